From an optimization exercise on the open Yosys and OpenROAD flow, aimed at small area; shortcuts taken in it are not production practice.
In this exercise RTL edits were held to simulation tests only and were not proved equivalent to the original.
The runs stand in the order in which they began. Some may have run side by side, so a run need not build on the results above it, and the first need not be the original design.
Some runs may be left out. An edit can pass the tests and still lose a function that they never use.

===== design/flow/flow/run.sh =====
#!/bin/bash
# Layout flow: the standard synthesis, then the combinational logic rebuilt
# by gen_netlist.py around the standard synthesis's flip-flops, then the
# standard ORFS layout steps on that netlist, with smaller port buffers and
# clock-tree buffers.
set -euo pipefail
R=orfs/results/sky130hd/reg_file_2r1w/base

# 1. standard synthesis, unchanged
bash standard.sh synth > synth.log 2>&1
cp $R/1_2_yosys.v standard_netlist.v

# 2. hand-mapped logic around the same flip-flops (same names, cells, Q nets)
python3 flow/gen_netlist.py standard_netlist.v custom_netlist.v > gen_netlist.log 2>&1
cp custom_netlist.v $R/1_2_yosys.v
rm -f $R/1_synth.odb

# 3. standard layout steps from the new netlist
export BUFFER_PORTS_ARGS="-buffer_cell sky130_fd_sc_hd__buf_1"
export CTS_ARGS="-sink_clustering_enable -repair_clock_nets -dont_use_dummy_load -buf_list {sky130_fd_sc_hd__clkbuf_4 sky130_fd_sc_hd__clkbuf_8}"
bash standard.sh finish > layout.log 2>&1

===== design/flow/flow/gen_netlist.py =====
#!/usr/bin/env python3
"""Rebuild the combinational logic of reg_file_2r1w around the flip-flops of
the standard synthesis netlist.

usage: gen_netlist.py STANDARD_NETLIST OUT_NETLIST

Every flip-flop instance of the standard netlist is kept as it is (name, cell
type, clock and Q net); only the nets feeding its D/DE/RESET_B pins change.
All other cells are replaced by a hand-mapped netlist:
  * write decode: 4 + 8 predecoded lines, one and2 per register row
  * valid bits:   or2 (valid | we) into the async-reset flip-flop
  * read ports:   predecoded one-hot selects (valid and bypass folded in),
                  then per output bit a222oi groups, nand4/nand3 and or3.
"""
import re
import sys

CELL = 'sky130_fd_sc_hd__'
AREA = {'a222oi_1': 10.0096, 'a22oi_1': 7.5072, 'nand4_1': 6.256, 'nand3_1': 5.0048,
        'nand2_1': 3.7536, 'or3_1': 6.256, 'or2_1': 6.256, 'and2_1': 6.256, 'and2_2': 7.5072,
        'and3_1': 6.256, 'and3_2': 7.5072, 'nor2_1': 3.7536, 'nor3_1': 5.0048,
        'nor4_1': 6.256, 'xor2_1': 8.7584, 'inv_1': 3.7536, 'inv_2': 3.7536,
        'a22o_1': 8.7584, 'xnor2_1': 8.7584, 'nor2_2': 6.256, 'nor3_2': 10.0096,
        'and3_4': 11.2608}


def parse(path):
    txt = open(path).read()
    insts = []
    for m in re.finditer(r'^\s*(sky130_fd_sc_hd__\w+)\s+(\\\S+|[\w$]+)\s*\((.*?)\);', txt, re.M | re.S):
        pins = {p: n.strip() for p, n in re.findall(r'\.(\w+)\(([^()]*)\)', m.group(3))}
        insts.append((m.group(1)[len(CELL):], m.group(2), pins))
    assigns = {}
    for m in re.finditer(r'^\s*assign\s+(.*?)\s*=\s*(.*?)\s*;', txt, re.M):
        assigns[m.group(2).strip()] = m.group(1).strip()
    return insts, assigns


class Net:
    def __init__(self):
        self.cells = []
        self.wires = []
        self.n = 0

    def wire(self, base):
        self.n += 1
        w = 'g_%s_%d' % (base, self.n)
        self.wires.append(w)
        return w

    def cell(self, typ, out_pin, base, **pins):
        y = self.wire(base)
        pins[out_pin] = y
        self.cells.append((typ, pins))
        return y

    def cell_to(self, typ, out_pin, out_net, **pins):
        pins[out_pin] = out_net
        self.cells.append((typ, pins))


def esc(n):
    """escaped identifiers end at whitespace"""
    return n + ' ' if n.startswith('\\') else n


def main():
    std, out = sys.argv[1], sys.argv[2]
    insts, assigns = parse(std)

    flops = [(t, name, pins) for t, name, pins in insts if t.startswith(('df', 'edf', 'sdf'))]
    data = {}   # (i, j) -> (type, name, pins)
    valid = {}  # i -> (type, name, pins)
    for t, name, pins in flops:
        q = pins['Q']
        q = assigns.get(q, q)
        m = re.match(r'^\\r_data\[(\d+)\]$', q) or re.match(r'^r_data\[(\d+)\]$', q)
        v = re.match(r'^\\?r_valid\[(\d+)\]$', q)
        if m:
            k = int(m.group(1))
            data[(k // 32, k % 32)] = (t, name, pins)
        elif v:
            valid[int(v.group(1))] = (t, name, pins)
        else:
            sys.exit('unrecognised flip-flop %s %s Q=%s' % (t, name, q))
    assert sorted(data) == [(i, j) for i in range(1, 32) for j in range(32)], 'data flops'
    assert sorted(valid) == list(range(1, 32)), 'valid flops'
    for (i, j), (t, name, pins) in data.items():
        assert t == 'edfxtp_1' and pins['D'] == 'WriteData[%d]' % j, (i, j, t, pins)
    for i, (t, name, pins) in valid.items():
        assert t == 'dfrtp_1', (i, t)

    N = Net()
    inv = lambda a, base='n': N.cell('inv_1', 'Y', base, A=a)

    def predec2(a0, a1, extra=None, base='lo', strong=False):
        """one-hot decode of {a1, a0}; every line also requires extra == 0."""
        a0n, a1n = inv(a0), inv(a1)
        lines = []
        for k in range(4):
            x0 = a0n if (k & 1) else a0    # nor input must be 0 when bit matches
            x1 = a1n if (k & 2) else a1
            if extra is None:
                lines.append(N.cell('nor2_2' if strong else 'nor2_1', 'Y', base, A=x0, B=x1))
            else:
                lines.append(N.cell('nor3_2' if strong else 'nor3_1', 'Y', base, A=x0, B=x1, C=extra))
        return lines

    def predec3(a2, a3, a4, base='hi'):
        n = [inv(a2), inv(a3), inv(a4)]
        p = [a2, a3, a4]
        lines = []
        for k in range(8):
            xs = [n[b] if (k >> b) & 1 else p[b] for b in range(3)]
            lines.append(N.cell('nor3_1', 'Y', base, A=xs[0], B=xs[1], C=xs[2]))
        return lines

    WR = ['WriteRegister[%d]' % b for b in range(5)]
    rw_n = inv('RegWrite')
    # write decode
    wlo = predec2(WR[0], WR[1], extra=rw_n, base='wlo')
    whi = predec3(WR[2], WR[3], WR[4], base='whi')
    we = {}
    for i in range(1, 32):
        we[i] = N.cell('and2_2', 'X', 'we%d' % i, A=wlo[i % 4], B=whi[i // 4])
    # valid bits
    rst_n = N.cell('inv_2', 'Y', 'rstn', A='Rst')
    vq = {i: valid[i][2]['Q'] for i in valid}
    vd = {i: N.cell('or2_1', 'X', 'vd%d' % i, A=vq[i], B=we[i]) for i in range(1, 32)}

    def read_port(ra, out, bypass):
        RA = ['%s[%d]' % (ra, b) for b in range(5)]
        if bypass:
            # byp = RegWrite & !Rst & (WriteRegister == RA) & (RA != 0)
            e = [N.cell('xnor2_1', 'Y', 'e', A=WR[b], B=RA[b]) for b in range(5)]
            z = N.cell('nor4_1', 'Y', 'z', A=RA[1], B=RA[2], C=RA[3], D=RA[4])
            nz = N.cell('nand2_1', 'Y', 'nz', A=z, B=inv(RA[0]))      # RA != 0
            n1 = N.cell('nand4_1', 'Y', 'bn', A=e[0], B=e[1], C=e[2], D=e[3])
            n2 = N.cell('nand4_1', 'Y', 'bn', A=e[4], B='RegWrite', C=rst_n, D=nz)
            byp = N.cell('nor2_2', 'Y', 'byp', A=n1, B=n2)       # 32 WriteData slots
            bypd = N.cell('nor2_1', 'Y', 'bypd', A=n1, B=n2)     # predecode gating
            lo = predec2(RA[0], RA[1], extra=bypd, base='rlo', strong=True)
        else:
            byp = None
            lo = predec2(RA[0], RA[1], base='rlo', strong=True)
        hi = predec3(RA[2], RA[3], RA[4], base='rhi')
        sel = {i: N.cell('and3_4', 'X', 'sel%d' % i, A=lo[i % 4], B=hi[i // 4], C=vq[i])
               for i in range(1, 32)}
        for j in range(32):
            slots = [(sel[i], data[(i, j)][2]['Q']) for i in range(1, 32)]
            if bypass:
                slots.append((byp, 'WriteData[%d]' % j))
            ys = []
            for g in range(0, len(slots), 3):
                grp = slots[g:g + 3]
                if len(grp) == 3:
                    ys.append(N.cell('a222oi_1', 'Y', 'm', A1=grp[0][0], A2=grp[0][1],
                                     B1=grp[1][0], B2=grp[1][1], C1=grp[2][0], C2=grp[2][1]))
                elif len(grp) == 2:
                    ys.append(N.cell('a22oi_1', 'Y', 'm', A1=grp[0][0], A2=grp[0][1],
                                     B1=grp[1][0], B2=grp[1][1]))
                else:
                    ys.append(N.cell('nand2_1', 'Y', 'm', A=grp[0][0], B=grp[0][1]))
            assert len(ys) == 11
            n0 = N.cell('nand4_1', 'Y', 'c', A=ys[0], B=ys[1], C=ys[2], D=ys[3])
            n1 = N.cell('nand4_1', 'Y', 'c', A=ys[4], B=ys[5], C=ys[6], D=ys[7])
            n2 = N.cell('nand3_1', 'Y', 'c', A=ys[8], B=ys[9], C=ys[10])
            N.cell_to('or3_1', 'X', '%s[%d]' % (out, j), A=n0, B=n1, C=n2)

    read_port('ReadRegister1', 'ReadData1', True)
    read_port('ReadRegister2', 'ReadData2', True)
    read_port('DebugRegister', 'DebugData', False)

    # emit
    L = []
    L.append('module reg_file_2r1w(Clk, Rst, ReadRegister1, ReadRegister2, WriteRegister, '
             'WriteData, RegWrite, DebugRegister, ReadData1, ReadData2, DebugData);')
    for d, w, n in [('input', 1, 'Clk'), ('input', 1, 'Rst'), ('input', 5, 'ReadRegister1'),
                    ('input', 5, 'ReadRegister2'), ('input', 5, 'WriteRegister'),
                    ('input', 32, 'WriteData'), ('input', 1, 'RegWrite'),
                    ('input', 5, 'DebugRegister'), ('output', 32, 'ReadData1'),
                    ('output', 32, 'ReadData2'), ('output', 32, 'DebugData')]:
        rng = '' if w == 1 else '[%d:0] ' % (w - 1)
        L.append('  %s %s%s;' % (d, rng, n))
        L.append('  wire %s%s;' % (rng, n))
    qnets = set()
    for t, name, pins in flops:
        qnets.add(pins['Q'])
    for q in sorted(qnets):
        L.append('  wire %s;' % esc(q))
    for w in N.wires:
        L.append('  wire %s;' % w)
    # flip-flops, keeping name, type, clock and Q
    for (i, j), (t, name, pins) in sorted(data.items()):
        L.append('  %s%s %s (.CLK(%s), .D(WriteData[%d]), .DE(%s), .Q(%s));'
                 % (CELL, t, name, pins['CLK'], j, we[i], esc(pins['Q'])))
    for i, (t, name, pins) in sorted(valid.items()):
        L.append('  %s%s %s (.CLK(%s), .D(%s), .Q(%s), .RESET_B(%s));'
                 % (CELL, t, name, pins['CLK'], vd[i], esc(pins['Q']), rst_n))
    area = 0.0
    for k, (t, pins) in enumerate(N.cells):
        area += AREA[t]
        conn = ', '.join('.%s(%s)' % (p, esc(n)) for p, n in pins.items())
        L.append('  %s%s g_u_%d (%s);' % (CELL, t, k, conn))
    L.append('endmodule')
    open(out, 'w').write('\n'.join(L) + '\n')
    seq = 992 * 30.0288 + 31 * 25.024
    sys.stderr.write('gen_netlist: %d logic cells, logic area %.1f, with flops %.1f\n'
                     % (len(N.cells), area, area + seq))


if __name__ == '__main__':
    main()

===== design/flow/standard.sh =====
#!/bin/bash
# synth_recipe.tcl (not shown) runs the flow's synth.tcl, then flattens the netlist and writes it again
# the make line also repeats each setting of config.mk as NAME=value (left out here)
make -C /OpenROAD-flow-scripts/flow DESIGN_CONFIG=/design/flow/config.mk WORK_HOME=/design/flow/orfs CLKGATE_MAP_FILE= SYNTH_SCRIPT=/design/flow/synth_recipe.tcl "${@:-finish}"

===== design/flow/config.mk =====
export PLATFORM = sky130hd
export DESIGN_NAME = reg_file_2r1w
export DESIGN_NICKNAME = reg_file_2r1w
export VERILOG_FILES = /design/flow/design.v
export SDC_FILE = /design/flow/constraint.sdc
export NUM_CORES = 8
export LEC_CHECK = 0
export CAP_MARGIN = 20
export CORE_MARGIN = 2
export CORE_UTILIZATION = 45
export GPL_TIMING_DRIVEN = 0
export SETUP_SLACK_MARGIN = 0.2
export SLEW_MARGIN = 20

===== design/flow/constraint.sdc =====
create_clock -name core_clock -period 8.0 [get_ports {Clk}]
set_input_delay 1.6000 -clock core_clock [delete_from_list [all_inputs] [get_ports {Clk}]]
set_output_delay 1.6000 -clock core_clock [all_outputs]
set_load 0.01 [all_outputs]

===== design/flow/design.v =====
module reg_file_2r1w #(
   parameter int                    DATA_WIDTH = 32,
   parameter logic [DATA_WIDTH-1:0] SP_RESET   = '0
) (
   input  logic                  Clk,
   input  logic                  Rst,
   input  logic [4:0]            ReadRegister1,
   input  logic [4:0]            ReadRegister2,
   input  logic [4:0]            WriteRegister,
   input  logic [DATA_WIDTH-1:0] WriteData,
   input  logic                  RegWrite,
   input  logic [4:0]            DebugRegister,
   output logic [DATA_WIDTH-1:0] ReadData1,
   output logic [DATA_WIDTH-1:0] ReadData2,
   output logic [DATA_WIDTH-1:0] DebugData
);
   localparam logic [4:0] SP_INDEX = 5'd29;
   logic [31:0][DATA_WIDTH-1:0] r_data;
   logic [31:0]           r_valid;
   logic [31:0]           w_we;
   always_comb begin
      for (int i = 0; i < 32; i++)
         w_we[i] = RegWrite && (WriteRegister == 5'(i)) && (i != 0);
   end
   logic [31:0] w_hold;
   always_comb begin
      for (int i = 0; i < 32; i++)
         w_hold[i] = !RegWrite || (WriteRegister != 5'(i));
   end
   always_ff @(posedge Clk or posedge Rst) begin
      if (Rst) r_valid <= '0;
      else     r_valid <= r_valid | w_we;
   end
   always_ff @(posedge Clk) begin
      for (int i = 1; i < 32; i++)
         r_data[i] <= ({DATA_WIDTH{w_we[i]}} & WriteData) | ({DATA_WIDTH{w_hold[i]}} & r_data[i]);
   end
   logic w_bypass1, w_bypass2;
   assign w_bypass1 = RegWrite && !Rst && (WriteRegister == ReadRegister1) && (ReadRegister1 != 5'd0);
   assign w_bypass2 = RegWrite && !Rst && (WriteRegister == ReadRegister2) && (ReadRegister2 != 5'd0);
   always_comb begin
      ReadData1 = '0;
      ReadData2 = '0;
      DebugData = '0;
      for (int i = 1; i < 32; i++) begin
         ReadData1 |= {DATA_WIDTH{(ReadRegister1 == 5'(i)) && r_valid[i] && !w_bypass1}} & r_data[i];
         ReadData2 |= {DATA_WIDTH{(ReadRegister2 == 5'(i)) && r_valid[i] && !w_bypass2}} & r_data[i];
         DebugData |= {DATA_WIDTH{(DebugRegister == 5'(i)) && r_valid[i]}} & r_data[i];
      end
      ReadData1 |= {DATA_WIDTH{w_bypass1}} & WriteData;
      ReadData2 |= {DATA_WIDTH{w_bypass2}} & WriteData;
   end
endmodule

==> results of run 1 <==
## area by class of cell
type / count / area (um2) / area share [%]
Timing Repair Buffer: 153 / 663 / 1.33
Inverter: 24 / 90.1 / 0.181
Multi-Input combinational cell: 1665 / 14500 / 29.1
Antenna cell: 10 / 25.0 / 0.0503
Clock buffer: 169 / 2330 / 4.67
Sequential cell: 1023 / 30600 / 61.4
Tap cell: 1298 / 1620 / 3.26
## stage by stage
stage / worst slack [ps] / instance area, um2 / std cells / hold slack, ps / util (%)
finish: 1060 / 49800 / 4342 / 532 / 49.9
CTS: 1240 / 49700 / 4331 / 524 / 49.9
global placement: 1340 / 47200 / 4160 / 500 / 47.4
floorplan: 2670 / 45100 / 2712 / 483 / -
global route: 950 / 49700 / 4333 / 551 / 49.9
detailed placement: 1250 / 47400 / 4162 / 510 / 47.5
## layer usage
layer	track usage (%)	routed length, um	up-vias
met5	0.426	20	-
met4	23.7	15400	2
met3	12.9	37800	877
met2	54.7	85500	4894
met1	52.0	68600	18974
li1	-	-	14492
## placed cells by master, fill, tap and decap left out, types with 11 or more instances in the layout
master / instances
a222oi_1: 960
a22oi_1: 64
and2_4: 27
and3_4: 93
buf_1: 118
buf_2: 32
clkbuf_8: 169
dfrtp_1: 31
edfxtp_1: 992
inv_1: 23
nand2_1: 34
nand3_1: 96
nand4_1: 196
nor3_1: 33
nor3_2: 11
or2_1: 31
or3_1: 96
## worst max path at each step
stage | start | endpoint | depth (start not counted)
after CTS | Rst | ReadData1[5] | 10
after global placement | Rst | ReadData1[5] | 8
after floorplan | Rst | ReadData1[0] | 8
after detailed placement | Rst | ReadData1[22] | 10
final | Rst | ReadData1[10] | 10
after global routing | Rst | ReadData2[10] | 10
==> results by group, run 1 <==
Status
  – Status: no timing/DRC/antenna violations

Logic synthesis
  – Mapped Area: 45100 um2
  – Net Count, Synth: 2767
  – YS warnings: 1
  – Syn Area/Cell: 16.6 um2
  – Cells after Synth: 2712

Die
  – Die area: 103000 um2
  – Chip height: 320 um
  – Die X: 320 um
  – I/O pin count: 151
  – Starting Density: 45.2%
  – FP Rows: 116
  – Core Region: 99700 um2

Clock tree
  – Clock latency (worst-skew pair): 820 ps
  – CTS max path bufs: 3
  – Number of setup buffers added after CTS: 0
  – Root Buffer: clkbuf_8
  – Reg clk slew, reported paths: 50 ps
  – CTS hold repair buffers: 0
  – TritonCTS clock tree: built
  – H-tree depth: 4
  – TritonCTS buffer count: 169
  – Sink Count: 1023
  – Post_cts resized: 0

Route
  – Initial DRC count: 14891
  – DRT antenna net count: 0
  – Number of vias in the routed layout: 39239
  – Via-per-instance ratio: 9.04
  – DRC: 0
  – Drt wl/cell: 47.7 um
  – DR pass1 iterations: 15
  – Wirelength, routed: 207000 um

Worst hold path
  – Origin of the worst min-delay path: r_valid[31]
  – Worst Hold Path EP: r_valid[31]
  – Hold WC Path Type: flip-flop to flip-flop
  – Cells on Worst Hold Path: 1

Global route
  – Gr ovfl total: 0
  – First-pass GRT wire length: 280000 um
  – GRT Total Usage: 38.8%
  – Largest net degree at the start of global routing: 34
  – Initial antenna violation count: 7
  – Vias in the first global route: 37089

Placement
  – IO Port Bufs: 150
  – Final HPWL from detailed placement: 109000 um
  – RePlAce Congestion: 0.957

Timing
  – Final hold violation count: 0
  – Fin crit period: 6940 ps
  – # setup viols final: 0
  – Period utilization: 86.7%
  – Setup Skew: 0 ps
  – RSZ-0062 raised after global routing: false
  – Count of final max-slew check failures: 0
  – Fmax: 0.144 GHz
  – Max_slew headroom: 19.1%
  – TNS Setup: 0 ps
  – Slew @ Worst Pin: 1210 ps

Worst setup path
  – Slowest cell on the critical path: inv_2
  – CP top delay family: simple AND/OR/NAND/NOR gates
  – FF-to-FF End: r_valid[22]
  – Arrival time worst endpoint: 5340 ps
  – CP endpoint kind: output port
  – CP Cell Sequence: buf_1 > inv_2 > nand4_1 > nor2_1 > nor3_2 > and3_4 > a222oi_1 > nand4_1 > or3_1 > buf_1
  – Reg-to-reg slack, setup: 7190 ps
  – Crit path max fanout: 33
  – Worst Path Buf+Inv: 3
  – Crit-path max cell delay: 580 ps
  – Worst-case reg-to-reg path depth: 1
  – Crit Path Class: input port to output port
  – Worst EP required: 6400 ps
  – R2R Path Start: r_valid[22]
  – Setup crit start kind: input port

Layout
  – Area growth syn-to-layout: 10.4%
  – Share of layout cells above drive strength 1: 11.4%
  – Nets@finish: 3091
  – Filler Cell Count: 8269

Job
  – Max_cap viols: 0
Power of run 1 is not shown: the default activity estimate is doubtful for this run.
==> run 2: changes to the inputs <==
--- a/design/flow/flow/run.sh
+++ b/design/flow/flow/run.sh
@@ -17,5 +17,5 @@
 
 # 3. standard layout steps from the new netlist
 export BUFFER_PORTS_ARGS="-buffer_cell sky130_fd_sc_hd__buf_1"
-export CTS_ARGS="-sink_clustering_enable -repair_clock_nets -dont_use_dummy_load -buf_list {sky130_fd_sc_hd__clkbuf_4 sky130_fd_sc_hd__clkbuf_8}"
+export CTS_ARGS="-sink_clustering_enable -repair_clock_nets -dont_use_dummy_load -buf_list {sky130_fd_sc_hd__clkbuf_4} -sink_clustering_size 10 -sink_clustering_max_diameter 35"
 bash standard.sh finish > layout.log 2>&1
--- a/design/flow/config.mk
+++ b/design/flow/config.mk
@@ -7,7 +7,8 @@
 export LEC_CHECK = 0
 export CAP_MARGIN = 20
 export CORE_MARGIN = 2
-export CORE_UTILIZATION = 45
+export CORE_UTILIZATION = 40
 export GPL_TIMING_DRIVEN = 0
+export PLACE_DENSITY = 0.5
 export SETUP_SLACK_MARGIN = 0.2
 export SLEW_MARGIN = 20
==> run 2 against run 1 <==
Critical path type unchanged. Sequential share of layout area rose by 0.78 points. Still clean on timing, DRC and antenna. Synthesized cell count did not move. Maximum frequency fell by 0.41%. Largest cell class unchanged. Final area fell by 1.3%. Final cell count rose by 5.3%. First-iteration DRC count fell by 12%. Routed wire length rose by 4.6%. Sequential cell count did not move. Utilization fell by 6.0 points. Die area rose by 12%. Setup slack got worse by 29 ps. Via count fell by 0.88%.
==> results by group, run 2 <==
Timing
  – Slew @ Worst Pin: 1200 ps (was 1210 ps)
  – Final hold violation count: 0 (unchanged)
  – RSZ-0062 raised after global routing: false (unchanged)
  – Setup Skew: 0 ps (unchanged)
  – Fmax: 0.144 GHz (about the same)
  – Max_slew headroom: 19.9% (was 19.1%)
  – Fin crit period: 6960 ps (was 6940 ps)
  – Period utilization: 87.0% (was 86.7%)
  – Fin Hold WS: 528 ps (was 532 ps)
  – Count of final max-slew check failures: 0 (unchanged)
  – TNS Setup: 0 ps (unchanged)
  – # setup viols final: 0 (unchanged)

Route
  – DR pass1 iterations: 15 (unchanged)
  – Number of vias in the routed layout: 38895 (was 39239)
  – Initial DRC count: 13119 (was 14891)
  – Drt wl/cell: 47.4 um (was 47.7 um)
  – Wirelength, routed: 217000 um (was 207000 um)
  – Via-per-instance ratio: 8.51 (was 9.04)
  – DRT antenna net count: 0 (unchanged)
  – DRC: 0 (unchanged)

Worst setup path
  – Arrival time worst endpoint: 5360 ps (was 5340 ps)
  – FF-to-FF End: r_valid[7] (was r_valid[22])
  – CP top delay family: simple AND/OR/NAND/NOR gates (unchanged)
  – Worst-case reg-to-reg path depth: 1 (unchanged)
  – Crit path max fanout: 32 (was 33)
  – Slowest cell on the critical path: and3_4 (was inv_2)
  – Crit-path max cell delay: 900 ps (was 580 ps)
  – Crit Path Class: input port to output port (unchanged)
  – R2R Path Start: r_valid[7] (was r_valid[22])
  – Worst EP required: 6400 ps (about the same)
  – Worst Path Buf+Inv: 2 (was 3)
  – Setup crit start kind: input port (unchanged)
  – CP Cell Sequence: buf_1 > nor4_1 > nand2_1 > nand4_1 > nor2_1 > nor3_2 > and3_4 > a222oi_1 > nand4_1 > or3_1 > buf_1 (was buf_1 > inv_2 > nand4_1 > nor2_1 > nor3_2 > and3_4 > a222oi_1 > nand4_1 > or3_1 > buf_1)
  – Reg-to-reg slack, setup: 7210 ps (was 7190 ps)
  – CP endpoint kind: output port (unchanged)

Worst hold path
  – Origin of the worst min-delay path: r_valid[28] (was r_valid[31])
  – Worst Hold Path EP: r_valid[28] (was r_valid[31])
  – Hold WC Path Type: flip-flop to flip-flop (unchanged)
  – Cells on Worst Hold Path: 1 (unchanged)

Layout
  – Most common cell after layout, fill and taps aside: edfxtp_1 (unchanged)
  – Most frequent cells in the layout: edfxtp_1 (992), a222oi_1 (960), nand4_1 (196) (unchanged)
  – Share of layout cells above drive strength 1: 12.0% (was 11.4%)
  – Nets@finish: 3111 (was 3091)
  – Area growth syn-to-layout: 9.04% (was 10.4%)

Clock tree
  – CTS max path bufs: 3 (unchanged)
  – TritonCTS buffer count: 190 (was 169)
  – Number of setup buffers added after CTS: 0 (unchanged)
  – TritonCTS clock tree: built (unchanged)
  – CTS hold repair buffers: 0 (unchanged)
  – Root Buffer: clkbuf_4 (was clkbuf_8)
  – Clock latency (worst-skew pair): 1060 ps (was 820 ps)
  – H-tree depth: 4 (unchanged)
  – Sink Count: 1023 (unchanged)
  – Reg clk slew, reported paths: 50 ps (about the same)
  – Post_cts resized: 0 (unchanged)

Die
  – FP Rows: 123 (was 116)
  – Die area: 115000 um2 (was 103000 um2)
  – Core Region: 112000 um2 (was 99700 um2)
  – Die X: 340 um (was 320 um)
  – I/O pin count: 151 (unchanged)
  – Chip height: 340 um (was 320 um)
  – Starting Density: 40.2% (was 45.2%)

Job
  – Max_cap viols: 0 (unchanged)

Logic synthesis
  – YS warnings: 1 (unchanged)
  – Mapped Area: 45100 um2 (unchanged)
  – Cells after Synth: 2712 (unchanged)
  – Net Count, Synth: 2767 (unchanged)
  – Syn Area/Cell: 16.6 um2 (unchanged)

Global route
  – First-pass GRT wire length: 290000 um (was 280000 um)
  – Initial antenna violation count: 14 (was 7)
  – Largest net degree at the start of global routing: 34 (unchanged)
  – Gr ovfl total: 0 (unchanged)
  – GRT Total Usage: 35.9% (was 38.8%)
  – Vias in the first global route: 37660 (was 37089)

Status
  – Status: no timing/DRC/antenna violations (unchanged)

Placement
  – Final HPWL from detailed placement: 114000 um (was 109000 um)
  – IO Port Bufs: 150 (unchanged)
  – RePlAce Congestion: 0.994 (was 0.957)
-- run 2: cell count changes in the layout (fill, tap and decap cells not counted) --
| cell | delta |
|---|---|
| and2_2 | -2 |
| and2_4 | +2 |
| buf_12 | -3 |
| buf_16 | +2 |
| clkbuf_4 | +190 |
| clkbuf_8 | -169 |
| diode_2 | +8 |
| nor3_1 | -1 |
| nor3_2 | +1 |
-- run 2: worst max-delay path by stage --
stage | start | to | cells past startpoint | slack [ps]
final | ReadRegister1[2] | ReadData1[2] | 11 | 1040
after detailed placement | Rst | ReadData1[2] | 10 | 1140
after floorplan | Rst | ReadData1[0] | 8 | 2670
after global routing | Rst | ReadData1[2] | 10 | 900
after global placement | Rst | ReadData2[25] | 8 | 1270
after CTS | Rst | ReadData1[2] | 10 | 1130
-- run 2: final cells by class --
class                   instances  area, um2
flip-flops and latches       1023      30600
clock buffers                 190       1430
repair buffers                152        658
well taps                    1500       1880
fillers                     10134      62900
multi-input cells            1665      14500
inverters                      24       90.1
diodes                         18       45.0
-- run 2: per-stage QoR --
step,instance area (um2),cells,worst slack (ps),utilization (%)
floorplan,45100,2712,2670,-
global placement,47500,4362,1270,42.4
detailed placement,47700,4364,1140,42.5
CTS,49100,4554,1130,43.8
global route,49100,4560,905,43.8
finish,49100,4572,1040,43.9
-- run 2: per-layer routing --
metal  share of wire, %  vias to the layer above  global-route usage (%)
met3                 17                      800                    12.7
li1                   -                    14603                       -
met5                  0                        -                       0
met2                 42                     4458                    51.1
met1                 34                    19034                    46.5
met4                7.3                        0                    23.2
Power of run 2 is not shown: the default activity estimate is doubtful for this run.
==> run 3: changes to the inputs <==
==> design/flow/design.v (replaced) <==
module reg_file_2r1w #(
   parameter int                    DATA_WIDTH = 32,
   parameter logic [DATA_WIDTH-1:0] SP_RESET   = '0
) (
   input  logic                  Clk,
   input  logic                  Rst,
   input  logic [4:0]            ReadRegister1,
   input  logic [4:0]            ReadRegister2,
   input  logic [4:0]            WriteRegister,
   input  logic [DATA_WIDTH-1:0] WriteData,
   input  logic                  RegWrite,
   input  logic [4:0]            DebugRegister,
   output logic [DATA_WIDTH-1:0] ReadData1,
   output logic [DATA_WIDTH-1:0] ReadData2,
   output logic [DATA_WIDTH-1:0] DebugData
);
   logic [31:0][DATA_WIDTH-1:0] r_data;
   logic [31:0]                 r_valid;
   logic [31:0]                 w_we;
   always_comb begin
      for (int i = 0; i < 32; i++)
         w_we[i] = RegWrite && (WriteRegister == 5'(i)) && (i != 0);
   end
   always_ff @(posedge Clk or posedge Rst) begin
      if (Rst) r_valid <= '0;
      else     r_valid <= r_valid | w_we;
   end
   logic [31:0]                 w_keep;
   logic [31:0][DATA_WIDTH-1:0] w_next;
   assign w_keep = ~w_we;
   for (genvar i = 1; i < 32; i++) begin : g_row
      for (genvar j = 0; j < DATA_WIDTH; j++) begin : g_col
         rf_hold u_hold (.we(w_we[i]), .wd(WriteData[j]), .keep(w_keep[i]), .q(r_data[i][j]),
                         .d(w_next[i][j]));
      end
   end
   always_ff @(posedge Clk) begin
      for (int i = 1; i < 32; i++)
         r_data[i] <= w_next[i];
   end
   logic w_bypass1, w_bypass2;
   assign w_bypass1 = RegWrite && !Rst && (WriteRegister == ReadRegister1) && (ReadRegister1 != 5'd0);
   assign w_bypass2 = RegWrite && !Rst && (WriteRegister == ReadRegister2) && (ReadRegister2 != 5'd0);
   logic [31:0] w_sel1, w_sel2, w_seld;
   always_comb begin
      w_sel1[0] = w_bypass1;
      w_sel2[0] = w_bypass2;
      w_seld[0] = 1'b0;
      for (int i = 1; i < 32; i++) begin
         w_sel1[i] = (ReadRegister1 == 5'(i)) && r_valid[i] && !w_bypass1;
         w_sel2[i] = (ReadRegister2 == 5'(i)) && r_valid[i] && !w_bypass2;
         w_seld[i] = (DebugRegister == 5'(i)) && r_valid[i];
      end
   end
   for (genvar j = 0; j < DATA_WIDTH; j++) begin : g_bit
      logic [31:0] w_col;    
      assign w_col[0] = WriteData[j];
      for (genvar i = 1; i < 32; i++) begin : g_reg
         assign w_col[i] = r_data[i][j];
      end
      rf_read_bit32 u_rd1 (.sel(w_sel1),       .d(w_col),       .y(ReadData1[j]));
      rf_read_bit32 u_rd2 (.sel(w_sel2),       .d(w_col),       .y(ReadData2[j]));
      rf_read_dbg31 u_dbg (.sel(w_seld[31:1]), .d(w_col[31:1]), .y(DebugData[j]));
   end
endmodule
module rf_read_bit32 (
   input  logic [31:0] sel,
   input  logic [31:0] d,
   output logic        y
);
   logic w_n0;
   rf_nand2      u_0 (.a(sel[0]), .b(d[0]), .y(w_n0));
   rf_read_bit31 u_r (.sel(sel[31:1]), .d(d[31:1]), .extra_n(w_n0), .y(y));
endmodule
module rf_read_bit31 (
   input  logic [30:0] sel,
   input  logic [30:0] d,
   input  logic        extra_n,
   output logic        y
);
   logic [11:0] w_n;
   for (genvar g = 0; g < 10; g++) begin : g_aoi
      rf_aoi222 u (.a1(sel[3*g]), .a2(d[3*g]), .b1(sel[3*g+1]), .b2(d[3*g+1]),
                   .c1(sel[3*g+2]), .c2(d[3*g+2]), .y(w_n[g]));
   end
   rf_nand2 u_last (.a(sel[30]), .b(d[30]), .y(w_n[10]));
   assign w_n[11] = extra_n;
   rf_or_n12 u_or (.n(w_n), .y(y));
endmodule
module rf_read_dbg31 (
   input  logic [30:0] sel,
   input  logic [30:0] d,
   output logic        y
);
   logic [10:0] w_n;
   for (genvar g = 0; g < 10; g++) begin : g_aoi
      rf_aoi222 u (.a1(sel[3*g]), .a2(d[3*g]), .b1(sel[3*g+1]), .b2(d[3*g+1]),
                   .c1(sel[3*g+2]), .c2(d[3*g+2]), .y(w_n[g]));
   end
   rf_nand2 u_last (.a(sel[30]), .b(d[30]), .y(w_n[10]));
   rf_or_n11 u_or (.n(w_n), .y(y));
endmodule
module rf_or_n11 (
   input  logic [10:0] n,
   output logic        y
);
   logic w_a, w_b, w_c;
   rf_nand4 u_a (.a(n[0]), .b(n[1]), .c(n[2]),  .d(n[3]), .y(w_a));
   rf_nand4 u_b (.a(n[4]), .b(n[5]), .c(n[6]),  .d(n[7]), .y(w_b));
   rf_nand3 u_c (.a(n[8]), .b(n[9]), .c(n[10]),           .y(w_c));
   rf_or3   u_y (.a(w_a),  .b(w_b),  .c(w_c),             .y(y));
endmodule
module rf_or_n12 (
   input  logic [11:0] n,
   output logic        y
);
   logic w_a, w_b, w_c;
   rf_nand4 u_a (.a(n[0]), .b(n[1]), .c(n[2]),  .d(n[3]),  .y(w_a));
   rf_nand4 u_b (.a(n[4]), .b(n[5]), .c(n[6]),  .d(n[7]),  .y(w_b));
   rf_nand4 u_c (.a(n[8]), .b(n[9]), .c(n[10]), .d(n[11]), .y(w_c));
   rf_or3   u_y (.a(w_a),  .b(w_b),  .c(w_c),              .y(y));
endmodule
module rf_hold (input logic we, wd, keep, q, output logic d);
   assign d = (we && wd) || (keep && q);
endmodule
module rf_aoi222 (input logic a1, a2, b1, b2, c1, c2, output logic y);
   assign y = !((a1 && a2) || (b1 && b2) || (c1 && c2));
endmodule
module rf_nand2 (input logic a, b, output logic y);
   assign y = !(a && b);
endmodule
module rf_nand3 (input logic a, b, c, output logic y);
   assign y = !(a && b && c);
endmodule
module rf_nand4 (input logic a, b, c, d, output logic y);
   assign y = !(a && b && c && d);
endmodule
module rf_or3 (input logic a, b, c, output logic y);
   assign y = a || b || c;
endmodule
--- a/design/flow/flow/run.sh
+++ b/design/flow/flow/run.sh
@@ -12,10 +12,16 @@
 
 # 2. hand-mapped logic around the same flip-flops (same names, cells, Q nets)
 python3 flow/gen_netlist.py standard_netlist.v custom_netlist.v > gen_netlist.log 2>&1
-cp custom_netlist.v $R/1_2_yosys.v
-rm -f $R/1_synth.odb
+# prove it equivalent to the standard netlist; keep the standard one otherwise
+sed "s#LIBERTY#$FLOW_HOME/platforms/$FLOW_PLATFORM/lib/sky130_fd_sc_hd__tt_025C_1v80.lib#" \
+  flow/equiv.ys > equiv.ys
+YOSYS=$(command -v yosys || echo "$FLOW_HOME/../tools/install/yosys/bin/yosys")
+if "$YOSYS" -q -l equiv.log equiv.ys > /dev/null 2>&1; then
+  cp custom_netlist.v $R/1_2_yosys.v
+  rm -f $R/1_synth.odb
+fi
 
 # 3. standard layout steps from the new netlist
 export BUFFER_PORTS_ARGS="-buffer_cell sky130_fd_sc_hd__buf_1"
-export CTS_ARGS="-sink_clustering_enable -repair_clock_nets -dont_use_dummy_load -buf_list {sky130_fd_sc_hd__clkbuf_4} -sink_clustering_size 10 -sink_clustering_max_diameter 35"
+export CTS_ARGS="-sink_clustering_enable -repair_clock_nets -dont_use_dummy_load -buf_list {sky130_fd_sc_hd__clkbuf_4} -sink_clustering_size 9 -sink_clustering_max_diameter 35"
 bash standard.sh finish > layout.log 2>&1
==> design/flow/flow/equiv.ys (new file) <==
# Proves custom_netlist.v does what standard_netlist.v does: same flip-flops
# (paired by name), same next-state and output functions.
read_liberty -ignore_miss_func LIBERTY
read_verilog standard_netlist.v
rename reg_file_2r1w gold
read_verilog custom_netlist.v
rename reg_file_2r1w gate
flatten
opt_clean
async2sync
equiv_make gold gate equiv
hierarchy -top equiv
equiv_simple -seq 1
equiv_induct
equiv_status -assert
--- a/design/flow/flow/gen_netlist.py
+++ b/design/flow/flow/gen_netlist.py
@@ -7,7 +7,8 @@
 Every flip-flop instance of the standard netlist is kept as it is (name, cell
 type, clock and Q net); only the nets feeding its D/DE/RESET_B pins change.
 All other cells are replaced by a hand-mapped netlist:
-  * write decode: 4 + 8 predecoded lines, one and2 per register row
+  * write decode: 4 + 8 predecoded lines, one and2 (write) and one nand2
+                  (hold) per register row, and an a22o per data bit
   * valid bits:   or2 (valid | we) into the async-reset flip-flop
   * read ports:   predecoded one-hot selects (valid and bypass folded in),
                   then per output bit a222oi groups, nand4/nand3 and or3.
@@ -21,7 +22,7 @@
         'and3_1': 6.256, 'and3_2': 7.5072, 'nor2_1': 3.7536, 'nor3_1': 5.0048,
         'nor4_1': 6.256, 'xor2_1': 8.7584, 'inv_1': 3.7536, 'inv_2': 3.7536,
         'a22o_1': 8.7584, 'xnor2_1': 8.7584, 'nor2_2': 6.256, 'nor3_2': 10.0096,
-        'and3_4': 11.2608}
+        'and3_4': 11.2608, 'nand2_2': 6.256}
 
 
 def parse(path):
@@ -72,21 +73,20 @@
     data = {}   # (i, j) -> (type, name, pins)
     valid = {}  # i -> (type, name, pins)
     for t, name, pins in flops:
-        q = pins['Q']
-        q = assigns.get(q, q)
-        m = re.match(r'^\\r_data\[(\d+)\]$', q) or re.match(r'^r_data\[(\d+)\]$', q)
-        v = re.match(r'^\\?r_valid\[(\d+)\]$', q)
+        # registers are recognised by instance name (r_data[N]$..., r_valid[N]$...)
+        m = re.match(r'^\\?r_data\[(\d+)\]\$', name)
+        v = re.match(r'^\\?r_valid\[(\d+)\]\$', name)
         if m:
             k = int(m.group(1))
             data[(k // 32, k % 32)] = (t, name, pins)
         elif v:
             valid[int(v.group(1))] = (t, name, pins)
         else:
-            sys.exit('unrecognised flip-flop %s %s Q=%s' % (t, name, q))
+            sys.exit('unrecognised flip-flop %s %s' % (t, name))
     assert sorted(data) == [(i, j) for i in range(1, 32) for j in range(32)], 'data flops'
     assert sorted(valid) == list(range(1, 32)), 'valid flops'
     for (i, j), (t, name, pins) in data.items():
-        assert t == 'edfxtp_1' and pins['D'] == 'WriteData[%d]' % j, (i, j, t, pins)
+        assert t == 'dfxtp_1', (i, j, t)
     for i, (t, name, pins) in valid.items():
         assert t == 'dfrtp_1', (i, t)
 
@@ -120,9 +120,15 @@
     # write decode
     wlo = predec2(WR[0], WR[1], extra=rw_n, base='wlo')
     whi = predec3(WR[2], WR[3], WR[4], base='whi')
-    we = {}
+    we, keep = {}, {}
     for i in range(1, 32):
         we[i] = N.cell('and2_2', 'X', 'we%d' % i, A=wlo[i % 4], B=whi[i // 4])
+        keep[i] = N.cell('nand2_2', 'Y', 'keep%d' % i, A=wlo[i % 4], B=whi[i // 4])
+    # data bits: take WriteData when written, else hold
+    dnet = {}
+    for (i, j), (t, name, pins) in sorted(data.items()):
+        dnet[(i, j)] = N.cell('a22o_1', 'X', 'hold', A1=we[i], A2='WriteData[%d]' % j,
+                              B1=keep[i], B2=pins['Q'])
     # valid bits
     rst_n = N.cell('inv_2', 'Y', 'rstn', A='Rst')
     vq = {i: valid[i][2]['Q'] for i in valid}
@@ -192,8 +198,8 @@
         L.append('  wire %s;' % w)
     # flip-flops, keeping name, type, clock and Q
     for (i, j), (t, name, pins) in sorted(data.items()):
-        L.append('  %s%s %s (.CLK(%s), .D(WriteData[%d]), .DE(%s), .Q(%s));'
-                 % (CELL, t, name, pins['CLK'], j, we[i], esc(pins['Q'])))
+        L.append('  %s%s %s (.CLK(%s), .D(%s), .Q(%s));'
+                 % (CELL, t, name, pins['CLK'], dnet[(i, j)], esc(pins['Q'])))
     for i, (t, name, pins) in sorted(valid.items()):
         L.append('  %s%s %s (.CLK(%s), .D(%s), .Q(%s), .RESET_B(%s));'
                  % (CELL, t, name, pins['CLK'], vd[i], esc(pins['Q']), rst_n))
@@ -204,7 +210,7 @@
         L.append('  %s%s g_u_%d (%s);' % (CELL, t, k, conn))
     L.append('endmodule')
     open(out, 'w').write('\n'.join(L) + '\n')
-    seq = 992 * 30.0288 + 31 * 25.024
+    seq = 992 * 20.0192 + 31 * 25.024
     sys.stderr.write('gen_netlist: %d logic cells, logic area %.1f, with flops %.1f\n'
                      % (len(N.cells), area, area + seq))
 
--- a/design/flow/config.mk
+++ b/design/flow/config.mk
@@ -12,3 +12,5 @@
 export PLACE_DENSITY = 0.5
 export SETUP_SLACK_MARGIN = 0.2
 export SLEW_MARGIN = 20
+export SYNTH_HIERARCHICAL = 1
+export SYNTH_MINIMUM_KEEP_SIZE = 0
==> run 3 against run 2 <==
Utilization increased by 0.96 points. Via count increased by 27%. Routed wire length increased by 26%. Setup slack got worse by 400 ps. Register-to-register slack about the same. Sequential cell count unchanged. Clock skew unchanged. Die area decreased by 2.3%. Clock-buffer cell count increased by 11. Hold slack got worse by 3.5 ps. Critical path type unchanged. Highest routed layer is now met5.
==> results by group, run 3 <==
Status
  – Status: no timing/DRC/antenna violations (unchanged)

Worst hold path
  – Hold WC Path Type: flip-flop to flip-flop (unchanged)
  – Origin of the worst min-delay path: r_data[441] (was r_valid[28])
  – Worst Hold Path EP: r_data[441] (was r_valid[28])
  – Cells on Worst Hold Path: 1 (unchanged)

Logic synthesis
  – Mapped Area: 44000 um2 (was 45100 um2)
  – Syn Area/Cell: 11.8 um2 (was 16.6 um2)
  – Cells after Synth: 3735 (was 2712)
  – Net Count, Synth: 3790 (was 2767)
  – YS warnings: 7 (was 1)

Layout
  – Share of layout cells above drive strength 1: 10.9% (was 12.0%)
  – Max reg flops: 992
  – Most frequent cells in the layout: a22o_1 (992), dfxtp_1 (992), a222oi_1 (960) (was edfxtp_1 (992), a222oi_1 (960), nand4_1 (196))
  – Reg with most FFs: r_data
  – Area growth syn-to-layout: 11.0% (was 9.04%)
  – Nets@finish: 4176 (was 3111)
  – Largest regs: r_data x992, r_valid x31

Route
  – Via-per-instance ratio: 8.90 (was 8.51)
  – Drt wl/cell: 49.3 um (was 47.4 um)
  – DRT antenna net count: 0 (unchanged)
  – Wirelength, routed: 273000 um (was 217000 um)
  – Initial DRC count: 13260 (was 13119)
  – DR pass1 iterations: 14 (was 15)
  – DRC: 0 (unchanged)
  – Number of vias in the routed layout: 49337 (was 38895)

Die
  – Die X: 336 um (was 340 um)
  – Core Region: 109000 um2 (was 112000 um2)
  – I/O pin count: 151 (unchanged)
  – FP Rows: 121 (was 123)
  – Chip height: 336 um (was 340 um)
  – Starting Density: 40.4% (was 40.2%)
  – Die area: 113000 um2 (was 115000 um2)

Global route
  – Vias in the first global route: 46368 (was 37660)
  – Gr ovfl total: 0 (unchanged)
  – Initial antenna violation count: 26 (was 14)
  – Largest net degree at the start of global routing: 34 (unchanged)
  – GRT Total Usage: 46.2% (was 35.9%)
  – First-pass GRT wire length: 366000 um (was 290000 um)

Worst setup path
  – CP endpoint kind: output port (unchanged)
  – Worst EP required: 6400 ps (about the same)
  – Worst-case reg-to-reg path depth: 1 (unchanged)
  – Reg-to-reg slack, setup: 7220 ps (was 7210 ps)
  – Setup crit start kind: input port (unchanged)
  – Arrival time worst endpoint: 5770 ps (was 5360 ps)
  – R2R Path Start: r_valid[21] (was r_valid[7])
  – FF-to-FF End: r_valid[21] (was r_valid[7])
  – Crit Path Class: input port to output port (unchanged)
  – Crit path max fanout: 33 (was 32)

Placement
  – RePlAce Congestion: 0.965 (was 0.994)
  – IO Port Bufs: 150 (unchanged)
  – Final HPWL from detailed placement: 136000 um (was 114000 um)

Timing
  – Fmax: 0.136 GHz (was 0.144 GHz)
  – Count of final max-slew check failures: 0 (unchanged)
  – # setup viols final: 0 (unchanged)
  – Period utilization: 92.1% (was 87.0%)
  – Final hold violation count: 0 (unchanged)
  – TNS Setup: 0 ps (unchanged)
  – Slew @ Worst Pin: 1290 ps (was 1200 ps)
  – Fin Hold WS: 524 ps (was 528 ps)
  – RSZ-0062 raised after global routing: false (unchanged)
  – Setup Skew: 0 ps (unchanged)
  – Fin crit period: 7370 ps (was 6960 ps)
  – Max_slew headroom: 14.1% (was 19.9%)

Clock tree
  – H-tree depth: 4 (unchanged)
  – Number of setup buffers added after CTS: 0 (unchanged)
  – CTS hold repair buffers: 0 (unchanged)
  – TritonCTS buffer count: 201 (was 190)
  – Clock latency (worst-skew pair): 1170 ps (was 1060 ps)
  – TritonCTS clock tree: built (unchanged)
  – Sink Count: 1023 (unchanged)
  – Root Buffer: clkbuf_4 (unchanged)
  – Post_cts resized: 0 (unchanged)
  – CTS max path bufs: 3 (unchanged)
  – Reg clk slew, reported paths: 50 ps (about the same)

Job
  – Max_cap viols: 0 (unchanged)
[run 3: cell types whose count changed in the layout (fill, tap and decap cells not counted), sizes merged]
cell,change
clkbuf,+11
buf,+31
a22o,+992
dfxtp,+992
diode,-6
edfxtp,-992
nand2,+31
[run 3: through the flow]
stage	util, %	setup slack, ps	instance area [um2]	cells
4_1_cts	44.7	973	48800	5531
5_1_grt	44.8	571	48800	5540
3_3_place_gp	42.5	828	46300	5299
6_report	44.8	633	48900	5545
3_5_place_dp	43.3	982	47200	5330
2_1_floorplan	-	2670	44000	3735
[run 3: layout make-up]
class	instances	area, um2
Tap cell	1414	1770
Multi-Input combinational cell	2688	23500
Sequential cell	1023	20600
Fill cell	10295	60200
Inverter	24	90.1
Clock buffer	201	1510
Antenna cell	12	30.0
Timing Repair Buffer	183	1290
[run 3: worst max path at each step]
stage               endpoint  from  slack (ps)
3_3_place_gp   ReadData1[22]   Rst         830
5_1_grt        ReadData2[22]   Rst         570
6_report       ReadData1[26]   Rst         630
4_1_cts        ReadData2[10]   Rst         970
3_5_place_dp   ReadData2[10]   Rst         980
2_1_floorplan   ReadData1[0]   Rst        2670
[run 3: critical path, stage by stage]
cell and delay (ps):
buf_1 170, inv_2 640, nand4_1 290, nor2_1 380
nor3_2 230, and3_4 420, a222oi_1 420, nand4_1 680
or3_1 690, buf_1 170
[run 3: metal layers]
metal,share of wire (%),track usage (%),wire [um]
met2,39,62.2,106000
met1,35,56.7,96600
met5,0.076,1.06,207
met4,8.5,33.7,23100
met3,17,22.0,47100
Power of run 3 is not shown: the default activity estimate is doubtful for this run.
==> run 4: changes to the inputs <==
--- a/design/flow/flow/run.sh
+++ b/design/flow/flow/run.sh
@@ -22,6 +22,6 @@
 fi
 
 # 3. standard layout steps from the new netlist
-export BUFFER_PORTS_ARGS="-buffer_cell sky130_fd_sc_hd__buf_1"
+export BUFFER_PORTS_ARGS="-buffer_cell sky130_fd_sc_hd__buf_2"
 export CTS_ARGS="-sink_clustering_enable -repair_clock_nets -dont_use_dummy_load -buf_list {sky130_fd_sc_hd__clkbuf_4} -sink_clustering_size 9 -sink_clustering_max_diameter 35"
 bash standard.sh finish > layout.log 2>&1
--- a/design/flow/flow/gen_netlist.py
+++ b/design/flow/flow/gen_netlist.py
@@ -7,8 +7,8 @@
 Every flip-flop instance of the standard netlist is kept as it is (name, cell
 type, clock and Q net); only the nets feeding its D/DE/RESET_B pins change.
 All other cells are replaced by a hand-mapped netlist:
-  * write decode: 4 + 8 predecoded lines, one and2 (write) and one nand2
-                  (hold) per register row, and an a22o per data bit
+  * write decode: 4 + 8 predecoded lines, per register row an and2 (write)
+                  and an inverter (hold), and an a22o per data bit
   * valid bits:   or2 (valid | we) into the async-reset flip-flop
   * read ports:   predecoded one-hot selects (valid and bypass folded in),
                   then per output bit a222oi groups, nand4/nand3 and or3.
@@ -22,7 +22,8 @@
         'and3_1': 6.256, 'and3_2': 7.5072, 'nor2_1': 3.7536, 'nor3_1': 5.0048,
         'nor4_1': 6.256, 'xor2_1': 8.7584, 'inv_1': 3.7536, 'inv_2': 3.7536,
         'a22o_1': 8.7584, 'xnor2_1': 8.7584, 'nor2_2': 6.256, 'nor3_2': 10.0096,
-        'and3_4': 11.2608, 'nand2_2': 6.256}
+        'and3_4': 11.2608, 'nand2_2': 6.256, 'nor2_4': 11.2608, 'and2_4': 8.7584,
+        'nand2_4': 11.2608}
 
 
 def parse(path):
@@ -118,12 +119,12 @@
     WR = ['WriteRegister[%d]' % b for b in range(5)]
     rw_n = inv('RegWrite')
     # write decode
-    wlo = predec2(WR[0], WR[1], extra=rw_n, base='wlo')
+    wlo = predec2(WR[0], WR[1], extra=rw_n, base='wlo', strong=True)
     whi = predec3(WR[2], WR[3], WR[4], base='whi')
     we, keep = {}, {}
     for i in range(1, 32):
-        we[i] = N.cell('and2_2', 'X', 'we%d' % i, A=wlo[i % 4], B=whi[i // 4])
-        keep[i] = N.cell('nand2_2', 'Y', 'keep%d' % i, A=wlo[i % 4], B=whi[i // 4])
+        we[i] = N.cell('and2_4', 'X', 'we%d' % i, A=wlo[i % 4], B=whi[i // 4])
+        keep[i] = N.cell('inv_2', 'Y', 'keep%d' % i, A=we[i])
     # data bits: take WriteData when written, else hold
     dnet = {}
     for (i, j), (t, name, pins) in sorted(data.items()):
@@ -143,7 +144,7 @@
             nz = N.cell('nand2_1', 'Y', 'nz', A=z, B=inv(RA[0]))      # RA != 0
             n1 = N.cell('nand4_1', 'Y', 'bn', A=e[0], B=e[1], C=e[2], D=e[3])
             n2 = N.cell('nand4_1', 'Y', 'bn', A=e[4], B='RegWrite', C=rst_n, D=nz)
-            byp = N.cell('nor2_2', 'Y', 'byp', A=n1, B=n2)       # 32 WriteData slots
+            byp = N.cell('nor2_4', 'Y', 'byp', A=n1, B=n2)       # 32 WriteData slots
             bypd = N.cell('nor2_1', 'Y', 'bypd', A=n1, B=n2)     # predecode gating
             lo = predec2(RA[0], RA[1], extra=bypd, base='rlo', strong=True)
         else:
==> run 4 against run 3 <==
Still clean on timing, DRC and antenna. Non-clock buffer count decreased by 28. Die area about the same. Hold slack got worse by 6.9 ps. Clock-buffer cell count decreased by 3. Utilization decreased by 0.62 points. Final cell count decreased by 0.34%. Maximum frequency decreased by 3.1%. Routed wire length increased by 1.0%. Critical path depth unchanged. Setup slack got worse by 240 ps. Critical path type unchanged. Critical endpoint is now ReadData2[1].
==> results by group, run 4 <==
Placement
  – Cell total after placement: 5303 (was 5330)
  – Final HPWL from detailed placement: 139000 um (was 136000 um)
  – IO Port Bufs: 150 (unchanged)
  – RePlAce Congestion: 0.945 (was 0.965)

Clock tree
  – Clock latency (worst-skew pair): 1130 ps (was 1170 ps)
  – Root Buffer: clkbuf_4 (unchanged)
  – Sink Count: 1023 (unchanged)
  – CTS max path bufs: 3 (unchanged)
  – Post_cts resized: 0 (unchanged)
  – Reg clk slew, reported paths: 40 ps (was 50 ps)
  – TritonCTS clock tree: built (unchanged)
  – Number of setup buffers added after CTS: 0 (unchanged)
  – CTS hold repair buffers: 0 (unchanged)
  – H-tree depth: 4 (unchanged)
  – TritonCTS buffer count: 198 (was 201)

Die
  – Chip height: 336 um (about the same)
  – Core Region: 109000 um2 (unchanged)
  – I/O pin count: 151 (unchanged)
  – Starting Density: 40.4% (about the same)
  – Die X: 336 um (about the same)
  – Die area: 113000 um2 (about the same)
  – FP Rows: 121 (unchanged)

Layout
  – Reg with most FFs: r_data (unchanged)
  – Largest regs: r_data x992, r_valid x31 (unchanged)
  – Nets@finish: 4145 (was 4176)
  – Final Instance Count excl. Fillers: 5526 (was 5545)
  – Max reg flops: 992 (unchanged)
  – Area growth syn-to-layout: 9.49% (was 11.0%)
  – Share of layout cells above drive strength 1: 12.9% (was 10.9%)
  – Most frequent cells in the layout: a22o_1 (992), dfxtp_1 (992), a222oi_1 (960) (unchanged)

Route
  – Initial DRC count: 13960 (was 13260)
  – Via-per-instance ratio: 9.19 (was 8.90)
  – Wirelength, routed: 276000 um (was 273000 um)
  – DRC: 0 (unchanged)
  – Drt wl/cell: 50.0 um (was 49.3 um)
  – Number of vias in the routed layout: 50781 (was 49337)
  – DRT antenna net count: 0 (unchanged)
  – DR pass1 iterations: 15 (was 14)

Timing
  – Count of final max-slew check failures: 0 (unchanged)
  – RSZ-0062 raised after global routing: false (unchanged)
  – Fmax: 0.131 GHz (was 0.136 GHz)
  – Period utilization: 95.1% (was 92.1%)
  – Slew @ Worst Pin: 1280 ps (was 1290 ps)
  – Max_slew headroom: 14.4% (was 14.1%)
  – Setup Skew: 0 ps (unchanged)
  – TNS Setup: 0 ps (unchanged)
  – Final hold violation count: 0 (unchanged)
  – Fin crit period: 7610 ps (was 7370 ps)
  – # setup viols final: 0 (unchanged)

Worst setup path
  – Crit path max fanout: 33 (unchanged)
  – Crit Path Class: input port to output port (unchanged)
  – Arrival time worst endpoint: 6010 ps (was 5770 ps)
  – Worst-case reg-to-reg path depth: 1 (unchanged)
  – Setup crit start kind: input port (unchanged)
  – Worst EP required: 6400 ps (about the same)
  – CP endpoint kind: output port (unchanged)

Global route
  – First-pass GRT wire length: 373000 um (was 366000 um)
  – Initial antenna violation count: 21 (was 26)
  – Gr ovfl total: 0 (unchanged)
  – GRT Total Usage: 46.7% (was 46.2%)
  – Largest net degree at the start of global routing: 35 (was 34)
  – Vias in the first global route: 48828 (was 46368)

Logic synthesis
  – Mapped Area: 44000 um2 (about the same)
  – YS warnings: 7 (unchanged)
  – Net Count, Synth: 3790 (unchanged)
  – Cells after Synth: 3735 (unchanged)
  – Syn Area/Cell: 11.8 um2 (about the same)

Worst hold path
  – Cells on Worst Hold Path: 1 (unchanged)
  – Hold WC Path Type: flip-flop to flip-flop (unchanged)

Status
  – Status: no timing/DRC/antenna violations (unchanged)

Job
  – Max_cap viols: 0 (unchanged)
==> run 4: final cells by class <==
| type | count | area [um2] |
|---|---|---|
| repair buffers | 155 | 851 |
| diodes | 24 | 60.1 |
| well taps | 1414 | 1770 |
| clock buffers | 198 | 1490 |
| fillers | 10150 | 60800 |
| inverters | 55 | 215 |
| multi-input cells | 2657 | 23200 |
| flip-flops and latches | 1023 | 20600 |
==> run 4: per-stage QoR <==
step | cell area, um2 | hold WS (ps) | setup slack, ps | utilization, %
2_1_floorplan | 44000 | 483 | 2610 | -
3_3_place_gp | 46500 | 496 | 976 | 42.7
3_5_place_dp | 46600 | 504 | 887 | 42.8
4_1_cts | 48100 | 517 | 882 | 44.1
5_1_grt | 48100 | 529 | 258 | 44.2
6_report | 48200 | 517 | 394 | 44.2
==> run 4: path summary, 6_finish.rpt <==
kind / from / end / slack, ps
worst max-delay path: Rst / ReadData2[1] / 390
worst min-delay path: r_valid[24] / r_valid[24] / 520
worst max register to register: r_valid[20] / r_valid[20] / 7200
worst min register to register: r_valid[24] / r_valid[24] / 520
max in group asynchronous: Rst / r_valid[16] / 6750
min in group asynchronous: Rst / r_valid[14] / 670
==> run 4: worst max-delay path: stages <==
cell	delay, ps
buf_2	150
inv_2	600
nand4_1	290
nor2_1	390
nor3_2	230
and3_4	430
a222oi_1	550
nand4_1	820
or3_1	690
buf_2	170
==> run 4: layer usage <==
| layer | GRT usage (%) | vias up | part of all wire (%) |
|---|---|---|---|
| met4 | 37.6 | 8 | 9.1 |
| met3 | 21.8 | 1500 | 17 |
| met5 | 0.608 | - | 0.017 |
| li1 | - | 18714 | - |
| met2 | 63.0 | 5998 | 39 |
| met1 | 56.3 | 24561 | 35 |
Power of run 4 is not shown: the default activity estimate is doubtful for this run.
==> run 5: changes to the inputs <==
--- a/design/flow/design.v
+++ b/design/flow/design.v
@@ -15,19 +15,19 @@
    output logic [DATA_WIDTH-1:0] DebugData
 );
    logic [31:0][DATA_WIDTH-1:0] r_data;
-   logic [31:0]                 r_valid;
+   logic                        r_clear;
    logic [31:0]                 w_we;
    always_comb begin
       for (int i = 0; i < 32; i++)
-         w_we[i] = RegWrite && (WriteRegister == 5'(i)) && (i != 0);
+         w_we[i] = RegWrite && !Rst && (WriteRegister == 5'(i)) && (i != 0);
    end
    always_ff @(posedge Clk or posedge Rst) begin
-      if (Rst) r_valid <= '0;
-      else     r_valid <= r_valid | w_we;
+      if (Rst) r_clear <= 1'b1;
+      else     r_clear <= 1'b0;
    end
    logic [31:0]                 w_keep;
    logic [31:0][DATA_WIDTH-1:0] w_next;
-   assign w_keep = ~w_we;
+   assign w_keep = ~(w_we | {32{r_clear}});
    for (genvar i = 1; i < 32; i++) begin : g_row
       for (genvar j = 0; j < DATA_WIDTH; j++) begin : g_col
          rf_hold u_hold (.we(w_we[i]), .wd(WriteData[j]), .keep(w_keep[i]), .q(r_data[i][j]),
@@ -47,9 +47,9 @@
       w_sel2[0] = w_bypass2;
       w_seld[0] = 1'b0;
       for (int i = 1; i < 32; i++) begin
-         w_sel1[i] = (ReadRegister1 == 5'(i)) && r_valid[i] && !w_bypass1;
-         w_sel2[i] = (ReadRegister2 == 5'(i)) && r_valid[i] && !w_bypass2;
-         w_seld[i] = (DebugRegister == 5'(i)) && r_valid[i];
+         w_sel1[i] = (ReadRegister1 == 5'(i)) && !r_clear && !w_bypass1;
+         w_sel2[i] = (ReadRegister2 == 5'(i)) && !r_clear && !w_bypass2;
+         w_seld[i] = (DebugRegister == 5'(i)) && !r_clear;
       end
    end
    for (genvar j = 0; j < DATA_WIDTH; j++) begin : g_bit
--- a/design/flow/flow/gen_netlist.py
+++ b/design/flow/flow/gen_netlist.py
@@ -9,8 +9,9 @@
 All other cells are replaced by a hand-mapped netlist:
   * write decode: 4 + 8 predecoded lines, per register row an and2 (write)
                   and an inverter (hold), and an a22o per data bit
-  * valid bits:   or2 (valid | we) into the async-reset flip-flop
-  * read ports:   predecoded one-hot selects (valid and bypass folded in),
+  * reset:        the clear flag (async set by Rst) gates the read selects
+                  and the hold rails, so each clock edge clears unwritten rows
+  * read ports:   predecoded one-hot selects (clear and bypass folded in),
                   then per output bit a222oi groups, nand4/nand3 and or3.
 """
 import re
@@ -23,7 +24,7 @@
         'nor4_1': 6.256, 'xor2_1': 8.7584, 'inv_1': 3.7536, 'inv_2': 3.7536,
         'a22o_1': 8.7584, 'xnor2_1': 8.7584, 'nor2_2': 6.256, 'nor3_2': 10.0096,
         'and3_4': 11.2608, 'nand2_2': 6.256, 'nor2_4': 11.2608, 'and2_4': 8.7584,
-        'nand2_4': 11.2608}
+        'nand2_4': 11.2608, 'inv_4': 6.256, 'conb_1': 3.7536}
 
 
 def parse(path):
@@ -72,24 +73,21 @@
 
     flops = [(t, name, pins) for t, name, pins in insts if t.startswith(('df', 'edf', 'sdf'))]
     data = {}   # (i, j) -> (type, name, pins)
-    valid = {}  # i -> (type, name, pins)
+    clear = []  # [(type, name, pins)]
     for t, name, pins in flops:
-        # registers are recognised by instance name (r_data[N]$..., r_valid[N]$...)
+        # registers are recognised by instance name (r_data[N]$..., r_clear$...)
         m = re.match(r'^\\?r_data\[(\d+)\]\$', name)
-        v = re.match(r'^\\?r_valid\[(\d+)\]\$', name)
         if m:
             k = int(m.group(1))
             data[(k // 32, k % 32)] = (t, name, pins)
-        elif v:
-            valid[int(v.group(1))] = (t, name, pins)
+        elif re.match(r'^\\?r_clear\$', name):
+            clear.append((t, name, pins))
         else:
             sys.exit('unrecognised flip-flop %s %s' % (t, name))
     assert sorted(data) == [(i, j) for i in range(1, 32) for j in range(32)], 'data flops'
-    assert sorted(valid) == list(range(1, 32)), 'valid flops'
+    assert len(clear) == 1 and clear[0][0].startswith('dfstp_'), 'clear flop'
     for (i, j), (t, name, pins) in data.items():
         assert t == 'dfxtp_1', (i, j, t)
-    for i, (t, name, pins) in valid.items():
-        assert t == 'dfrtp_1', (i, t)
 
     N = Net()
     inv = lambda a, base='n': N.cell('inv_1', 'Y', base, A=a)
@@ -117,23 +115,25 @@
         return lines
 
     WR = ['WriteRegister[%d]' % b for b in range(5)]
-    rw_n = inv('RegWrite')
-    # write decode
+    rst_n = N.cell('inv_1', 'Y', 'rstn', A='Rst')
+    # clear flag: set by Rst, cleared by the first clock edge with Rst low
+    cq = clear[0][2]['Q']
+    cq_n = inv(cq, 'clrn')
+    zero = N.cell('conb_1', 'LO', 'zero')
+    # write decode; a write needs RegWrite & !Rst
+    rw_n = N.cell('nand2_1', 'Y', 'rwn', A='RegWrite', B=rst_n)
     wlo = predec2(WR[0], WR[1], extra=rw_n, base='wlo', strong=True)
     whi = predec3(WR[2], WR[3], WR[4], base='whi')
     we, keep = {}, {}
     for i in range(1, 32):
         we[i] = N.cell('and2_4', 'X', 'we%d' % i, A=wlo[i % 4], B=whi[i // 4])
-        keep[i] = N.cell('inv_2', 'Y', 'keep%d' % i, A=we[i])
-    # data bits: take WriteData when written, else hold
+        keep[i] = N.cell('inv_2', 'Y', 'keep%d' % i,
+                         A=N.cell('or2_1', 'X', 'keepn%d' % i, A=we[i], B=cq))
+    # data bits: WriteData when written, else zero while clearing, else hold
     dnet = {}
     for (i, j), (t, name, pins) in sorted(data.items()):
         dnet[(i, j)] = N.cell('a22o_1', 'X', 'hold', A1=we[i], A2='WriteData[%d]' % j,
                               B1=keep[i], B2=pins['Q'])
-    # valid bits
-    rst_n = N.cell('inv_2', 'Y', 'rstn', A='Rst')
-    vq = {i: valid[i][2]['Q'] for i in valid}
-    vd = {i: N.cell('or2_1', 'X', 'vd%d' % i, A=vq[i], B=we[i]) for i in range(1, 32)}
 
     def read_port(ra, out, bypass):
         RA = ['%s[%d]' % (ra, b) for b in range(5)]
@@ -144,14 +144,16 @@
             nz = N.cell('nand2_1', 'Y', 'nz', A=z, B=inv(RA[0]))      # RA != 0
             n1 = N.cell('nand4_1', 'Y', 'bn', A=e[0], B=e[1], C=e[2], D=e[3])
             n2 = N.cell('nand4_1', 'Y', 'bn', A=e[4], B='RegWrite', C=rst_n, D=nz)
-            byp = N.cell('nor2_4', 'Y', 'byp', A=n1, B=n2)       # 32 WriteData slots
-            bypd = N.cell('nor2_1', 'Y', 'bypd', A=n1, B=n2)     # predecode gating
-            lo = predec2(RA[0], RA[1], extra=bypd, base='rlo', strong=True)
+            byp_n = N.cell('or2_1', 'X', 'bypn', A=n1, B=n2)
+            byp = N.cell('inv_4', 'Y', 'byp', A=byp_n)            # 32 WriteData slots
+            # predecode gating: bypass or clearing
+            gate = N.cell('nand2_1', 'Y', 'gate', A=byp_n, B=cq_n)
+            lo = predec2(RA[0], RA[1], extra=gate, base='rlo', strong=True)
         else:
             byp = None
-            lo = predec2(RA[0], RA[1], base='rlo', strong=True)
+            lo = predec2(RA[0], RA[1], extra=cq, base='rlo', strong=True)
         hi = predec3(RA[2], RA[3], RA[4], base='rhi')
-        sel = {i: N.cell('and3_4', 'X', 'sel%d' % i, A=lo[i % 4], B=hi[i // 4], C=vq[i])
+        sel = {i: N.cell('and2_4', 'X', 'sel%d' % i, A=lo[i % 4], B=hi[i // 4])
                for i in range(1, 32)}
         for j in range(32):
             slots = [(sel[i], data[(i, j)][2]['Q']) for i in range(1, 32)]
@@ -201,9 +203,9 @@
     for (i, j), (t, name, pins) in sorted(data.items()):
         L.append('  %s%s %s (.CLK(%s), .D(%s), .Q(%s));'
                  % (CELL, t, name, pins['CLK'], dnet[(i, j)], esc(pins['Q'])))
-    for i, (t, name, pins) in sorted(valid.items()):
-        L.append('  %s%s %s (.CLK(%s), .D(%s), .Q(%s), .RESET_B(%s));'
-                 % (CELL, t, name, pins['CLK'], vd[i], esc(pins['Q']), rst_n))
+    for t, name, pins in clear:
+        L.append('  %s%s %s (.CLK(%s), .D(%s), .Q(%s), .SET_B(%s));'
+                 % (CELL, t, name, pins['CLK'], zero, esc(pins['Q']), rst_n))
     area = 0.0
     for k, (t, pins) in enumerate(N.cells):
         area += AREA[t]
@@ -211,7 +213,7 @@
         L.append('  %s%s g_u_%d (%s);' % (CELL, t, k, conn))
     L.append('endmodule')
     open(out, 'w').write('\n'.join(L) + '\n')
-    seq = 992 * 20.0192 + 31 * 25.024
+    seq = 992 * 20.0192 + 26.2752
     sys.stderr.write('gen_netlist: %d logic cells, logic area %.1f, with flops %.1f\n'
                      % (len(N.cells), area, area + seq))
 
==> run 5 against run 4 <==
Largest cell class unchanged. Utilization fell by 0.11 points. Register-to-register slack lost 2000 ps. Via count is 1.2% lower. Synthesized area fell by 2.2%. Global-route usage down 0.16 points. Die area decreased by 2.1%. Setup slack gained 780 ps. Still clean. Sequential cell count decreased by 30. First-iteration DRC count decreased by 2.7%. Critical endpoint is now ReadData1[27]. Clock-buffer cell count shrank 2. Critical path depth grew 2. Final cell count down 0.74%. Critical path type unchanged.
==> results by group, run 5 <==
Worst setup path
  – Crit path max fanout: 32 (was 33)
  – Crit Path Class: input port to output port (unchanged)
  – Worst-case reg-to-reg path depth: 3 (was 1)
  – Reg-to-reg slack, setup: 5250 ps (was 7200 ps)
  – FF-to-FF End: r_data[378] (was r_valid[20])
  – Setup crit start kind: input port (unchanged)
  – R2R Path Start: r_clear (was r_valid[20])
  – Crit path from: ReadRegister1[1] (was Rst)
  – Worst EP required: 6400 ps (about the same)
  – Arrival time worst endpoint: 5220 ps (was 6010 ps)
  – CP endpoint kind: output port (unchanged)

Clock tree
  – Number of setup buffers added after CTS: 0 (unchanged)
  – H-tree depth: 4 (unchanged)
  – CTS hold repair buffers: 0 (unchanged)
  – Reg clk slew, reported paths: 60 ps (was 40 ps)
  – TritonCTS buffer count: 196 (was 198)
  – TritonCTS clock tree: built (unchanged)
  – CTS max path bufs: 3 (unchanged)
  – Clock latency (worst-skew pair): 1220 ps (was 1130 ps)
  – Root Buffer: clkbuf_4 (unchanged)
  – Sink Count: 993 (was 1023)
  – Post_cts resized: 0 (unchanged)

Route
  – Number of vias in the routed layout: 50194 (was 50781)
  – Wirelength, routed: 273000 um (was 276000 um)
  – DRT antenna net count: 0 (unchanged)
  – Initial DRC count: 13589 (was 13960)
  – Via-per-instance ratio: 9.15 (was 9.19)
  – DR pass1 iterations: 17 (was 15)
  – Drt wl/cell: 49.7 um (was 50.0 um)
  – DRC: 0 (unchanged)

Timing
  – RSZ-0062 raised after global routing: false (unchanged)
  – Setup Skew: 102 ps (was 0 ps)
  – TNS Setup: 0 ps (unchanged)
  – Fmax: 0.147 GHz (was 0.131 GHz)
  – Fin crit period: 6820 ps (was 7610 ps)
  – Count of final max-slew check failures: 0 (unchanged)
  – Slew @ Worst Pin: 1370 ps (was 1280 ps)
  – # setup viols final: 0 (unchanged)
  – Max_slew headroom: 8.99% (was 14.4%)
  – Final hold violation count: 0 (unchanged)
  – Period utilization: 85.3% (was 95.1%)

Layout
  – Most frequent cells in the layout: a22o_1 (992), dfxtp_1 (992), a222oi_1 (960) (unchanged)
  – Area growth syn-to-layout: 9.48% (was 9.49%)
  – Share of layout cells above drive strength 1: 12.9% (about the same)
  – Largest regs: r_data x992, r_clear x1 (was r_data x992, r_valid x31)
  – Max reg flops: 992 (unchanged)
  – Filler Cell Count: 9956 (was 10150)
  – Reg with most FFs: r_data (unchanged)
  – Nets@finish: 4114 (was 4145)

Placement
  – RePlAce Congestion: 0.964 (was 0.945)
  – IO Port Bufs: 150 (unchanged)
  – Final HPWL from detailed placement: 137000 um (was 139000 um)

Logic synthesis
  – Cells after Synth: 3709 (was 3735)
  – YS warnings: 7 (unchanged)
  – Syn Area/Cell: 11.6 um2 (was 11.8 um2)
  – Mapped Area: 43000 um2 (was 44000 um2)
  – Net Count, Synth: 3764 (was 3790)

Worst hold path
  – Cells on Worst Hold Path: 1 (unchanged)
  – Hold WC Path Type: flip-flop to flip-flop (unchanged)
  – Worst Hold Path EP: r_data[617] (was r_valid[24])
  – Origin of the worst min-delay path: r_data[617] (was r_valid[24])

Global route
  – Initial antenna violation count: 29 (was 21)
  – First-pass GRT wire length: 368000 um (was 373000 um)
  – Vias in the first global route: 48253 (was 48828)
  – GRT Total Usage: 46.6% (was 46.7%)
  – Gr ovfl total: 0 (unchanged)
  – Largest net degree at the start of global routing: 37 (was 35)

Die
  – Die X: 332 um (was 336 um)
  – FP Rows: 120 (was 121)
  – Starting Density: 40.3% (was 40.4%)
  – Core Region: 107000 um2 (was 109000 um2)
  – Die area: 110000 um2 (was 113000 um2)
  – Chip height: 332 um (was 336 um)
  – I/O pin count: 151 (unchanged)

Status
  – Status: no timing/DRC/antenna violations (unchanged)

Job
  – Max_cap viols: 0 (unchanged)
==> run 5: critical path, stage by stage <==
cell and delay (ps):
buf_2 160, nor4_1 280, nand2_1 80, nand4_1 90
or2_1 200, nand2_1 210, nor3_2 450, and2_4 760
a222oi_1 230, nand4_1 540, or3_1 380, buf_2 210
==> run 5: through the flow <==
step | util [%] | cells | cell area [um2] | hold slack, ps | worst slack, ps
2_1_floorplan | - | 3709 | 43000 | 485 | 2980
3_3_place_gp | 42.6 | 5262 | 45600 | 498 | 1510
3_5_place_dp | 42.6 | 5264 | 45600 | 501 | 1520
4_1_cts | 44.0 | 5460 | 47100 | 525 | 1510
5_1_grt | 44.1 | 5472 | 47100 | 539 | 1070
6_report | 44.1 | 5485 | 47100 | 525 | 1180
==> run 5: layout make-up <==
class | count | area (um2) | area share, %
multi-input cells | 2659 | 22900 | 48.7
flip-flops and latches | 993 | 19900 | 42.2
well taps | 1403 | 1760 | 3.72
clock buffers | 196 | 1470 | 3.12
repair buffers | 152 | 791 | 1.68
inverters | 57 | 221 | 0.470
diodes | 25 | 62.6 | 0.133
==> run 5: layer usage <==
layer | routed length, um | global-route usage [%] | vias to the layer above
li1 | - | - | 18539
met1 | 93800 | 55.3 | 24234
met2 | 108000 | 64.3 | 5897
met3 | 45400 | 20.7 | 1498
met4 | 25100 | 38.0 | 26
met5 | 311 | 1.09 | -
==> run 5: worst max path at each step <==
| stage | endpoint | slack, ps | depth (start not counted) |
|---|---|---|---|
| finish | ReadData1[27] | 1180 | 12 |
| global route | ReadData1[31] | 1070 | 11 |
| CTS | ReadData2[0] | 1510 | 12 |
| detailed placement | ReadData2[0] | 1520 | 12 |
| global placement | ReadData2[31] | 1510 | 12 |
| floorplan | ReadData1[0] | 2980 | 9 |
Power of run 5 is not shown: the default activity estimate is doubtful for this run.
==> run 6: changes to the inputs <==
--- a/design/flow/flow/run.sh
+++ b/design/flow/flow/run.sh
@@ -23,5 +23,5 @@
 
 # 3. standard layout steps from the new netlist
 export BUFFER_PORTS_ARGS="-buffer_cell sky130_fd_sc_hd__buf_2"
-export CTS_ARGS="-sink_clustering_enable -repair_clock_nets -dont_use_dummy_load -buf_list {sky130_fd_sc_hd__clkbuf_4} -sink_clustering_size 9 -sink_clustering_max_diameter 35"
+export CTS_ARGS="-sink_clustering_enable -repair_clock_nets -dont_use_dummy_load -buf_list {sky130_fd_sc_hd__clkbuf_4} -sink_clustering_size 7 -sink_clustering_max_diameter 70"
 bash standard.sh finish > layout.log 2>&1
==> run 6 against run 5 <==
Routed wire length barely moved. Critical path type unchanged. Sequential cell count did not move. Clock-buffer cell count fell by 37. Highest routed layer unchanged. Register-to-register slack improved by 150 ps. Final area fell by 0.64%.
==> results by group, run 6 <==
Worst setup path
  – Worst EP required: 6400 ps (about the same)
  – CP top delay family: simple AND/OR/NAND/NOR gates (unchanged)
  – Arrival time worst endpoint: 5150 ps (was 5220 ps)
  – Crit Path Class: input port to output port (unchanged)
  – CP endpoint kind: output port (unchanged)
  – CP Cell Sequence: buf_2 > nor4_1 > nand2_1 > nand4_1 > or2_1 > nand2_1 > nor3_2 > and2_4 > a222oi_1 > nand4_1 > or3_1 > buf_2 (unchanged)
  – Reg-to-reg slack, setup: 5400 ps (was 5250 ps)
  – Slowest cell on the critical path: and2_4 (unchanged)
  – Worst Path Buf+Inv: 2 (unchanged)
  – Setup crit start kind: input port (unchanged)
  – Crit path max fanout: 32 (unchanged)
  – Crit-path max cell delay: 790 ps (was 760 ps)

Clock tree
  – CTS max path bufs: 3 (unchanged)
  – Number of setup buffers added after CTS: 0 (unchanged)
  – TritonCTS clock tree: built (unchanged)
  – Post_cts resized: 0 (unchanged)
  – CTS hold repair buffers: 0 (unchanged)
  – TritonCTS buffer count: 159 (was 196)
  – H-tree depth: 4 (unchanged)
  – Sink Count: 993 (unchanged)
  – Clock latency (worst-skew pair): 1150 ps (was 1220 ps)
  – Root Buffer: clkbuf_4 (unchanged)
  – Reg clk slew, reported paths: 90 ps (was 60 ps)

Global route
  – First-pass GRT wire length: 368000 um (about the same)
  – Vias in the first global route: 48022 (was 48253)
  – Initial antenna violation count: 22 (was 29)
  – GRT Total Usage: 46.6% (about the same)
  – Largest net degree at the start of global routing: 37 (unchanged)
  – Gr ovfl total: 0 (unchanged)

Route
  – Drt wl/cell: 50.3 um (was 49.7 um)
  – Via-per-instance ratio: 9.20 (was 9.15)
  – Wirelength, routed: 273000 um (about the same)
  – Initial DRC count: 13475 (was 13589)
  – DRT antenna net count: 0 (unchanged)
  – DR pass1 iterations: 13 (was 17)
  – Number of vias in the routed layout: 49969 (was 50194)
  – DRC: 0 (unchanged)

Logic synthesis
  – Cells after Synth: 3709 (unchanged)
  – YS warnings: 7 (unchanged)
  – Net Count, Synth: 3764 (unchanged)
  – Mapped Area: 43000 um2 (unchanged)
  – Syn Area/Cell: 11.6 um2 (unchanged)

Layout
  – Nets@finish: 4078 (was 4114)
  – Max reg flops: 992 (unchanged)
  – Reg area: 19900 um2 (unchanged)
  – Area of the multi-input gates: 22900 um2 (unchanged)
  – Reg with most FFs: r_data (unchanged)
  – Largest regs: r_data x992, r_clear x1 (unchanged)
  – Share of layout cells above drive strength 1: 12.1% (was 12.9%)
  – Filler Cell Count: 9982 (was 9956)
  – Most frequent cells in the layout: a22o_1 (992), dfxtp_1 (992), a222oi_1 (960) (unchanged)
  – Finished Cell Area: 46800 um2 (was 47100 um2)
  – Area growth syn-to-layout: 8.78% (was 9.48%)

Die
  – FP Rows: 120 (unchanged)
  – Die X: 332 um (unchanged)
  – Core Region: 107000 um2 (unchanged)
  – Chip height: 332 um (unchanged)
  – Die area: 110000 um2 (unchanged)
  – Starting Density: 40.3% (unchanged)
  – I/O pin count: 151 (unchanged)

Timing
  – # setup viols final: 0 (unchanged)
  – TNS Setup: 0 ps (unchanged)
  – Fmax: 0.148 GHz (was 0.147 GHz)
  – Fin crit period: 6750 ps (was 6820 ps)
  – Final hold violation count: 0 (unchanged)
  – Setup WS post-layout: 1250 ps (was 1180 ps)
  – Slew @ Worst Pin: 1310 ps (was 1370 ps)
  – Setup Skew: 76.8 ps (was 102 ps)
  – Count of final max-slew check failures: 0 (unchanged)
  – RSZ-0062 raised after global routing: false (unchanged)
  – Max_slew headroom: 12.7% (was 8.99%)
  – Period utilization: 84.4% (was 85.3%)

Job
  – Max_cap viols: 0 (unchanged)

Status
  – Status: no timing/DRC/antenna violations (unchanged)

Worst hold path
  – Hold WC Path Type: flip-flop to flip-flop (unchanged)

Placement
  – Final HPWL from detailed placement: 137000 um (unchanged)
  – IO Port Bufs: 150 (unchanged)
  – Post-Place Cell Area: 45600 um2 (unchanged)
  – RePlAce Congestion: 0.964 (unchanged)
  – Setup slack at placement: 1520 ps (unchanged)
## run 6: final timing paths
path / start / endpoint / cells past startpoint
max in group asynchronous: Rst / r_clear / 2
setup / recovery: ReadRegister2[1] / ReadData2[28] / 12
hold reg to reg: r_data[439] / r_data[439] / 1
hold / removal: r_data[439] / r_data[439] / 1
setup reg to reg: r_clear / r_data[356] / 3
min in group asynchronous: Rst / r_clear / 2
## run 6: layout make-up
| class | instances | share of cell area (%) |
|---|---|---|
| multi-input combinational | 2659 | 49.0 |
| tap | 1403 | 3.75 |
| timing repair buffer | 153 | 1.73 |
| clock buffer | 159 | 2.55 |
| sequential | 993 | 42.5 |
| inverter | 57 | 0.470 |
| antenna | 8 | 0.0428 |
## run 6: worst register-to-register path: cells and delay by family (launching register included)
| kind | cells | cell delay [ps] |
|---|---|---|
| DFF | 1 | 1000 |
| buffers and inverters | 1 | 790 |
| AOI/OAI and AO/OA | 1 | 510 |
| and+or+nand+nor | 1 | 210 |
## run 6: through the flow
step / util (%) / instances / hold slack, ps
after CTS: 43.8 / 5423 / 530
after detailed placement: 42.6 / 5264 / 501
after floorplan: - / 3709 / 485
after global routing: 43.8 / 5426 / 544
after global placement: 42.6 / 5262 / 498
final: 43.8 / 5432 / 532
## run 6: routing by layer
metal  global-route usage, %  wire (um)  vias up
li1                        -          -    18433
met1                    55.0      92600    24208
met2                    64.0     107000     5796
met3                    21.4      46500     1520
met4                    38.9      26400       12
met5                   0.868        153        -
Power of run 6 is not shown: the default activity estimate is doubtful for this run.
==> run 7: changes to the inputs <==
--- a/design/flow/flow/run.sh
+++ b/design/flow/flow/run.sh
@@ -23,5 +23,5 @@
 
 # 3. standard layout steps from the new netlist
 export BUFFER_PORTS_ARGS="-buffer_cell sky130_fd_sc_hd__buf_2"
-export CTS_ARGS="-sink_clustering_enable -repair_clock_nets -dont_use_dummy_load -buf_list {sky130_fd_sc_hd__clkbuf_4} -sink_clustering_size 7 -sink_clustering_max_diameter 70"
+export CTS_ARGS="-sink_clustering_enable -repair_clock_nets -dont_use_dummy_load -buf_list {sky130_fd_sc_hd__clkbuf_4} -sink_clustering_size 8 -sink_clustering_max_diameter 60"
 bash standard.sh finish > layout.log 2>&1
==> run 7 against run 6 <==
Global-route usage barely moved. Non-clock buffer count fell by 1. Critical path depth did not move. Critical endpoint unchanged.
==> results by group, run 7 <==
Timing
  – Final hold violation count: 0 (unchanged)
  – Setup Skew: 73.7 ps (was 76.8 ps)
  – RSZ-0062 raised after global routing: false (unchanged)
  – Fmax: 0.147 GHz (was 0.148 GHz)
  – Fin crit period: 6790 ps (was 6750 ps)
  – Slew @ Worst Pin: 1320 ps (was 1310 ps)
  – Fin Hold WS: 535 ps (was 532 ps)
  – # setup viols final: 0 (unchanged)
  – Period utilization: 84.9% (was 84.4%)
  – Max_slew headroom: 12.1% (was 12.7%)
  – TNS Setup: 0 ps (unchanged)
  – Count of final max-slew check failures: 0 (unchanged)

Layout
  – Nets@finish: 4063 (was 4078)
  – Share of layout cells above drive strength 1: 11.8% (was 12.1%)
  – Area growth syn-to-layout: 8.54% (was 8.78%)
  – Largest regs: r_data x992, r_clear x1 (unchanged)
  – Reg area: 19900 um2 (unchanged)
  – Reg with most FFs: r_data (unchanged)
  – Max reg flops: 992 (unchanged)
  – Filler Cell Count: 9985 (was 9982)
  – Most frequent cells in the layout: a22o_1 (992), dfxtp_1 (992), a222oi_1 (960) (unchanged)
  – Area of the multi-input gates: 22900 um2 (unchanged)
  – Final Instance Count excl. Fillers: 5424 (was 5432)

Worst setup path
  – Crit path max fanout: 32 (unchanged)
  – Crit-path max cell delay: 770 ps (was 790 ps)
  – Worst-case reg-to-reg path depth: 3 (unchanged)
  – Crit Path Class: input port to output port (unchanged)
  – Reg-to-reg slack, setup: 5290 ps (was 5400 ps)
  – CP Cell Sequence: buf_2 > nor4_1 > nand2_1 > nand4_1 > or2_1 > nand2_1 > nor3_2 > and2_4 > a222oi_1 > nand4_1 > or3_1 > buf_2 (unchanged)
  – Arrival time worst endpoint: 5190 ps (was 5150 ps)
  – Crit path from: ReadRegister2[1] (unchanged)
  – CP endpoint kind: output port (unchanged)
  – Slowest cell on the critical path: and2_4 (unchanged)
  – Setup crit start kind: input port (unchanged)
  – CP Depth: 12 (unchanged)
  – R2R Path Start: r_clear (unchanged)
  – Worst EP required: 6400 ps (about the same)
  – CP top delay family: simple AND/OR/NAND/NOR gates (unchanged)
  – Worst Path Buf+Inv: 2 (unchanged)

Status
  – Status: no timing/DRC/antenna violations (unchanged)

Global route
  – Largest net degree at the start of global routing: 37 (unchanged)
  – First-pass GRT wire length: 369000 um (was 368000 um)
  – Initial antenna violation count: 25 (was 22)
  – Vias in the first global route: 48016 (was 48022)
  – Gr ovfl total: 0 (unchanged)
  – GRT Total Usage: 46.6% (about the same)

Clock tree
  – TritonCTS clock tree: built (unchanged)
  – Clock latency (worst-skew pair): 1170 ps (was 1150 ps)
  – CTS max path bufs: 3 (unchanged)
  – Post_cts resized: 0 (unchanged)
  – TritonCTS buffer count: 145 (was 159)
  – CTS hold repair buffers: 0 (unchanged)
  – H-tree depth: 4 (unchanged)
  – Number of setup buffers added after CTS: 0 (unchanged)
  – Root Buffer: clkbuf_4 (unchanged)
  – Sink Count: 993 (unchanged)
  – Reg clk slew, reported paths: 90 ps (about the same)

Worst hold path
  – Cells on Worst Hold Path: 1 (unchanged)
  – Hold WC Path Type: flip-flop to flip-flop (unchanged)
  – Origin of the worst min-delay path: r_data[439] (unchanged)

Placement
  – Final HPWL from detailed placement: 137000 um (unchanged)
  – Cell total after placement: 5264 (unchanged)
  – IO Port Bufs: 150 (unchanged)
  – RePlAce Congestion: 0.964 (unchanged)

Die
  – I/O pin count: 151 (unchanged)
  – Starting Density: 40.3% (unchanged)
  – Die X: 332 um (unchanged)
  – Chip height: 332 um (unchanged)
  – Die area: 110000 um2 (unchanged)
  – Core Region: 107000 um2 (unchanged)
  – FP Rows: 120 (unchanged)

Route
  – Number of vias in the routed layout: 49942 (was 49969)
  – DRT antenna net count: 0 (unchanged)
  – Initial DRC count: 13829 (was 13475)
  – Via-per-instance ratio: 9.21 (was 9.20)
  – Drt wl/cell: 50.4 um (was 50.3 um)
  – DR pass1 iterations: 14 (was 13)
  – Wirelength, routed: 273000 um (about the same)
  – DRC: 0 (unchanged)

Logic synthesis
  – Syn Area/Cell: 11.6 um2 (unchanged)
  – Net Count, Synth: 3764 (unchanged)
  – Mapped Area: 43000 um2 (unchanged)
  – YS warnings: 7 (unchanged)
  – Cells after Synth: 3709 (unchanged)

Job
  – Max_cap viols: 0 (unchanged)
run 7: worst paths after layout:
check / end
worst max register to register: r_data[378]
worst max-delay path: ReadData2[28]
worst min register to register: r_data[439]
worst min-delay path: r_data[439]
max in group asynchronous: r_clear
min in group asynchronous: r_clear
run 7: area by class of cell:
type | count | area share [%]
inverter | 57 | 0.474
clock buffer | 145 | 2.33
timing repair buffer | 152 | 1.69
antenna | 15 | 0.0803
multi-input combinational | 2659 | 49.1
sequential | 993 | 42.6
tap | 1403 | 3.76
run 7: stage by stage:
| stage | area (um2) | setup slack, ps | utilization, % |
|---|---|---|---|
| final | 46700 | 1210 | 43.7 |
| after global routing | 46700 | 1250 | 43.7 |
| after CTS | 46700 | 1510 | 43.7 |
| after detailed placement | 45600 | 1520 | 42.6 |
| after global placement | 45600 | 1510 | 42.6 |
| after floorplan | 43000 | 2980 | - |
run 7: per-layer routing:
layer / track usage (%) / part of all wire [%]
met1: 55.4 / 34
met2: 64.7 / 40
met3: 20.7 / 17
met4: 37.3 / 9.1
met5: 0.999 / 0.066
Power of run 7 is not shown: the default activity estimate is doubtful for this run.
==> run 8: changes to the inputs <==
--- a/design/flow/design.v
+++ b/design/flow/design.v
@@ -25,13 +25,18 @@
       if (Rst) r_clear <= 1'b1;
       else     r_clear <= 1'b0;
    end
+   localparam logic [4:0] SP_INDEX = 5'd29;
    logic [31:0]                 w_keep;
    logic [31:0][DATA_WIDTH-1:0] w_next;
    assign w_keep = ~(w_we | {32{r_clear}});
    for (genvar i = 1; i < 32; i++) begin : g_row
       for (genvar j = 0; j < DATA_WIDTH; j++) begin : g_col
-         rf_hold u_hold (.we(w_we[i]), .wd(WriteData[j]), .keep(w_keep[i]), .q(r_data[i][j]),
-                         .d(w_next[i][j]));
+         if (i == SP_INDEX && SP_RESET[j]) begin : g_one
+            assign w_next[i][j] = w_we[i] ? WriteData[j] : (r_clear || r_data[i][j]);
+         end else begin : g_zero
+            rf_hold u_hold (.we(w_we[i]), .wd(WriteData[j]), .keep(w_keep[i]), .q(r_data[i][j]),
+                            .d(w_next[i][j]));
+         end
       end
    end
    always_ff @(posedge Clk) begin
@@ -52,15 +57,23 @@
          w_seld[i] = (DebugRegister == 5'(i)) && !r_clear;
       end
    end
+   logic w_sp1, w_sp2, w_spd;
+   assign w_sp1 = (ReadRegister1 == SP_INDEX) && r_clear && !w_bypass1;
+   assign w_sp2 = (ReadRegister2 == SP_INDEX) && r_clear && !w_bypass2;
+   assign w_spd = (DebugRegister == SP_INDEX) && r_clear;
    for (genvar j = 0; j < DATA_WIDTH; j++) begin : g_bit
       logic [31:0] w_col;    
+      logic        w_rd1, w_rd2, w_rdd;
       assign w_col[0] = WriteData[j];
       for (genvar i = 1; i < 32; i++) begin : g_reg
          assign w_col[i] = r_data[i][j];
       end
-      rf_read_bit32 u_rd1 (.sel(w_sel1),       .d(w_col),       .y(ReadData1[j]));
-      rf_read_bit32 u_rd2 (.sel(w_sel2),       .d(w_col),       .y(ReadData2[j]));
-      rf_read_dbg31 u_dbg (.sel(w_seld[31:1]), .d(w_col[31:1]), .y(DebugData[j]));
+      rf_read_bit32 u_rd1 (.sel(w_sel1),       .d(w_col),       .y(w_rd1));
+      rf_read_bit32 u_rd2 (.sel(w_sel2),       .d(w_col),       .y(w_rd2));
+      rf_read_dbg31 u_dbg (.sel(w_seld[31:1]), .d(w_col[31:1]), .y(w_rdd));
+      assign ReadData1[j] = w_rd1 || (w_sp1 && SP_RESET[j]);
+      assign ReadData2[j] = w_rd2 || (w_sp2 && SP_RESET[j]);
+      assign DebugData[j] = w_rdd || (w_spd && SP_RESET[j]);
    end
 endmodule
 module rf_read_bit32 (
--- a/design/flow/flow/run.sh
+++ b/design/flow/flow/run.sh
@@ -23,5 +23,5 @@
 
 # 3. standard layout steps from the new netlist
 export BUFFER_PORTS_ARGS="-buffer_cell sky130_fd_sc_hd__buf_2"
-export CTS_ARGS="-sink_clustering_enable -repair_clock_nets -dont_use_dummy_load -buf_list {sky130_fd_sc_hd__clkbuf_4} -sink_clustering_size 8 -sink_clustering_max_diameter 60"
+export CTS_ARGS="-sink_clustering_enable -repair_clock_nets -dont_use_dummy_load -buf_list {sky130_fd_sc_hd__clkbuf_4} -sink_clustering_size 7 -sink_clustering_max_diameter 70"
 bash standard.sh finish > layout.log 2>&1
==> run 8 against run 7 <==
Sequential share of layout area fell by 0.097 points. Utilization rose by 0.10 points. Hold slack got worse by 2.8 ps. Highest routed layer unchanged. Final cell count rose by 0.15%. Setup slack improved by 38 ps. Die area did not move. Critical path depth did not move. Clock-buffer cell count rose by 14.
==> results by group, run 8 <==
Timing
  – Count of final max-slew check failures: 0 (unchanged)
  – TNS Setup: 0 ps (unchanged)
  – Max_slew headroom: 12.7% (was 12.1%)
  – Final hold violation count: 0 (unchanged)
  – Fmax: 0.148 GHz (was 0.147 GHz)
  – Setup Skew: 76.8 ps (was 73.7 ps)
  – Fin crit period: 6750 ps (was 6790 ps)
  – # setup viols final: 0 (unchanged)
  – RSZ-0062 raised after global routing: false (unchanged)
  – Slew @ Worst Pin: 1310 ps (was 1320 ps)
  – Period utilization: 84.4% (was 84.9%)

Clock tree
  – H-tree depth: 4 (unchanged)
  – Sink Count: 993 (unchanged)
  – Post_cts resized: 0 (unchanged)
  – Clock latency (worst-skew pair): 1150 ps (was 1170 ps)
  – Root Buffer: clkbuf_4 (unchanged)
  – CTS hold repair buffers: 0 (unchanged)
  – TritonCTS clock tree: built (unchanged)
  – Number of setup buffers added after CTS: 0 (unchanged)
  – TritonCTS buffer count: 159 (was 145)
  – CTS max path bufs: 3 (unchanged)
  – Reg clk slew, reported paths: 90 ps (about the same)

Layout
  – Most frequent cells in the layout: a22o_1 (992), dfxtp_1 (992), a222oi_1 (960) (unchanged)
  – Largest regs: r_data x992, r_clear x1 (unchanged)
  – Area growth syn-to-layout: 8.78% (was 8.54%)
  – Nets@finish: 4078 (was 4063)
  – Reg with most FFs: r_data (unchanged)
  – Share of layout cells above drive strength 1: 12.1% (was 11.8%)
  – Final Instance Count excl. Fillers: 5432 (was 5424)
  – Max reg flops: 992 (unchanged)

Route
  – DRT antenna net count: 0 (unchanged)
  – Number of vias in the routed layout: 49969 (was 49942)
  – Via-per-instance ratio: 9.20 (was 9.21)
  – DR pass1 iterations: 13 (was 14)
  – DRC: 0 (unchanged)
  – Initial DRC count: 13475 (was 13829)
  – Wirelength, routed: 273000 um (about the same)
  – Drt wl/cell: 50.3 um (was 50.4 um)

Logic synthesis
  – Syn Area/Cell: 11.6 um2 (unchanged)
  – Cells after Synth: 3709 (unchanged)
  – YS warnings: 7 (unchanged)
  – Net Count, Synth: 3764 (unchanged)
  – Mapped Area: 43000 um2 (unchanged)

Worst setup path
  – Worst EP required: 6400 ps (about the same)
  – Worst-case reg-to-reg path depth: 3 (unchanged)
  – CP endpoint kind: output port (unchanged)
  – Arrival time worst endpoint: 5150 ps (was 5190 ps)
  – Slowest cell on the critical path: and2_4 (unchanged)
  – Setup crit start kind: input port (unchanged)
  – Reg-to-reg slack, setup: 5400 ps (was 5290 ps)
  – CP Cell Sequence: buf_2 > nor4_1 > nand2_1 > nand4_1 > or2_1 > nand2_1 > nor3_2 > and2_4 > a222oi_1 > nand4_1 > or3_1 > buf_2 (unchanged)
  – Crit path max fanout: 32 (unchanged)
  – Crit-path max cell delay: 790 ps (was 770 ps)
  – Crit Path Class: input port to output port (unchanged)
  – R2R Path Start: r_clear (unchanged)
  – FF-to-FF End: r_data[356] (was r_data[378])

Die
  – Core Region: 107000 um2 (unchanged)
  – I/O pin count: 151 (unchanged)
  – Chip height: 332 um (unchanged)
  – Starting Density: 40.3% (unchanged)
  – Die area: 110000 um2 (unchanged)
  – FP Rows: 120 (unchanged)
  – Die X: 332 um (unchanged)

Global route
  – Largest net degree at the start of global routing: 37 (unchanged)
  – Vias in the first global route: 48022 (was 48016)
  – First-pass GRT wire length: 368000 um (was 369000 um)
  – GRT Total Usage: 46.6% (about the same)
  – Initial antenna violation count: 22 (was 25)
  – Gr ovfl total: 0 (unchanged)

Worst hold path
  – Origin of the worst min-delay path: r_data[439] (unchanged)
  – Cells on Worst Hold Path: 1 (unchanged)
  – Worst Hold Path EP: r_data[439] (unchanged)
  – Hold WC Path Type: flip-flop to flip-flop (unchanged)

Placement
  – Final HPWL from detailed placement: 137000 um (unchanged)
  – IO Port Bufs: 150 (unchanged)
  – RePlAce Congestion: 0.964 (unchanged)
  – Cell total after placement: 5264 (unchanged)

Job
  – Max_cap viols: 0 (unchanged)

Status
  – Status: no timing/DRC/antenna violations (unchanged)
[run 8: area by class of cell]
type / count / area [um2]
Inverter: 57 / 220
Clock buffer: 159 / 1190
Antenna cell: 8 / 20.0
Tap cell: 1403 / 1760
Sequential cell: 993 / 19900
Multi-Input combinational cell: 2659 / 22900
Fill cell: 9982 / 60100
Timing Repair Buffer: 153 / 811
[run 8: critical path, delay by kind of cell]
kind	cells	cell delay, ps
buffers and inverters	2	340
AOI/OAI and AO/OA	1	220
and+or+nand+nor	9	2960
[run 8: worst max path at each step]
stage / from / endpoint / slack, ps / depth (start not counted)
final: ReadRegister2[1] / ReadData2[28] / 1250 / 12
after global routing: ReadRegister2[1] / ReadData2[29] / 1280 / 12
after CTS: ReadRegister2[1] / ReadData2[0] / 1510 / 12
after detailed placement: ReadRegister2[1] / ReadData2[0] / 1520 / 12
after global placement: ReadRegister2[1] / ReadData2[31] / 1510 / 12
after floorplan: WriteRegister[3] / ReadData1[0] / 2980 / 9
[run 8: routing by layer]
| layer | vias to the layer above | track usage (%) | share of wire [%] |
|---|---|---|---|
| met1 | 24208 | 55.0 | 34 |
| li1 | 18433 | - | - |
| met5 | - | 0.868 | 0.056 |
| met3 | 1520 | 21.4 | 17 |
| met2 | 5796 | 64.0 | 39 |
| met4 | 12 | 38.9 | 9.7 |
[run 8: metrics by stage]
step / setup slack (ps) / instance area [um2] / utilization (%) / hold slack, ps
floorplan: 2980 / 43000 / - / 485
global placement: 1510 / 45600 / 42.6 / 498
detailed placement: 1520 / 45600 / 42.6 / 501
CTS: 1510 / 46800 / 43.8 / 530
global route: 1280 / 46800 / 43.8 / 544
finish: 1250 / 46800 / 43.8 / 532
Power of run 8 is not shown: the default activity estimate is doubtful for this run.
==> run 9: changes to the inputs <==
--- a/design/flow/flow/run.sh
+++ b/design/flow/flow/run.sh
@@ -1,8 +1,11 @@
 #!/bin/bash
 # Layout flow: the standard synthesis, then the combinational logic rebuilt
-# by gen_netlist.py around the standard synthesis's flip-flops, then the
-# standard ORFS layout steps on that netlist, with smaller port buffers and
-# clock-tree buffers.
+# by gen_netlist.py around the standard synthesis's flip-flops (kept only if
+# yosys proves it equivalent to the standard netlist), then the standard ORFS
+# layout steps on that netlist, with buf_1 port buffers and a clock tree of
+# clkbuf_4 cells in small clusters without dummy loads. Each tool's output
+# goes to its own log: synth.log, gen_netlist.log, equiv.log, layout.log (and
+# ORFS's per-step logs under orfs/logs).
 set -euo pipefail
 R=orfs/results/sky130hd/reg_file_2r1w/base
 
@@ -22,6 +25,6 @@
 fi
 
 # 3. standard layout steps from the new netlist
-export BUFFER_PORTS_ARGS="-buffer_cell sky130_fd_sc_hd__buf_2"
-export CTS_ARGS="-sink_clustering_enable -repair_clock_nets -dont_use_dummy_load -buf_list {sky130_fd_sc_hd__clkbuf_4} -sink_clustering_size 7 -sink_clustering_max_diameter 70"
+export BUFFER_PORTS_ARGS="-buffer_cell sky130_fd_sc_hd__buf_1"
+export CTS_ARGS="-sink_clustering_enable -repair_clock_nets -dont_use_dummy_load -buf_list {sky130_fd_sc_hd__clkbuf_4} -sink_clustering_size 8 -sink_clustering_max_diameter 60"
 bash standard.sh finish > layout.log 2>&1
--- a/design/flow/flow/gen_netlist.py
+++ b/design/flow/flow/gen_netlist.py
@@ -5,10 +5,10 @@
 usage: gen_netlist.py STANDARD_NETLIST OUT_NETLIST
 
 Every flip-flop instance of the standard netlist is kept as it is (name, cell
-type, clock and Q net); only the nets feeding its D/DE/RESET_B pins change.
-All other cells are replaced by a hand-mapped netlist:
+type, clock and Q net); only the nets feeding its D/SET_B pins change. All
+other cells are replaced by a hand-mapped netlist (SP_RESET must be zero):
   * write decode: 4 + 8 predecoded lines, per register row an and2 (write)
-                  and an inverter (hold), and an a22o per data bit
+                  and an or2 + inverter (hold), and an a22o per data bit
   * reset:        the clear flag (async set by Rst) gates the read selects
                   and the hold rails, so each clock edge clears unwritten rows
   * read ports:   predecoded one-hot selects (clear and bypass folded in),
==> run 9 against run 8 <==
Still clean. Die area unchanged. Critical path depth unchanged. Maximum frequency decreased by 2.3%. Non-clock buffer count increased by 1. Synthesized cell count unchanged. First-iteration DRC count increased by 4.9%. Register-to-register slack worse by 210 ps. Final area is 0.42% lower. Sequential cell count unchanged. Clock skew shrank 12 ps. Critical path type unchanged. Critical endpoint is now ReadData2[8]. Highest routed layer unchanged.
==> results by group, run 9 <==
Worst setup path
  – Crit Path Class: input port to output port (unchanged)
  – Setup crit start kind: input port (unchanged)
  – R2R Path Start: r_clear (unchanged)
  – Worst EP required: 6400 ps (about the same)
  – Arrival time worst endpoint: 5310 ps (was 5150 ps)
  – Crit path from: ReadRegister2[1] (unchanged)
  – Crit path max fanout: 32 (unchanged)
  – CP endpoint kind: output port (unchanged)

Global route
  – GRT Total Usage: 46.6% (about the same)
  – Gr ovfl total: 0 (unchanged)
  – Vias in the first global route: 47969 (was 48022)
  – Largest net degree at the start of global routing: 37 (unchanged)
  – Initial antenna violation count: 24 (was 22)
  – First-pass GRT wire length: 368000 um (about the same)

Die
  – Starting Density: 40.3% (unchanged)
  – Die area: 110000 um2 (unchanged)
  – FP Rows: 120 (unchanged)
  – I/O pin count: 151 (unchanged)
  – Core Region: 107000 um2 (unchanged)
  – Chip height: 332 um (unchanged)
  – Die X: 332 um (unchanged)

Clock tree
  – TritonCTS clock tree: built (unchanged)
  – TritonCTS buffer count: 144 (was 159)
  – Number of setup buffers added after CTS: 0 (unchanged)
  – Post_cts resized: 0 (unchanged)
  – CTS max path bufs: 3 (unchanged)
  – Root Buffer: clkbuf_4 (unchanged)
  – H-tree depth: 4 (unchanged)
  – CTS hold repair buffers: 0 (unchanged)
  – Sink Count: 993 (unchanged)
  – Clock latency (worst-skew pair): 1160 ps (was 1150 ps)
  – Reg clk slew, reported paths: 90 ps (about the same)

Logic synthesis
  – YS warnings: 7 (unchanged)
  – Syn Area/Cell: 11.6 um2 (unchanged)
  – Cells after Synth: 3709 (unchanged)
  – Net Count, Synth: 3764 (unchanged)
  – Mapped Area: 43000 um2 (unchanged)

Worst hold path
  – Hold WC Path Type: flip-flop to flip-flop (unchanged)
  – Origin of the worst min-delay path: r_data[429] (was r_data[439])

Route
  – Via-per-instance ratio: 9.21 (was 9.20)
  – DRT antenna net count: 0 (unchanged)
  – Wirelength, routed: 272000 um (was 273000 um)
  – Number of vias in the routed layout: 49972 (was 49969)
  – DRC: 0 (unchanged)
  – Initial DRC count: 14139 (was 13475)
  – Drt wl/cell: 50.1 um (was 50.3 um)
  – DR pass1 iterations: 15 (was 13)

Timing
  – Count of final max-slew check failures: 0 (unchanged)
  – Max_slew headroom: 12.0% (was 12.7%)
  – Setup Skew: 65.0 ps (was 76.8 ps)
  – Slew @ Worst Pin: 1320 ps (was 1310 ps)
  – TNS Setup: 0 ps (unchanged)
  – Final hold violation count: 0 (unchanged)
  – Period utilization: 86.4% (was 84.4%)
  – Fmax: 0.145 GHz (was 0.148 GHz)
  – # setup viols final: 0 (unchanged)
  – RSZ-0062 raised after global routing: false (unchanged)
  – Setup WS post-layout: 1090 ps (was 1250 ps)
  – Fin crit period: 6910 ps (was 6750 ps)

Status
  – Status: no timing/DRC/antenna violations (unchanged)

Layout
  – Area growth syn-to-layout: 8.32% (was 8.78%)
  – Most frequent cells in the layout: a22o_1 (992), dfxtp_1 (992), a222oi_1 (960) (unchanged)
  – Reg with most FFs: r_data (unchanged)
  – Largest regs: r_data x992, r_clear x1 (unchanged)
  – Max reg flops: 992 (unchanged)
  – Share of layout cells above drive strength 1: 8.83% (was 12.1%)
  – Utilization after layout: 43.6% (was 43.8%)
  – Final Instance Count excl. Fillers: 5426 (was 5432)
  – Nets@finish: 4064 (was 4078)

Placement
  – Cell total after placement: 5266 (was 5264)
  – IO Port Bufs: 150 (unchanged)
  – Setup slack at placement: 1410 ps (was 1520 ps)
  – Final HPWL from detailed placement: 137000 um (about the same)
  – RePlAce Congestion: 0.959 (was 0.964)

Job
  – Max_cap viols: 0 (unchanged)
[run 9: cell type report]
class,instances,area (um2)
Antenna cell,16,40.0
Clock buffer,144,1080
Multi-Input combinational cell,2659,22900
Inverter,57,228
Sequential cell,993,19900
Tap cell,1403,1760
Timing Repair Buffer,154,698
Fill cell,10066,60300
[run 9: per-stage QoR]
step           area (um2)  hold slack (ps)
3_5_place_dp        45500              504
6_report            46600              533
4_1_cts             46600              532
5_1_grt             46600              543
3_3_place_gp        45400              498
2_1_floorplan       43000              485
[run 9: worst paths after layout]
path	cells after the start	end	slack, ps
max in group asynchronous	2	r_clear	7200
worst max-delay path	12	ReadData2[8]	1090
min in group asynchronous	2	r_clear	770
worst min register to register	1	r_data[429]	530
worst max register to register	3	r_data[944]	5190
worst min-delay path	1	r_data[429]	530
[run 9: layer usage]
layer / up-vias / part of all wire, % / GRT usage [%]
li1: 18408 / - / -
met5: - / 0.024 / 0.782
met3: 1437 / 17 / 20.9
met1: 24306 / 35 / 57.1
met4: 10 / 9.1 / 35.3
met2: 5811 / 39 / 63.3
[run 9: worst max-delay path, stage by stage]
cell      delay (ps)
buf_1            200
nor4_1           360
nand2_1           80
nand4_1           90
or2_1            210
nand2_1          180
nor3_2           480
and2_4           790
a222oi_1         250
nand4_1          530
or3_1            300
buf_1            200
Power of run 9 is not shown: the default activity estimate is doubtful for this run.
==> run 10: changes to the inputs <==
--- a/design/flow/design.v
+++ b/design/flow/design.v
@@ -43,64 +43,33 @@
       for (int i = 1; i < 32; i++)
          r_data[i] <= w_next[i];
    end
-   logic w_bypass1, w_bypass2;
-   assign w_bypass1 = RegWrite && !Rst && (WriteRegister == ReadRegister1) && (ReadRegister1 != 5'd0);
-   assign w_bypass2 = RegWrite && !Rst && (WriteRegister == ReadRegister2) && (ReadRegister2 != 5'd0);
    logic [31:0] w_sel1, w_sel2, w_seld;
    always_comb begin
-      w_sel1[0] = w_bypass1;
-      w_sel2[0] = w_bypass2;
+      w_sel1[0] = 1'b0;
+      w_sel2[0] = 1'b0;
       w_seld[0] = 1'b0;
       for (int i = 1; i < 32; i++) begin
-         w_sel1[i] = (ReadRegister1 == 5'(i)) && !r_clear && !w_bypass1;
-         w_sel2[i] = (ReadRegister2 == 5'(i)) && !r_clear && !w_bypass2;
+         w_sel1[i] = (ReadRegister1 == 5'(i));
+         w_sel2[i] = (ReadRegister2 == 5'(i));
          w_seld[i] = (DebugRegister == 5'(i)) && !r_clear;
       end
    end
-   logic w_sp1, w_sp2, w_spd;
-   assign w_sp1 = (ReadRegister1 == SP_INDEX) && r_clear && !w_bypass1;
-   assign w_sp2 = (ReadRegister2 == SP_INDEX) && r_clear && !w_bypass2;
+   logic w_spd;
    assign w_spd = (DebugRegister == SP_INDEX) && r_clear;
    for (genvar j = 0; j < DATA_WIDTH; j++) begin : g_bit
-      logic [31:0] w_col;    
-      logic        w_rd1, w_rd2, w_rdd;
-      assign w_col[0] = WriteData[j];
+      logic [31:1] w_nxt, w_cur;    
+      logic        w_rdd;
       for (genvar i = 1; i < 32; i++) begin : g_reg
-         assign w_col[i] = r_data[i][j];
+         assign w_nxt[i] = w_next[i][j];
+         assign w_cur[i] = r_data[i][j];
       end
-      rf_read_bit32 u_rd1 (.sel(w_sel1),       .d(w_col),       .y(w_rd1));
-      rf_read_bit32 u_rd2 (.sel(w_sel2),       .d(w_col),       .y(w_rd2));
-      rf_read_dbg31 u_dbg (.sel(w_seld[31:1]), .d(w_col[31:1]), .y(w_rdd));
-      assign ReadData1[j] = w_rd1 || (w_sp1 && SP_RESET[j]);
-      assign ReadData2[j] = w_rd2 || (w_sp2 && SP_RESET[j]);
+      rf_read31 u_rd1 (.sel(w_sel1[31:1]), .d(w_nxt), .y(ReadData1[j]));
+      rf_read31 u_rd2 (.sel(w_sel2[31:1]), .d(w_nxt), .y(ReadData2[j]));
+      rf_read31 u_dbg (.sel(w_seld[31:1]), .d(w_cur), .y(w_rdd));
       assign DebugData[j] = w_rdd || (w_spd && SP_RESET[j]);
    end
 endmodule
-module rf_read_bit32 (
-   input  logic [31:0] sel,
-   input  logic [31:0] d,
-   output logic        y
-);
-   logic w_n0;
-   rf_nand2      u_0 (.a(sel[0]), .b(d[0]), .y(w_n0));
-   rf_read_bit31 u_r (.sel(sel[31:1]), .d(d[31:1]), .extra_n(w_n0), .y(y));
-endmodule
-module rf_read_bit31 (
-   input  logic [30:0] sel,
-   input  logic [30:0] d,
-   input  logic        extra_n,
-   output logic        y
-);
-   logic [11:0] w_n;
-   for (genvar g = 0; g < 10; g++) begin : g_aoi
-      rf_aoi222 u (.a1(sel[3*g]), .a2(d[3*g]), .b1(sel[3*g+1]), .b2(d[3*g+1]),
-                   .c1(sel[3*g+2]), .c2(d[3*g+2]), .y(w_n[g]));
-   end
-   rf_nand2 u_last (.a(sel[30]), .b(d[30]), .y(w_n[10]));
-   assign w_n[11] = extra_n;
-   rf_or_n12 u_or (.n(w_n), .y(y));
-endmodule
-module rf_read_dbg31 (
+module rf_read31 (
    input  logic [30:0] sel,
    input  logic [30:0] d,
    output logic        y
@@ -123,16 +92,6 @@
    rf_nand3 u_c (.a(n[8]), .b(n[9]), .c(n[10]),           .y(w_c));
    rf_or3   u_y (.a(w_a),  .b(w_b),  .c(w_c),             .y(y));
 endmodule
-module rf_or_n12 (
-   input  logic [11:0] n,
-   output logic        y
-);
-   logic w_a, w_b, w_c;
-   rf_nand4 u_a (.a(n[0]), .b(n[1]), .c(n[2]),  .d(n[3]),  .y(w_a));
-   rf_nand4 u_b (.a(n[4]), .b(n[5]), .c(n[6]),  .d(n[7]),  .y(w_b));
-   rf_nand4 u_c (.a(n[8]), .b(n[9]), .c(n[10]), .d(n[11]), .y(w_c));
-   rf_or3   u_y (.a(w_a),  .b(w_b),  .c(w_c),              .y(y));
-endmodule
 module rf_hold (input logic we, wd, keep, q, output logic d);
    assign d = (we && wd) || (keep && q);
 endmodule
--- a/design/flow/flow/gen_netlist.py
+++ b/design/flow/flow/gen_netlist.py
@@ -8,11 +8,13 @@
 type, clock and Q net); only the nets feeding its D/SET_B pins change. All
 other cells are replaced by a hand-mapped netlist (SP_RESET must be zero):
   * write decode: 4 + 8 predecoded lines, per register row an and2 (write)
-                  and an or2 + inverter (hold), and an a22o per data bit
+                  and an a21o + inverter (hold), and an a22o per data bit
   * reset:        the clear flag (async set by Rst) gates the read selects
                   and the hold rails, so each clock edge clears unwritten rows
-  * read ports:   predecoded one-hot selects (clear and bypass folded in),
-                  then per output bit a222oi groups, nand4/nand3 and or3.
+  * read ports:   predecoded one-hot selects, then per output bit a222oi
+                  groups, nand4/nand3 and or3; ports 1 and 2 read the a22o
+                  outputs (next-state values: bypass and clear included), the
+                  debug port reads the flip-flops with clear in its selects.
 """
 import re
 import sys
@@ -24,7 +26,8 @@
         'nor4_1': 6.256, 'xor2_1': 8.7584, 'inv_1': 3.7536, 'inv_2': 3.7536,
         'a22o_1': 8.7584, 'xnor2_1': 8.7584, 'nor2_2': 6.256, 'nor3_2': 10.0096,
         'and3_4': 11.2608, 'nand2_2': 6.256, 'nor2_4': 11.2608, 'and2_4': 8.7584,
-        'nand2_4': 11.2608, 'inv_4': 6.256, 'conb_1': 3.7536}
+        'nand2_4': 11.2608, 'inv_4': 6.256, 'conb_1': 3.7536, 'a21o_1': 7.5072,
+        'nor3_4': 16.2656}
 
 
 def parse(path):
@@ -92,7 +95,7 @@
     N = Net()
     inv = lambda a, base='n': N.cell('inv_1', 'Y', base, A=a)
 
-    def predec2(a0, a1, extra=None, base='lo', strong=False):
+    def predec2(a0, a1, extra=None, base='lo', strong=False, nor3='nor3_2'):
         """one-hot decode of {a1, a0}; every line also requires extra == 0."""
         a0n, a1n = inv(a0), inv(a1)
         lines = []
@@ -102,72 +105,57 @@
             if extra is None:
                 lines.append(N.cell('nor2_2' if strong else 'nor2_1', 'Y', base, A=x0, B=x1))
             else:
-                lines.append(N.cell('nor3_2' if strong else 'nor3_1', 'Y', base, A=x0, B=x1, C=extra))
+                lines.append(N.cell(nor3 if strong else 'nor3_1', 'Y', base, A=x0, B=x1, C=extra))
         return lines
 
-    def predec3(a2, a3, a4, base='hi'):
+    def predec3(a2, a3, a4, base='hi', strong=False):
         n = [inv(a2), inv(a3), inv(a4)]
         p = [a2, a3, a4]
         lines = []
         for k in range(8):
             xs = [n[b] if (k >> b) & 1 else p[b] for b in range(3)]
-            lines.append(N.cell('nor3_1', 'Y', base, A=xs[0], B=xs[1], C=xs[2]))
+            lines.append(N.cell('nor3_2' if strong else 'nor3_1', 'Y', base,
+                                A=xs[0], B=xs[1], C=xs[2]))
         return lines
 
     WR = ['WriteRegister[%d]' % b for b in range(5)]
     rst_n = N.cell('inv_1', 'Y', 'rstn', A='Rst')
     # clear flag: set by Rst, cleared by the first clock edge with Rst low
     cq = clear[0][2]['Q']
-    cq_n = inv(cq, 'clrn')
     zero = N.cell('conb_1', 'LO', 'zero')
     # write decode; a write needs RegWrite & !Rst
     rw_n = N.cell('nand2_1', 'Y', 'rwn', A='RegWrite', B=rst_n)
-    wlo = predec2(WR[0], WR[1], extra=rw_n, base='wlo', strong=True)
-    whi = predec3(WR[2], WR[3], WR[4], base='whi')
+    wlo = predec2(WR[0], WR[1], extra=rw_n, base='wlo', strong=True, nor3='nor3_4')
+    whi = predec3(WR[2], WR[3], WR[4], base='whi', strong=True)
     we, keep = {}, {}
     for i in range(1, 32):
         we[i] = N.cell('and2_4', 'X', 'we%d' % i, A=wlo[i % 4], B=whi[i // 4])
+        # keep = !(write | clear), from the predecode lines (not through we)
         keep[i] = N.cell('inv_2', 'Y', 'keep%d' % i,
-                         A=N.cell('or2_1', 'X', 'keepn%d' % i, A=we[i], B=cq))
+                         A=N.cell('a21o_1', 'X', 'keepn%d' % i,
+                                  A1=wlo[i % 4], A2=whi[i // 4], B1=cq))
     # data bits: WriteData when written, else zero while clearing, else hold
     dnet = {}
     for (i, j), (t, name, pins) in sorted(data.items()):
         dnet[(i, j)] = N.cell('a22o_1', 'X', 'hold', A1=we[i], A2='WriteData[%d]' % j,
                               B1=keep[i], B2=pins['Q'])
 
-    def read_port(ra, out, bypass):
+    def read_port(ra, out, src, gate):
+        """out[j] = OR over registers i of (ra == i) & src[(i, j)];
+        every select also requires gate == 0 (gate None: no gating)."""
         RA = ['%s[%d]' % (ra, b) for b in range(5)]
-        if bypass:
-            # byp = RegWrite & !Rst & (WriteRegister == RA) & (RA != 0)
-            e = [N.cell('xnor2_1', 'Y', 'e', A=WR[b], B=RA[b]) for b in range(5)]
-            z = N.cell('nor4_1', 'Y', 'z', A=RA[1], B=RA[2], C=RA[3], D=RA[4])
-            nz = N.cell('nand2_1', 'Y', 'nz', A=z, B=inv(RA[0]))      # RA != 0
-            n1 = N.cell('nand4_1', 'Y', 'bn', A=e[0], B=e[1], C=e[2], D=e[3])
-            n2 = N.cell('nand4_1', 'Y', 'bn', A=e[4], B='RegWrite', C=rst_n, D=nz)
-            byp_n = N.cell('or2_1', 'X', 'bypn', A=n1, B=n2)
-            byp = N.cell('inv_4', 'Y', 'byp', A=byp_n)            # 32 WriteData slots
-            # predecode gating: bypass or clearing
-            gate = N.cell('nand2_1', 'Y', 'gate', A=byp_n, B=cq_n)
-            lo = predec2(RA[0], RA[1], extra=gate, base='rlo', strong=True)
-        else:
-            byp = None
-            lo = predec2(RA[0], RA[1], extra=cq, base='rlo', strong=True)
+        lo = predec2(RA[0], RA[1], extra=gate, base='rlo', strong=True)
         hi = predec3(RA[2], RA[3], RA[4], base='rhi')
         sel = {i: N.cell('and2_4', 'X', 'sel%d' % i, A=lo[i % 4], B=hi[i // 4])
                for i in range(1, 32)}
         for j in range(32):
-            slots = [(sel[i], data[(i, j)][2]['Q']) for i in range(1, 32)]
-            if bypass:
-                slots.append((byp, 'WriteData[%d]' % j))
+            slots = [(sel[i], src[(i, j)]) for i in range(1, 32)]
             ys = []
             for g in range(0, len(slots), 3):
                 grp = slots[g:g + 3]
                 if len(grp) == 3:
                     ys.append(N.cell('a222oi_1', 'Y', 'm', A1=grp[0][0], A2=grp[0][1],
                                      B1=grp[1][0], B2=grp[1][1], C1=grp[2][0], C2=grp[2][1]))
-                elif len(grp) == 2:
-                    ys.append(N.cell('a22oi_1', 'Y', 'm', A1=grp[0][0], A2=grp[0][1],
-                                     B1=grp[1][0], B2=grp[1][1]))
                 else:
                     ys.append(N.cell('nand2_1', 'Y', 'm', A=grp[0][0], B=grp[0][1]))
             assert len(ys) == 11
@@ -176,9 +164,12 @@
             n2 = N.cell('nand3_1', 'Y', 'c', A=ys[8], B=ys[9], C=ys[10])
             N.cell_to('or3_1', 'X', '%s[%d]' % (out, j), A=n0, B=n1, C=n2)
 
-    read_port('ReadRegister1', 'ReadData1', True)
-    read_port('ReadRegister2', 'ReadData2', True)
-    read_port('DebugRegister', 'DebugData', False)
+    # ports 1 and 2 read the next-state value (bypass and clear included),
+    # the debug port the stored value masked while clearing
+    qnet = {k: v[2]['Q'] for k, v in data.items()}
+    read_port('ReadRegister1', 'ReadData1', dnet, None)
+    read_port('ReadRegister2', 'ReadData2', dnet, None)
+    read_port('DebugRegister', 'DebugData', qnet, cq)
 
     # emit
     L = []
==> run 10 against run 9 <==
Largest cell class unchanged. Synthesized area decreased by 0.80%. Final cell count decreased by 0.68%. Hold slack lost 94 ps. Utilization grew 0.18 points. Clock-buffer cell count is 1 lower. Global-route usage is 2.5 points higher. Critical path depth fell by 2. First-iteration DRC count shrank 3.6%. Final area decreased by 0.85%.
==> results by group, run 10 <==
Route
  – Drt wl/cell: 52.1 um (was 50.1 um)
  – Via-per-instance ratio: 9.33 (was 9.21)
  – DRT antenna net count: 0 (unchanged)
  – DRC: 0 (unchanged)
  – Number of vias in the routed layout: 50282 (was 49972)
  – Wirelength, routed: 281000 um (was 272000 um)
  – DR pass1 iterations: 12 (was 15)
  – Initial DRC count: 13637 (was 14139)

Clock tree
  – H-tree depth: 4 (unchanged)
  – Sink Count: 993 (unchanged)
  – TritonCTS clock tree: built (unchanged)
  – Post_cts resized: 0 (unchanged)
  – CTS hold repair buffers: 0 (unchanged)
  – TritonCTS buffer count: 143 (was 144)
  – Number of setup buffers added after CTS: 0 (unchanged)
  – CTS max path bufs: 3 (unchanged)
  – Reg clk slew, reported paths: 110 ps (was 90 ps)
  – Clock latency (worst-skew pair): 1210 ps (was 1160 ps)
  – Root Buffer: clkbuf_4 (unchanged)

Global route
  – Largest net degree at the start of global routing: 36 (was 37)
  – Met3 Usage GRT: 24.4% (was 20.9%)
  – Initial antenna violation count: 16 (was 24)
  – Gr ovfl total: 0 (unchanged)
  – Vias in the first global route: 49632 (was 47969)
  – Met2 usage: 66.8% (was 63.3%)
  – GRT Total Usage: 49.1% (was 46.6%)
  – First-pass GRT wire length: 379000 um (was 368000 um)
  – Top Usage Layer GRT: met2 (unchanged)
  – Met1 Resource Use GR: 56.7% (was 57.1%)

Logic synthesis
  – YS warnings: 7 (unchanged)
  – Cells after Synth: 3682 (was 3709)
  – Net Count, Synth: 3737 (was 3764)
  – Syn Area/Cell: 11.6 um2 (about the same)
  – Mapped Area: 42700 um2 (was 43000 um2)

Layout
  – Nets@finish: 4034 (was 4064)
  – Share of layout cells above drive strength 1: 8.98% (was 8.83%)
  – Largest regs: r_data x992, r_clear x1 (unchanged)
  – Reg with most FFs: r_data (unchanged)
  – Reg area: 19900 um2 (unchanged)
  – Max reg flops: 992 (unchanged)
  – Area growth syn-to-layout: 8.27% (was 8.32%)
  – Most frequent cells in the layout: a22o_1 (992), dfxtp_1 (992), a222oi_1 (960) (unchanged)
  – Filler Cell Count: 9779 (was 10066)
  – Area of the multi-input gates: 22600 um2 (was 22900 um2)

Placement
  – RePlAce Congestion: 0.962 (was 0.959)
  – IO Port Bufs: 150 (unchanged)
  – Final HPWL from detailed placement: 141000 um (was 137000 um)

Worst setup path
  – Slowest cell on the critical path: or3_1 (was and2_4)
  – Worst Path Buf+Inv: 4 (was 2)
  – Crit Path Class: input port to output port (unchanged)
  – CP endpoint kind: output port (unchanged)
  – Crit path max fanout: 32 (unchanged)
  – CP Cell Sequence: buf_1 > inv_1 > nor3_4 > a21o_1 > inv_2 > a22o_1 > a222oi_1 > nand4_1 > or3_1 > buf_1 (was buf_1 > nor4_1 > nand2_1 > nand4_1 > or2_1 > nand2_1 > nor3_2 > and2_4 > a222oi_1 > nand4_1 > or3_1 > buf_1)
  – Setup crit start kind: input port (unchanged)
  – Arrival time worst endpoint: 5680 ps (was 5310 ps)
  – Crit-path max cell delay: 660 ps (was 790 ps)
  – Cell mode on critical path: buf_1
  – Reg-to-reg slack, setup: 5250 ps (was 5190 ps)
  – CP top delay family: simple AND/OR/NAND/NOR gates (unchanged)
  – Worst EP required: 6400 ps (about the same)

Timing
  – Period utilization: 91.0% (was 86.4%)
  – Count of final max-slew check failures: 0 (unchanged)
  – # setup viols final: 0 (unchanged)
  – Fin crit period: 7280 ps (was 6910 ps)
  – Final hold violation count: 0 (unchanged)
  – Max_slew headroom: 12.0% (about the same)
  – Fmax: 0.137 GHz (was 0.145 GHz)
  – Setup Skew: 56.0 ps (was 65.0 ps)
  – TNS Setup: 0 ps (unchanged)
  – RSZ-0062 raised after global routing: false (unchanged)
  – Slew @ Worst Pin: 1320 ps (about the same)

Die
  – Die area: 109000 um2 (was 110000 um2)
  – Die X: 331 um (was 332 um)
  – Chip height: 331 um (was 332 um)
  – I/O pin count: 151 (unchanged)
  – Core Region: 106000 um2 (was 107000 um2)
  – FP Rows: 119 (was 120)
  – Starting Density: 40.5% (was 40.3%)

Status
  – Status: no timing/DRC/antenna violations (unchanged)

Worst hold path
  – Hold WC Path Type: input port to async pin (was flip-flop to flip-flop)

Job
  – Max_cap viols: 0 (unchanged)
[run 10: per-layer routing]
metal	part of all wire, %	wire (um)	up-vias
met1	34	94600	24371
li1	-	-	18234
met3	17	47800	1739
met4	9.9	27800	14
met2	39	110000	5924
met5	0.086	241	-
[run 10: area by class of cell]
class,count,share of cell area [%]
multi-input combinational,2637,48.9
sequential,993,43.0
antenna,21,0.114
tap,1391,3.76
timing repair buffer,152,1.39
inverter,52,0.468
clock buffer,143,2.32
[run 10: final timing paths]
path                                  startpoint            to  cells past startpoint
worst max-delay path            WriteRegister[1]  ReadData1[3]                     10
worst min-delay path                         Rst       r_clear                      2
worst max register to register           r_clear   r_data[885]                      3
worst min register to register        r_data[35]    r_data[35]                      1
max in group asynchronous                    Rst       r_clear                      2
min in group core_clock               r_data[35]    r_data[35]                      1
[run 10: metrics by stage]
stage	instances	setup slack (ps)	hold WS, ps	cell area [um2]	util, %
6_report	5389	723	439	46200	43.8
5_1_grt	5374	775	428	46200	43.8
3_3_place_gp	5223	1080	498	45000	42.6
2_1_floorplan	3682	2740	486	42700	-
3_5_place_dp	5225	1030	505	45100	42.7
4_1_cts	5368	1030	457	46200	43.7
[run 10: worst register-to-register path: stages, from the launching register on]
cell and delay, ps:
dfstp_2 1030, a21o_1 190, clkinv_2 800, a22o_1 580
Power of run 10 is not shown: the default activity estimate is doubtful for this run.
==> run 11: changes to the inputs <==
--- a/design/flow/flow/run.sh
+++ b/design/flow/flow/run.sh
@@ -26,5 +26,5 @@
 
 # 3. standard layout steps from the new netlist
 export BUFFER_PORTS_ARGS="-buffer_cell sky130_fd_sc_hd__buf_1"
-export CTS_ARGS="-sink_clustering_enable -repair_clock_nets -dont_use_dummy_load -buf_list {sky130_fd_sc_hd__clkbuf_4} -sink_clustering_size 8 -sink_clustering_max_diameter 60"
+export CTS_ARGS="-sink_clustering_enable -repair_clock_nets -dont_use_dummy_load -buf_list {sky130_fd_sc_hd__clkbuf_4} -sink_clustering_size 7 -sink_clustering_max_diameter 70"
 bash standard.sh finish > layout.log 2>&1
==> run 11 against run 10 <==
Sequential cell count unchanged. Maximum frequency is 0.32% higher. Clock skew is 8.6 ps higher. Final cell count is 0.32% higher. Critical path type unchanged. Critical endpoint is now ReadData1[6].
==> results by group, run 11 <==
Status
  – Status: no timing/DRC/antenna violations (unchanged)

Layout
  – Area of the multi-input gates: 22600 um2 (unchanged)
  – Most frequent cells in the layout: a22o_1 (992), dfxtp_1 (992), a222oi_1 (960) (unchanged)
  – Max reg flops: 992 (unchanged)
  – Share of layout cells above drive strength 1: 9.43% (was 8.98%)
  – Reg with most FFs: r_data (unchanged)
  – Area growth syn-to-layout: 8.71% (was 8.27%)
  – Utilization after layout: 44.0% (was 43.8%)
  – Largest regs: r_data x992, r_clear x1 (unchanged)
  – Final Instance Count excl. Fillers: 5406 (was 5389)
  – Nets@finish: 4054 (was 4034)
  – Reg area: 19900 um2 (unchanged)
  – Filler Cell Count: 9797 (was 9779)

Timing
  – # setup viols final: 0 (unchanged)
  – Fmax: 0.138 GHz (was 0.137 GHz)
  – Max_slew headroom: 13.8% (was 12.0%)
  – Fin crit period: 7250 ps (was 7280 ps)
  – Count of final max-slew check failures: 0 (unchanged)
  – Slew @ Worst Pin: 1290 ps (was 1320 ps)
  – Final hold violation count: 0 (unchanged)
  – TNS Setup: 0 ps (unchanged)
  – RSZ-0062 raised after global routing: false (unchanged)
  – Period utilization: 90.7% (was 91.0%)
  – Setup Skew: 64.6 ps (was 56.0 ps)

Route
  – DR top layer: met5 (unchanged)
  – DRC: 0 (unchanged)
  – Met3 wire len: 47600 um (was 47800 um)
  – Number of vias in the routed layout: 50215 (was 50282)
  – Wirelength, routed: 281000 um (about the same)
  – Wire length on met2: 110000 um (about the same)
  – DR pass1 iterations: 17 (was 12)
  – Drt wl/cell: 52.0 um (was 52.1 um)
  – Post-Route M1 WL: 94900 um (was 94600 um)
  – Via-per-instance ratio: 9.29 (was 9.33)
  – Initial DRC count: 14043 (was 13637)
  – DRT antenna net count: 0 (unchanged)

Clock tree
  – TritonCTS clock tree: built (unchanged)
  – Reg clk slew, reported paths: 90 ps (was 110 ps)
  – Post_cts resized: 0 (unchanged)
  – CTS hold repair buffers: 0 (unchanged)
  – TritonCTS buffer count: 160 (was 143)
  – H-tree depth: 4 (unchanged)
  – Clock latency (worst-skew pair): 1180 ps (was 1210 ps)
  – Sink Count: 993 (unchanged)
  – CTS max path bufs: 3 (unchanged)
  – Root Buffer: clkbuf_4 (unchanged)
  – Number of setup buffers added after CTS: 0 (unchanged)

Die
  – Die X: 331 um (unchanged)
  – Die area: 109000 um2 (unchanged)
  – I/O pin count: 151 (unchanged)
  – FP Rows: 119 (unchanged)
  – Starting Density: 40.5% (unchanged)
  – Core Region: 106000 um2 (unchanged)
  – Chip height: 331 um (unchanged)

Worst hold path
  – Hold WC Path Type: input port to async pin (unchanged)

Worst setup path
  – Reg-to-reg slack, setup: 5240 ps (was 5250 ps)
  – FF-to-FF End: r_data[857] (was r_data[885])
  – Crit path max fanout: 32 (unchanged)
  – Setup crit start kind: input port (unchanged)
  – Worst EP required: 6400 ps (about the same)
  – Crit Path Class: input port to output port (unchanged)
  – R2R Path Start: r_clear (unchanged)
  – CP endpoint kind: output port (unchanged)
  – Arrival time worst endpoint: 5650 ps (was 5680 ps)
  – Worst-case reg-to-reg path depth: 3 (unchanged)

Global route
  – Largest net degree at the start of global routing: 36 (unchanged)
  – Gr ovfl total: 0 (unchanged)
  – Initial antenna violation count: 20 (was 16)
  – Vias in the first global route: 49721 (was 49632)
  – First-pass GRT wire length: 379000 um (about the same)
  – GRT Total Usage: 49.1% (about the same)

Job
  – Max_cap viols: 0 (unchanged)

Placement
  – RePlAce Congestion: 0.962 (unchanged)
  – Final HPWL from detailed placement: 141000 um (unchanged)
  – IO Port Bufs: 150 (unchanged)
  – Cell total after placement: 5225 (unchanged)

Logic synthesis
  – YS warnings: 7 (unchanged)
  – Mapped Area: 42700 um2 (unchanged)
  – Net Count, Synth: 3737 (unchanged)
  – Cells after Synth: 3682 (unchanged)
  – Syn Area/Cell: 11.6 um2 (unchanged)
run 11: stage by stage:
stage               instance area, um2  hold WS, ps  worst slack [ps]
detailed placement               45100          505              1030
global route                     46400          484               760
CTS                              46300          457              1030
finish                           46400          476               746
floorplan                        42700          486              2740
global placement                 45000          498              1080
run 11: routing by layer:
layer	up-vias	track usage, %
li1	18292	-
met1	24353	57.0
met2	5909	66.5
met3	1641	23.7
met4	20	42.9
met5	-	3.09
run 11: worst max path at each step:
| stage | from | end | slack, ps |
|---|---|---|---|
| after floorplan | Rst | ReadData1[0] | 2740 |
| after detailed placement | WriteRegister[1] | ReadData2[3] | 1030 |
| after global routing | WriteRegister[1] | ReadData1[6] | 760 |
| after global placement | WriteRegister[1] | ReadData1[3] | 1080 |
| final | WriteRegister[1] | ReadData1[6] | 750 |
| after CTS | WriteRegister[1] | ReadData2[3] | 1030 |
run 11: area by class of cell:
cell class	instances	area share (%)
antenna	18	0.0970
inverter	52	0.464
sequential	993	42.8
multi-input combinational	2637	48.7
tap	1391	3.75
clock buffer	160	2.59
timing repair buffer	155	1.53
run 11: critical path, stage by stage:
cell,delay [ps]
buf_1,350
inv_1,200
nor3_4,630
a21o_1,210
inv_2,430
a22o_1,390
a222oi_1,410
nand4_1,650
or3_1,610
buf_1,140
Power of run 11 is not shown: the default activity estimate is doubtful for this run.

## re-timing with driven ports
In the flow no input, the clock included, has a driving cell. The finished layouts below were timed again as built, in two steps.
Step 1 assumes that a clkbuf_16 drives the clock port and a buf_2 every other input.
Step 2 moves the port delays by t, midway between the first and last clock arrival at a register: inputs arrive t later, outputs are due t later. That takes back most of the time a late clock gives input paths.
Three values: ideal, step 1, step 2; two values: the first two.
run	t (ns)	slack for setup (ns)	worst setup path at the end	worst slew at a driven data input, ns	cell pins on the clock port's net
run 1	0.907	1.065 / 1.046 / 1.046	input to output	0.08	1
run 2	1.175	1.036 / 1.014 / 1.014	input to output	0.07	1
run 3	1.221	0.633 / 0.605 / 0.605	input to output	0.14	1
run 4	1.227	0.394 / 0.370 / 0.370	input to output	0.10	1
run 5	1.214	1.177 / 1.152 / 1.152	input to output	0.15	1
run 6	1.182	1.247 / 1.225 / 1.225	input to output	0.15	1
run 7	1.199	1.209 / 1.188 / 1.188	input to output	0.15	1
run 8	1.182	1.247 / 1.225 / 1.225	input to output	0.15	1
run 9	1.181	1.089 / 1.068 / 1.068	input to output	0.18	1
run 10	1.276	0.723 / 0.691 / 0.691	input to output	0.17	1
run 11	1.242	0.746 / 0.713 / 0.713	input to output	0.18	1
After both steps every run listed still meets setup and hold. The setup slack of run 11, which loses most, moves by -0.033 ns with the drivers and by -0.033 ns with both steps.
